This design comes from an exercise in tuning for small area, a short achievable clock period and few clock cycles per item on the open sky130 flow, not from production work.
Only simulation tests tie the RTL to the original design; equivalence was not proved.
The runs stand in the order in which they began. Some may have run side by side, so a run need not build on the results above it, and the first need not be the original design.
Some runs may be left out. An edit can pass the tests and still lose a function that they never use.

`flow/config.mk`:
```
export PLATFORM = sky130hd
export DESIGN_NAME = iupac_probe_window_matcher_core
export DESIGN_NICKNAME = iupac_probe_window_matcher_core
export VERILOG_FILES = /design/flow/design.v
export SDC_FILE = /design/flow/constraint.sdc
export NUM_CORES = 4
export LEC_CHECK = 0
export CAP_MARGIN = 20
export CORE_MARGIN = 2
export CORE_UTILIZATION = 40
export PLACE_DENSITY = 0.6
export SLEW_MARGIN = 20
```
`flow/constraint.sdc`:
```
create_clock -name core_clock -period 13.0 [get_ports {clk}]
set_input_delay 2.6000 -clock core_clock [delete_from_list [all_inputs] [get_ports {clk}]]
set_output_delay 2.6000 -clock core_clock [all_outputs]
set_load 0.01 [all_outputs]
```
`flow/design.v`:
```
`default_nettype none
package ipwm_pkg;
    localparam int NUM_PROBES    = 8;
    localparam int MAX_PROBE_LEN = 32;
    localparam int PSEL_W  = 3;
    localparam int POFF_W  = 5;
    localparam int LEN_W   = 6;
    localparam int PADDR_W = PSEL_W + POFF_W;
    localparam int CFG_IDX_W  = 1;
    localparam int CFG_DATA_W = 7;
    localparam logic [CFG_IDX_W-1:0] CFG_THRESHOLD = 1'd0;
    localparam logic [CFG_IDX_W-1:0] CFG_NFILTER   = 1'd1;
    typedef enum logic [1:0] {
        OP_LOAD   = 2'd0,
        OP_GENOME = 2'd1,
        OP_RECORD = 2'd2,
        OP_NONE   = 2'd3
    } op_t;
    typedef enum logic [2:0] {
        ST_IDLE,
        ST_PROBE,
        ST_SCORE,
        ST_DIV,
        ST_EMIT,
        ST_WAIT
    } state_t;
    typedef struct packed {
        logic             clear;
        logic             step;
        logic [POFF_W-1:0] j;
    } score_ctl_t;
    localparam logic [7:0] CH_A = 8'h41;
    localparam logic [7:0] CH_C = 8'h43;
    localparam logic [7:0] CH_G = 8'h47;
    localparam logic [7:0] CH_T = 8'h54;
    localparam logic [7:0] CH_N = 8'h4E;
    function automatic logic [7:0] fold_upper(input logic [7:0] c);
        if (c >= 8'h61 && c <= 8'h7A)
            fold_upper = c - 8'd32;
        else
            fold_upper = c;
    endfunction
    function automatic logic [3:0] base_set(input logic [7:0] c);
        case (c)
            8'h41: base_set = 4'b0001;
            8'h43: base_set = 4'b0010;
            8'h47: base_set = 4'b0100;
            8'h54: base_set = 4'b1000;
            8'h59: base_set = 4'b1010;
            8'h52: base_set = 4'b0101;
            8'h4D: base_set = 4'b0011;
            8'h4B: base_set = 4'b1100;
            8'h53: base_set = 4'b0110;
            8'h57: base_set = 4'b1001;
            8'h48: base_set = 4'b1011;
            8'h42: base_set = 4'b1110;
            8'h56: base_set = 4'b0111;
            8'h44: base_set = 4'b1101;
            default: base_set = 4'b0000;
        endcase
    endfunction
    function automatic logic is_plain(input logic [7:0] c);
        is_plain = c == CH_A || c == CH_C || c == CH_G || c == CH_T;
    endfunction
    function automatic logic pair_score(input logic [7:0] g, input logic [7:0] q);
        logic lg, lq;
        lg = g >= 8'h41 && g <= 8'h5A;
        lq = q >= 8'h41 && q <= 8'h5A;
        if (!lg || !lq)
            pair_score = 1'b0;
        else if (g == q || g == CH_N || q == CH_N)
            pair_score = 1'b1;
        else if (is_plain(g) && (base_set(q) & base_set(g)) != 4'b0)
            pair_score = 1'b1;
        else if (is_plain(q) && (base_set(g) & base_set(q)) != 4'b0)
            pair_score = 1'b1;
        else
            pair_score = 1'b0;
    endfunction
endpackage
`default_nettype wire
`default_nettype none
module ipwm_score
(
    input  wire logic             clk,
    input  wire logic             rst_n,
    input  wire ipwm_pkg::score_ctl_t       ctl,
    input  wire logic [7:0]       gsym,
    input  wire logic [7:0]       psym,
    input  wire logic             div_start,
    input  wire logic [ipwm_pkg::LEN_W-1:0] len,
    output logic                  div_done,
    output logic [6:0]            pct,
    output logic                  any_n,
    output logic                  all_n
);
    logic [ipwm_pkg::LEN_W-1:0]  score_reg, score_next;
    logic              any_n_reg, any_n_next, all_n_reg, all_n_next;
    logic [12:0]       rem_reg, rem_next;
    logic [12:0]       quo_reg, quo_next;
    logic [3:0]        cnt_reg, cnt_next;
    logic              busy_reg, busy_next;
    logic [13:0]       trial;
    always_ff @(posedge clk or negedge rst_n)
    begin
        if (!rst_n)
        begin
            busy_reg <= 1'b0;
            cnt_reg  <= '0;
        end
        else
        begin
            busy_reg <= busy_next;
            cnt_reg  <= cnt_next;
        end
    end
    always_ff @(posedge clk)
    begin
        score_reg <= score_next;
        any_n_reg <= any_n_next;
        all_n_reg <= all_n_next;
        rem_reg   <= rem_next;
        quo_reg   <= quo_next;
    end
    always_comb
    begin
        score_next = score_reg;
        any_n_next = any_n_reg;
        all_n_next = all_n_reg;
        rem_next   = rem_reg;
        quo_next   = quo_reg;
        cnt_next   = cnt_reg;
        busy_next  = busy_reg;
        div_done   = 1'b0;
        trial      = '0;
        if (ctl.clear)
        begin
            score_next = '0;
            any_n_next = 1'b0;
            all_n_next = 1'b1;
        end
        else if (ctl.step)
        begin
            score_next = score_reg + ipwm_pkg::LEN_W'(ipwm_pkg::pair_score(gsym, psym));
            if (gsym == ipwm_pkg::CH_N)
                any_n_next = 1'b1;
            else
                all_n_next = 1'b0;
        end
        if (div_start)
        begin
            quo_next  = ({7'd0, score_reg} << 6) + ({7'd0, score_reg} << 5)
                      + ({7'd0, score_reg} << 2);
            rem_next  = '0;
            cnt_next  = 4'd13;
            busy_next = 1'b1;
        end
        else if (busy_reg)
        begin
            trial = {rem_reg, quo_reg[12]} - {8'd0, len};
            if (!trial[13])
                rem_next = trial[12:0];
            else
                rem_next = {rem_reg[11:0], quo_reg[12]};
            quo_next = {quo_reg[11:0], ~trial[13]};
            cnt_next = cnt_reg - 4'd1;
            if (cnt_reg == 4'd1)
            begin
                busy_next = 1'b0;
                div_done  = 1'b1;
            end
        end
    end
    assign pct   = quo_next[6:0];
    assign any_n = any_n_reg;
    assign all_n = all_n_reg;
endmodule
`default_nettype wire
`default_nettype none
module iupac_probe_window_matcher_core
(
    input  wire logic                  clk,
    input  wire logic                  rst_n,
    input  wire logic                  in_valid,
    output logic                       in_ready,
    input  wire logic [1:0]            in_operation,
    input  wire logic [ipwm_pkg::PSEL_W-1:0]     in_probe_select,
    input  wire logic [ipwm_pkg::POFF_W-1:0]     in_probe_offset,
    input  wire logic                  in_probe_end,
    input  wire logic [7:0]            in_symbol,
    output logic                       out_valid,
    input  wire logic                  out_ready,
    output logic [31:0]                out_hit_position,
    output logic [31:0]                out_hit_distance,
    output logic [2:0]                 out_hit_probe,
    output logic [6:0]                 out_match_percent,
    output logic                       out_last_hit,
    input  wire logic                  cfg_we,
    input  wire logic [ipwm_pkg::CFG_IDX_W-1:0]  cfg_index,
    input  wire logic [ipwm_pkg::CFG_DATA_W-1:0] cfg_data
);
    ipwm_pkg::state_t state_reg, state_next;
    logic [6:0] thr_reg;
    logic [1:0] nf_reg;
    logic [7:0]       pmem [ipwm_pkg::NUM_PROBES*ipwm_pkg::MAX_PROBE_LEN];
    logic [7:0]       prd_reg;
    logic [ipwm_pkg::LEN_W-1:0] plen_reg [ipwm_pkg::NUM_PROBES];
    logic [ipwm_pkg::LEN_W-1:0] longest_reg, longest_next;
    logic [7:0]       win_reg [ipwm_pkg::MAX_PROBE_LEN];
    logic [ipwm_pkg::LEN_W-1:0] fill_reg;
    logic [31:0]      wpos_reg, prev_reg, prev_next;
    logic [ipwm_pkg::PSEL_W-1:0] p_reg, p_next;
    logic [ipwm_pkg::LEN_W-1:0]  j_reg, j_next;
    logic [ipwm_pkg::PSEL_W:0]   pc_reg, pc_next;    
    logic              found_reg, found_next;
    logic [31:0] pos;
    logic        accept, do_shift, do_load, do_rec;
    logic [7:0]  sym_in;
    logic [ipwm_pkg::PADDR_W-1:0] raddr;
    logic [7:0]  gsym;
    ipwm_pkg::score_ctl_t  sctl;
    logic        div_start, div_done, any_n, all_n;
    logic [6:0]  pct;
    logic        ovalid_reg, ovalid_next, olast_reg, olast_next;
    logic [31:0] opos_reg, opos_next, odist_reg, odist_next;
    logic [2:0]  oprobe_reg, oprobe_next;
    logic [6:0]  opct_reg, opct_next;
    logic        is_hit, emit, more;
    logic [ipwm_pkg::LEN_W-1:0] len_cur;
    assign accept = in_valid && in_ready;
    assign sym_in = ipwm_pkg::fold_upper(in_symbol);
    assign in_ready = state_reg == ipwm_pkg::ST_IDLE;
    assign do_load = accept && in_operation == ipwm_pkg::OP_LOAD;
    assign do_shift = accept && in_operation == ipwm_pkg::OP_GENOME;
    assign do_rec = accept && in_operation == ipwm_pkg::OP_RECORD;
    assign pos = wpos_reg - {26'd0, longest_reg} + 32'd1;
    assign len_cur = plen_reg[p_reg];
    always_ff @(posedge clk or negedge rst_n)
    begin
        if (!rst_n)
        begin
            thr_reg <= 7'd100;
            nf_reg  <= 2'd0;
        end
        else if (cfg_we)
        begin
            unique case (cfg_index)
                ipwm_pkg::CFG_THRESHOLD: thr_reg <= cfg_data;
                ipwm_pkg::CFG_NFILTER:   nf_reg  <= cfg_data[1:0];
                default: ;
            endcase
        end
    end
    assign raddr = {p_reg, j_reg[ipwm_pkg::POFF_W-1:0]};
    always_ff @(posedge clk)
    begin
        if (do_load)
            pmem[{in_probe_select, in_probe_offset}] <= sym_in;
        prd_reg <= pmem[raddr];
    end
    always_comb
    begin
        longest_next = '0;
        for (int i = 0; i < ipwm_pkg::NUM_PROBES; i++)
        begin
            if (plen_reg[i] > longest_next)
                longest_next = plen_reg[i];
        end
    end
    always_ff @(posedge clk or negedge rst_n)
    begin
        if (!rst_n)
        begin
            for (int i = 0; i < ipwm_pkg::NUM_PROBES; i++)
                plen_reg[i] <= '0;
            for (int i = 0; i < ipwm_pkg::MAX_PROBE_LEN; i++)
                win_reg[i] <= '0;
            longest_reg <= '0;
            fill_reg    <= '0;
            wpos_reg    <= '0;
            prev_reg    <= '0;
            state_reg   <= ipwm_pkg::ST_IDLE;
            p_reg       <= '0;
            j_reg       <= '0;
            pc_reg      <= '0;
            found_reg   <= 1'b0;
            ovalid_reg  <= 1'b0;
        end
        else
        begin
            state_reg  <= state_next;
            p_reg      <= p_next;
            j_reg      <= j_next;
            pc_reg     <= pc_next;
            found_reg  <= found_next;
            ovalid_reg <= ovalid_next;
            prev_reg   <= prev_next;
            longest_reg <= longest_next;
            if (do_load && in_probe_end)
                plen_reg[in_probe_select] <= {1'b0, in_probe_offset} + ipwm_pkg::LEN_W'(1);
            if (do_rec)
            begin
                for (int i = 0; i < ipwm_pkg::MAX_PROBE_LEN; i++)
                    win_reg[i] <= '0;
                fill_reg <= '0;
                wpos_reg <= '0;
            end
            else if (do_shift)
            begin
                win_reg[0] <= sym_in;
                for (int i = 1; i < ipwm_pkg::MAX_PROBE_LEN; i++)
                    win_reg[i] <= win_reg[i-1];
                if (fill_reg != ipwm_pkg::LEN_W'(ipwm_pkg::MAX_PROBE_LEN))
                    fill_reg <= fill_reg + ipwm_pkg::LEN_W'(1);
                if (wpos_reg != 32'hFFFF_FFFF)
                    wpos_reg <= wpos_reg + 32'd1;
            end
        end
    end
    always_ff @(posedge clk)
    begin
        opos_reg   <= opos_next;
        odist_reg  <= odist_next;
        oprobe_reg <= oprobe_next;
        opct_reg   <= opct_next;
        olast_reg  <= olast_next;
    end
    logic [ipwm_pkg::LEN_W-1:0] widx;
    logic [ipwm_pkg::LEN_W-1:0] jd_reg;
    always_ff @(posedge clk)
        jd_reg <= j_reg;
    assign widx = longest_reg - ipwm_pkg::LEN_W'(1) - jd_reg;
    assign gsym = win_reg[widx[ipwm_pkg::POFF_W-1:0]];
    assign is_hit = pct >= thr_reg;
    always_comb
    begin
        unique case (nf_reg)
            2'd0: emit = !any_n;
            2'd1: emit = !all_n;
            default: emit = 1'b1;
        endcase
    end
    logic later_hit_possible;
    assign later_hit_possible = 1'b0;
    always_comb
    begin
        state_next  = state_reg;
        p_next      = p_reg;
        j_next      = j_reg;
        pc_next     = pc_reg;
        found_next  = found_reg;
        prev_next   = prev_reg;
        ovalid_next = ovalid_reg;
        opos_next   = opos_reg;
        odist_next  = odist_reg;
        oprobe_next = oprobe_reg;
        opct_next   = opct_reg;
        olast_next  = olast_reg;
        sctl.clear  = 1'b0;
        sctl.step   = 1'b0;
        sctl.j      = j_reg[ipwm_pkg::POFF_W-1:0];
        div_start   = 1'b0;
        more        = 1'b0;
        if (do_rec)
            prev_next = '0;
        unique case (state_reg)
            ipwm_pkg::ST_IDLE:
            begin
                if (do_shift)
                begin
                    state_next = ipwm_pkg::ST_WAIT;
                    p_next     = '0;
                    pc_next    = '0;
                    found_next = 1'b0;
                end
                else if (accept)
                begin
                    state_next = ipwm_pkg::ST_WAIT;
                    pc_next    = (ipwm_pkg::PSEL_W+1)'(ipwm_pkg::NUM_PROBES);
                end
            end
            ipwm_pkg::ST_WAIT:
            begin
                if (pc_reg == (ipwm_pkg::PSEL_W+1)'(ipwm_pkg::NUM_PROBES) || longest_reg == '0
                    || fill_reg < longest_reg)
                    state_next = ipwm_pkg::ST_IDLE;
                else
                    state_next = ipwm_pkg::ST_PROBE;
            end
            ipwm_pkg::ST_PROBE:
            begin
                if (pc_reg == (ipwm_pkg::PSEL_W+1)'(ipwm_pkg::NUM_PROBES))
                    state_next = ipwm_pkg::ST_IDLE;
                else if (len_cur == '0)
                begin
                    p_next  = p_reg + ipwm_pkg::PSEL_W'(1);
                    pc_next = pc_reg + (ipwm_pkg::PSEL_W+1)'(1);
                end
                else
                begin
                    sctl.clear = 1'b1;
                    j_next     = '0;
                    state_next = ipwm_pkg::ST_SCORE;
                end
            end
            ipwm_pkg::ST_SCORE:
            begin
                if (j_reg != '0)
                    sctl.step = 1'b1;
                if (j_reg == len_cur)
                begin
                    state_next = ipwm_pkg::ST_DIV;
                    div_start  = 1'b0;
                end
                else
                    j_next = j_reg + ipwm_pkg::LEN_W'(1);
            end
            ipwm_pkg::ST_DIV:
            begin
                if (j_reg != '0)
                begin
                    div_start = 1'b1;
                    j_next    = '0;
                end
                else if (div_done)
                begin
                    p_next  = p_reg + ipwm_pkg::PSEL_W'(1);
                    pc_next = pc_reg + (ipwm_pkg::PSEL_W+1)'(1);
                    state_next = ipwm_pkg::ST_PROBE;
                    if (is_hit)
                    begin
                        prev_next = pos;
                        if (emit)
                        begin
                            if (found_reg)
                            begin
                                ovalid_next = 1'b1;
                                olast_next  = 1'b0;
                                state_next  = ipwm_pkg::ST_EMIT;
                                more        = 1'b1;
                            end
                            found_next  = 1'b1;
                            opos_next   = pos;
                            odist_next  = (prev_reg == '0 || pos < prev_reg) ? 32'd0
                                        : pos - prev_reg;
                            oprobe_next = 3'(p_reg);
                            opct_next   = pct;
                        end
                    end
                end
            end
            ipwm_pkg::ST_EMIT:
            begin
                if (out_ready)
                begin
                    ovalid_next = 1'b0;
                    state_next  = olast_reg ? ipwm_pkg::ST_IDLE : ipwm_pkg::ST_PROBE;
                end
            end
            default: state_next = ipwm_pkg::ST_IDLE;
        endcase
        if (state_reg == ipwm_pkg::ST_PROBE && pc_reg == (ipwm_pkg::PSEL_W+1)'(ipwm_pkg::NUM_PROBES) && found_reg)
        begin
            ovalid_next = 1'b1;
            olast_next  = 1'b1;
            found_next  = 1'b0;
            state_next  = ipwm_pkg::ST_EMIT;
        end
    end
    logic [31:0] spos_reg, sdist_reg;
    logic [2:0]  sprobe_reg;
    logic [6:0]  spct_reg;
    always_ff @(posedge clk)
    begin
        if (more || (state_reg == ipwm_pkg::ST_PROBE && pc_reg == (ipwm_pkg::PSEL_W+1)'(ipwm_pkg::NUM_PROBES)))
        begin
            spos_reg   <= opos_reg;
            sdist_reg  <= odist_reg;
            sprobe_reg <= oprobe_reg;
            spct_reg   <= opct_reg;
        end
    end
    assign out_valid         = ovalid_reg && state_reg == ipwm_pkg::ST_EMIT;
    assign out_hit_position  = spos_reg;
    assign out_hit_distance  = sdist_reg;
    assign out_hit_probe     = sprobe_reg;
    assign out_match_percent = spct_reg;
    assign out_last_hit      = olast_reg && !later_hit_possible;
    ipwm_score u_score (
        .clk       (clk),
        .rst_n     (rst_n),
        .ctl       (sctl),
        .gsym      (gsym),
        .psym      (prd_reg),
        .div_start (div_start),
        .len       (len_cur),
        .div_done  (div_done),
        .pct       (pct),
        .any_n     (any_n),
        .all_n     (all_n)
    );
endmodule
`default_nettype wire
```
`flow/run.sh`:
```
#!/bin/bash
# synth_recipe.tcl (not shown) runs the flow's synth.tcl, then flattens the netlist and writes it again
# the make line also repeats each setting of config.mk as NAME=value (left out here)
make -C /OpenROAD-flow-scripts/flow DESIGN_CONFIG=/design/flow/config.mk WORK_HOME=/design/flow/orfs CLKGATE_MAP_FILE= SYNTH_SCRIPT=/design/flow/synth_recipe.tcl finish
```
==> results.sh, run 1 <==
export IMPL_period_share=0.915
export IMPL_synth_area_sq_um=110000
export IMPL_hold_buffers=0
export IMPL_async_flop_share=0.155
export IMPL_grt_max_degree=257
export IMPL_crit_buf_inv=9
export IMPL_yosys_area_top_type="edfxtp_1"
export IMPL_grt_pass1_wl_mm=406
export IMPL_io_pins=109
export IMPL_ys_seq_area_frac=0.700
export IMPL_critPathArrivalTime_ns=12.69
export IMPL_endpoint_kind="register"
export IMPL_grt_pass1_vias=58821
export IMPL_drv_slew=0
export IMPL_critPathMaxStageDelay_ns=0.52
export IMPL_design_area_sq_um=125000
export IMPL_die_area_sq_um=280000
export IMPL_clock_fmax_mhz=84.1
export IMPL_postRouteAntennaNets=0
export IMPL_synth_top_cell_area_share=0.599
export IMPL_vias=58776
export IMPL_syn_num_nets=6391
export IMPL_synth_edf_count=2202
export IMPL_wl_per_cell_microns=26.8
export IMPL_antenna_found_initial=8
export IMPL_setup_viol=0
export IMPL_cts_max_level=5
export IMPL_cts_sinks=2656
export IMPL_die_h_microns=529
export IMPL_placedInstanceArea_sq_um=116000
export IMPL_via_per_inst=5.72
export IMPL_start_util=0.403
export IMPL_die_x_microns=529
export IMPL_hold_path_class="register to register"
export IMPL_avgSynthCellArea_sq_um=17.9
export IMPL_gr_total_overflow=0
export IMPL_netlist_instances=6174
export IMPL_drtIter0Drc=6455
export IMPL_synth_area_leaders="edfxtp_1, mux4_2, dfrtp_1"
export IMPL_cp_top_family="compound AO/OA/AOI/OAI gates"
export IMPL_skew_ns=0.0786
export IMPL_dp_hpwl_mm=165
export IMPL_ys_ff_latch=2656
export IMPL_synth_cell_types=116
export IMPL_synth_warnings=4
export IMPL_syn_to_final_growth_pct=13.6
export IMPL_routed_wl_mm=275
export IMPL_coreArea_sq_um=274000
export IMPL_ctsLongestPathBuffers=4
export IMPL_drc=0
export IMPL_drive_gt1_frac=0.210
export IMPL_io_buffers=108
export IMPL_holdWs_ns=0.404
export IMPL_drt_first_pass_iters=8
export IMPL_track_usage=0.196
export IMPL_post_route_util=0.457
export IMPL_rows=192
export IMPL_setup_worst_path_start_class="register"
export IMPL_layout_common_cells="edfxtp_1, mux4_2, nor2_1"
export IMPL_cts_made_buffers=295
export IMPL_placedCellCount=9766
export IMPL_hold_viol=0
export IMPL_synth_flop_cell="edfxtp_1"
export IMPL_path_clk_slew_ns=0.06
export IMPL_insertion_delay_ns=0.95
export IMPL_cts_root_buf="clkbuf_16"
export IMPL_gp_congestion=0.817
export IMPL_crit_path_max_fanout=12
export IMPL_status="complete, no violations"
export IMPL_maxCapViolCount=0
export IMPL_final_common_cell="edfxtp_1"
export IMPL_critical_path_class="register to register"
export IMPL_post_route_min_period_ns=11.90
export IMPL_layout_cells_non_filler=10283
export IMPL_cp_required_ns=13.80
export IMPL_cp_slowest_cell="or4_1"
export IMPL_cts_tree="done"
export IMPL_nets=6606
export IMPL_relSlewSlack=0.233
export IMPL_largest_reg_flops=2048
export IMPL_tightest_slew_ns=1.14
==> final timing paths <==
| check | start | end | slack [ns] | cells past startpoint |
|---|---|---|---|---|
| max | plen_reg[0][4]$_DFFE_PN0P_ | longest_reg[1]$_DFF_PN0_ | 1.10 | 58 |
| min | odist_reg[10]$_SDFFCE_PP0P_ | sdist_reg[10]$_DFFE_PP_ | 0.40 | 0 |
| max reg2reg | plen_reg[0][4]$_DFFE_PN0P_ | longest_reg[1]$_DFF_PN0_ | 1.10 | 58 |
| min reg2reg | odist_reg[10]$_SDFFCE_PP0P_ | sdist_reg[10]$_DFFE_PP_ | 0.40 | 0 |
| max in group asynchronous | rst_n | win_reg[9][1]$_DFFE_PN0P_ | 8.68 | 3 |
| min in group asynchronous | rst_n | prev_reg[20]$_DFF_PN0_ | 1.79 | 1 |
==> cell families after synthesis <==
kind of cell / share of synthesized area
mux: 0.145
fa+ha+maj: 0.0217
compound gates: 0.0588
buf+inv: 0.0175
xor+xnor: 0.0110
simple gates: 0.0455
flops: 0.700
==> cell type report <==
cell class                      instances  area, sq um
Antenna cell                            3         7.51
Clock buffer                          363         7870
Clock inverter                        139         1230
Fill cell                           23051       149000
Inverter                              176          661
Multi-Input combinational cell       3014        31400
Sequential cell                      2656        77300
Tap cell                             3686         4610
Timing Repair Buffer                  246         2260
==> through the flow <==
step / setup TNS, ns / worst slack (ns)
after global placement: 0 / 0.205
after detailed placement: 0 / 0.217
after floorplan: 0 / 0.854
after CTS: 0 / 0.171
final: 0 / 1.10
after global routing: -0.0136 / -0.0136
==> repair_timing <==
action	4_1_cts	5_1_grt
endpoints found under the hold margin	0	0
gates resized for setup	0	11
setup endpoints to repair	0	6
setup buffers	0	10
==> metal layers <==
metal,up-vias,part of all wire,GRT usage
li1,25271,-,-
met1,31028,0.43,0.280
met2,2063,0.48,0.313
met3,414,0.065,0.0287
met4,0,0.024,0.0515
met5,-,0,0
==> cell usage after synthesis (25+ instances only) <==
cell	count
buf_1	60
mux2i_1	40
and3_1	47
dfrtp_1	409
nor2_1	467
a22oi_1	54
nand3_1	82
a211oi_1	29
a221oi_1	33
a22o_1	287
nor2b_1	35
clkbuf_1	261
xnor2_1	87
dfxtp_1	42
nand2b_1	36
mux4_2	679
a21oi_1	130
ha_1	178
o21ai_0	117
nand4_1	45
nand2_1	216
nor3_1	64
xor2_1	51
inv_1	175
mux2_2	25
edfxtp_1	2202
a31o_2	27
a21o_1	32
Testbench counts, summed over its fixed seeds: cycles 596,731, symbols 2,455.
Power of run 1 is not shown: the default activity estimate is doubtful for this run.
==> run 2, diff against run 1 <==
==> flow/design.v (replaced) <==
`default_nettype none
package ipwm_pkg;
    localparam int NUM_PROBES    = 8;
    localparam int MAX_PROBE_LEN = 32;
    localparam int PSEL_W  = 3;
    localparam int POFF_W  = 5;
    localparam int LEN_W   = 6;
    localparam int CODE_W  = 5;
    localparam int CFG_IDX_W  = 1;
    localparam int CFG_DATA_W = 7;
    localparam logic [CFG_IDX_W-1:0] CFG_THRESHOLD = 1'd0;
    localparam logic [CFG_IDX_W-1:0] CFG_NFILTER   = 1'd1;
    localparam logic [1:0] OP_LOAD   = 2'd0;
    localparam logic [1:0] OP_GENOME = 2'd1;
    localparam logic [1:0] OP_RECORD = 2'd2;
    localparam logic [1:0] OP_NONE   = 2'd3;
    localparam logic [CODE_W-1:0] CODE_N = 5'b01111;
    function automatic logic [CODE_W-1:0] encode(input logic [7:0] b);
        logic [7:0] c;
        if (b >= 8'h61 && b <= 8'h7A)
            c = b - 8'd32;
        else
            c = b;
        case (c)
            8'h41: encode = 5'b00001;  
            8'h43: encode = 5'b00010;  
            8'h47: encode = 5'b00100;  
            8'h54: encode = 5'b01000;  
            8'h52: encode = 5'b00101;  
            8'h59: encode = 5'b01010;  
            8'h4D: encode = 5'b00011;  
            8'h4B: encode = 5'b01100;  
            8'h53: encode = 5'b00110;  
            8'h57: encode = 5'b01001;  
            8'h48: encode = 5'b01011;  
            8'h42: encode = 5'b01110;  
            8'h56: encode = 5'b00111;  
            8'h44: encode = 5'b01101;  
            8'h4E: encode = 5'b01111;  
            8'h45: encode = 5'b10000;  
            8'h46: encode = 5'b10001;  
            8'h49: encode = 5'b10010;  
            8'h4A: encode = 5'b10011;  
            8'h4C: encode = 5'b10100;  
            8'h4F: encode = 5'b10101;  
            8'h50: encode = 5'b10110;  
            8'h51: encode = 5'b10111;  
            8'h55: encode = 5'b11000;  
            8'h58: encode = 5'b11001;  
            8'h5A: encode = 5'b11010;  
            default: encode = 5'b00000;
        endcase
    endfunction
    function automatic logic is_plain(input logic [CODE_W-1:0] c);
        is_plain = !c[4] && (c[3:0] == 4'b0001 || c[3:0] == 4'b0010
                             || c[3:0] == 4'b0100 || c[3:0] == 4'b1000);
    endfunction
    function automatic logic pair_match(input logic [CODE_W-1:0] g, input logic [CODE_W-1:0] q);
        logic lg, lq;
        lg = g != 5'b00000;
        lq = q != 5'b00000;
        pair_match = lg && lq && (g == q || g == CODE_N || q == CODE_N
                     || (!g[4] && !q[4] && (is_plain(g) || is_plain(q))
                         && (g[3:0] & q[3:0]) != 4'b0000));
    endfunction
endpackage
`default_nettype wire
`default_nettype none
module ipwm_score
(
    input  wire logic [ipwm_pkg::MAX_PROBE_LEN*ipwm_pkg::CODE_W-1:0] win,
    input  wire logic [ipwm_pkg::MAX_PROBE_LEN*ipwm_pkg::CODE_W-1:0] prb,
    input  wire logic [ipwm_pkg::LEN_W-1:0]                           len,
    output logic      [23:0]                                          part
);
    logic [31:0] m;
    always_comb
    begin
        for (int j = 0; j < 32; j++)
            m[j] = ipwm_pkg::pair_match(win[j*5 +: 5], prb[j*5 +: 5])
                   && (ipwm_pkg::LEN_W'(j) < len);
    end
    genvar gq;
    generate
        for (gq = 0; gq < 8; gq++)
        begin : g_q
            ipwm_pop4 u_pop (.x(m[gq*4 +: 4]), .y(part[gq*3 +: 3]));
        end
    endgenerate
endmodule
module ipwm_pop4 (
    input  wire logic [3:0] x,
    output logic [2:0] y
);
    logic w1;
    logic w2;
    logic w3;
    logic w4;
    logic w5;
    logic w6;
    assign w1 = x[0] ^ x[1] ^ x[2];
    assign w2 = (x[0] & x[1]) | (x[0] & x[2]) | (x[1] & x[2]);
    assign w3 = w1 ^ x[3];
    assign w4 = w1 & x[3];
    assign w5 = w2 ^ w4;
    assign w6 = w2 & w4;
    assign y = {w6, w5, w3};
endmodule
module ipwm_sum8x3 (
    input  wire logic [23:0] p,
    input  wire logic [5:0]  nm,
    output logic [5:0]       y,
    output logic             ge
);
    logic w1;
    logic w2;
    logic w3;
    logic w4;
    logic w5;
    logic w6;
    logic w7;
    logic w8;
    logic w9;
    logic w10;
    logic w11;
    logic w12;
    logic w13;
    logic w14;
    logic w15;
    logic w16;
    logic w17;
    logic w18;
    logic w19;
    logic w20;
    logic w21;
    logic w22;
    logic w23;
    logic w24;
    logic w25;
    logic w26;
    logic w27;
    logic w28;
    logic w29;
    logic w30;
    logic w31;
    logic w32;
    logic w33;
    logic w34;
    logic w35;
    logic w36;
    logic w37;
    logic w38;
    logic w39;
    logic w40;
    logic w41;
    logic w42;
    logic w43;
    logic w44;
    logic w45;
    logic w46;
    logic w47;
    logic w48;
    logic w49;
    logic w50;
    logic w51;
    logic w52;
    assign w1 = p[0] ^ p[3] ^ p[6];
    assign w2 = (p[0] & p[3]) | (p[0] & p[6]) | (p[3] & p[6]);
    assign w3 = p[9] ^ p[12] ^ p[15];
    assign w4 = (p[9] & p[12]) | (p[9] & p[15]) | (p[12] & p[15]);
    assign w5 = p[1] ^ p[4] ^ p[7];
    assign w6 = (p[1] & p[4]) | (p[1] & p[7]) | (p[4] & p[7]);
    assign w7 = p[10] ^ p[13] ^ p[16];
    assign w8 = (p[10] & p[13]) | (p[10] & p[16]) | (p[13] & p[16]);
    assign w9 = p[2] ^ p[5] ^ p[8];
    assign w10 = (p[2] & p[5]) | (p[2] & p[8]) | (p[5] & p[8]);
    assign w11 = p[11] ^ p[14] ^ p[17];
    assign w12 = (p[11] & p[14]) | (p[11] & p[17]) | (p[14] & p[17]);
    assign w13 = w1 ^ w3 ^ p[18];
    assign w14 = (w1 & w3) | (w1 & p[18]) | (w3 & p[18]);
    assign w15 = w2 ^ w4 ^ w5;
    assign w16 = (w2 & w4) | (w2 & w5) | (w4 & w5);
    assign w17 = w7 ^ p[19] ^ p[22];
    assign w18 = (w7 & p[19]) | (w7 & p[22]) | (p[19] & p[22]);
    assign w19 = w6 ^ w8 ^ w9;
    assign w20 = (w6 & w8) | (w6 & w9) | (w8 & w9);
    assign w21 = w11 ^ p[20] ^ p[23];
    assign w22 = (w11 & p[20]) | (w11 & p[23]) | (p[20] & p[23]);
    assign w23 = w14 ^ w15 ^ w17;
    assign w24 = (w14 & w15) | (w14 & w17) | (w15 & w17);
    assign w25 = w16 ^ w18 ^ w19;
    assign w26 = (w16 & w18) | (w16 & w19) | (w18 & w19);
    assign w27 = w20 ^ w22 ^ w10;
    assign w28 = (w20 & w22) | (w20 & w10) | (w22 & w10);
    assign w29 = w24 ^ w25 ^ w21;
    assign w30 = (w24 & w25) | (w24 & w21) | (w25 & w21);
    assign w31 = w26 ^ w27 ^ w12;
    assign w32 = (w26 & w27) | (w26 & w12) | (w27 & w12);
    assign w33 = w13 ^ p[21];
    assign w34 = w13 & p[21];
    assign w35 = w23 ^ w34;
    assign w36 = w23 & w34;
    assign w37 = w29 ^ w36;
    assign w38 = w29 & w36;
    assign w39 = w30 ^ w31 ^ w38;
    assign w40 = (w30 & w31) | (w30 & w38) | (w31 & w38);
    assign w41 = w32 ^ w28 ^ w40;
    assign w42 = (w32 & w28) | (w32 & w40) | (w28 & w40);
    assign w43 = w13 ^ p[21] ^ nm[0];
    assign w44 = (w13 & p[21]) | (w13 & nm[0]) | (p[21] & nm[0]);
    assign w45 = w30 ^ w31 ^ nm[3];
    assign w46 = (w30 & w31) | (w30 & nm[3]) | (w31 & nm[3]);
    assign w47 = w32 ^ w28 ^ nm[4];
    assign w48 = (w32 & w28) | (w32 & nm[4]) | (w28 & nm[4]);
    assign w49 = w44 ^ w23 ^ nm[1];
    assign w50 = (w44 & w23) | (w44 & nm[1]) | (w23 & nm[1]);
    assign w51 = w50 ^ w29 ^ nm[2];
    assign w52 = (w50 & w29) | (w50 & nm[2]) | (w29 & nm[2]);
    assign y = {w42, w41, w39, w37, w35, w33};
    logic [6:0] t;
    assign t = {1'b0, w48, w46, w52, w51, w49, w43} + {1'b0, nm[5], w47, w45, 1'b0, 1'b0, 1'b1};
    assign ge = t[6];
endmodule
module ipwm_mul6x16 (
    input  wire logic [5:0] s,
    input  wire logic [15:0] k,
    output logic [6:0] y
);
    logic w1;
    logic w2;
    logic w3;
    logic w4;
    logic w5;
    logic w6;
    logic w7;
    logic w8;
    logic w9;
    logic w10;
    logic w11;
    logic w12;
    logic w13;
    logic w14;
    logic w15;
    logic w16;
    logic w17;
    logic w18;
    logic w19;
    logic w20;
    logic w21;
    logic w22;
    logic w23;
    logic w24;
    logic w25;
    logic w26;
    logic w27;
    logic w28;
    logic w29;
    logic w30;
    logic w31;
    logic w32;
    logic w33;
    logic w34;
    logic w35;
    logic w36;
    logic w37;
    logic w38;
    logic w39;
    logic w40;
    logic w41;
    logic w42;
    logic w43;
    logic w44;
    logic w45;
    logic w46;
    logic w47;
    logic w48;
    logic w49;
    logic w50;
    logic w51;
    logic w52;
    logic w53;
    logic w54;
    logic w55;
    logic w56;
    logic w57;
    logic w58;
    logic w59;
    logic w60;
    logic w61;
    logic w62;
    logic w63;
    logic w64;
    logic w65;
    logic w66;
    logic w67;
    logic w68;
    logic w69;
    logic w70;
    logic w71;
    logic w72;
    logic w73;
    logic w74;
    logic w75;
    logic w76;
    logic w77;
    logic w78;
    logic w79;
    logic w80;
    logic w81;
    logic w82;
    logic w83;
    logic w84;
    logic w85;
    logic w86;
    logic w87;
    logic w88;
    logic w89;
    logic w90;
    logic w91;
    logic w92;
    logic w93;
    logic w94;
    logic w95;
    logic w96;
    logic w97;
    logic w98;
    logic w99;
    logic w100;
    assign w1 = (s[0] & k[2]) ^ (s[1] & k[1]) ^ (s[2] & k[0]);
    assign w2 = ((s[0] & k[2]) & (s[1] & k[1])) | ((s[0] & k[2]) & (s[2] & k[0])) | ((s[1] & k[1]) & (s[2] & k[0]));
    assign w3 = (s[0] & k[3]) ^ (s[1] & k[2]) ^ (s[2] & k[1]);
    assign w4 = ((s[0] & k[3]) & (s[1] & k[2])) | ((s[0] & k[3]) & (s[2] & k[1])) | ((s[1] & k[2]) & (s[2] & k[1]));
    assign w5 = (s[0] & k[4]) ^ (s[1] & k[3]) ^ (s[2] & k[2]);
    assign w6 = ((s[0] & k[4]) & (s[1] & k[3])) | ((s[0] & k[4]) & (s[2] & k[2])) | ((s[1] & k[3]) & (s[2] & k[2]));
    assign w7 = (s[0] & k[5]) ^ (s[1] & k[4]) ^ (s[2] & k[3]);
    assign w8 = ((s[0] & k[5]) & (s[1] & k[4])) | ((s[0] & k[5]) & (s[2] & k[3])) | ((s[1] & k[4]) & (s[2] & k[3]));
    assign w9 = (s[3] & k[2]) ^ (s[4] & k[1]) ^ (s[5] & k[0]);
    assign w10 = ((s[3] & k[2]) & (s[4] & k[1])) | ((s[3] & k[2]) & (s[5] & k[0])) | ((s[4] & k[1]) & (s[5] & k[0]));
    assign w11 = (s[0] & k[6]) ^ (s[1] & k[5]) ^ (s[2] & k[4]);
    assign w12 = ((s[0] & k[6]) & (s[1] & k[5])) | ((s[0] & k[6]) & (s[2] & k[4])) | ((s[1] & k[5]) & (s[2] & k[4]));
    assign w13 = (s[3] & k[3]) ^ (s[4] & k[2]) ^ (s[5] & k[1]);
    assign w14 = ((s[3] & k[3]) & (s[4] & k[2])) | ((s[3] & k[3]) & (s[5] & k[1])) | ((s[4] & k[2]) & (s[5] & k[1]));
    assign w15 = (s[0] & k[7]) ^ (s[1] & k[6]) ^ (s[2] & k[5]);
    assign w16 = ((s[0] & k[7]) & (s[1] & k[6])) | ((s[0] & k[7]) & (s[2] & k[5])) | ((s[1] & k[6]) & (s[2] & k[5]));
    assign w17 = (s[3] & k[4]) ^ (s[4] & k[3]) ^ (s[5] & k[2]);
    assign w18 = ((s[3] & k[4]) & (s[4] & k[3])) | ((s[3] & k[4]) & (s[5] & k[2])) | ((s[4] & k[3]) & (s[5] & k[2]));
    assign w19 = (s[0] & k[8]) ^ (s[1] & k[7]) ^ (s[2] & k[6]);
    assign w20 = ((s[0] & k[8]) & (s[1] & k[7])) | ((s[0] & k[8]) & (s[2] & k[6])) | ((s[1] & k[7]) & (s[2] & k[6]));
    assign w21 = (s[3] & k[5]) ^ (s[4] & k[4]) ^ (s[5] & k[3]);
    assign w22 = ((s[3] & k[5]) & (s[4] & k[4])) | ((s[3] & k[5]) & (s[5] & k[3])) | ((s[4] & k[4]) & (s[5] & k[3]));
    assign w23 = (s[0] & k[9]) ^ (s[1] & k[8]) ^ (s[2] & k[7]);
    assign w24 = ((s[0] & k[9]) & (s[1] & k[8])) | ((s[0] & k[9]) & (s[2] & k[7])) | ((s[1] & k[8]) & (s[2] & k[7]));
    assign w25 = (s[3] & k[6]) ^ (s[4] & k[5]) ^ (s[5] & k[4]);
    assign w26 = ((s[3] & k[6]) & (s[4] & k[5])) | ((s[3] & k[6]) & (s[5] & k[4])) | ((s[4] & k[5]) & (s[5] & k[4]));
    assign w27 = (s[0] & k[10]) ^ (s[1] & k[9]) ^ (s[2] & k[8]);
    assign w28 = ((s[0] & k[10]) & (s[1] & k[9])) | ((s[0] & k[10]) & (s[2] & k[8])) | ((s[1] & k[9]) & (s[2] & k[8]));
    assign w29 = (s[3] & k[7]) ^ (s[4] & k[6]) ^ (s[5] & k[5]);
    assign w30 = ((s[3] & k[7]) & (s[4] & k[6])) | ((s[3] & k[7]) & (s[5] & k[5])) | ((s[4] & k[6]) & (s[5] & k[5]));
    assign w31 = (s[0] & k[11]) ^ (s[1] & k[10]) ^ (s[2] & k[9]);
    assign w32 = ((s[0] & k[11]) & (s[1] & k[10])) | ((s[0] & k[11]) & (s[2] & k[9])) | ((s[1] & k[10]) & (s[2] & k[9]));
    assign w33 = (s[3] & k[8]) ^ (s[4] & k[7]) ^ (s[5] & k[6]);
    assign w34 = ((s[3] & k[8]) & (s[4] & k[7])) | ((s[3] & k[8]) & (s[5] & k[6])) | ((s[4] & k[7]) & (s[5] & k[6]));
    assign w35 = (s[0] & k[12]) ^ (s[1] & k[11]) ^ (s[2] & k[10]);
    assign w36 = ((s[0] & k[12]) & (s[1] & k[11])) | ((s[0] & k[12]) & (s[2] & k[10])) | ((s[1] & k[11]) & (s[2] & k[10]));
    assign w37 = (s[3] & k[9]) ^ (s[4] & k[8]) ^ (s[5] & k[7]);
    assign w38 = ((s[3] & k[9]) & (s[4] & k[8])) | ((s[3] & k[9]) & (s[5] & k[7])) | ((s[4] & k[8]) & (s[5] & k[7]));
    assign w39 = (s[0] & k[13]) ^ (s[1] & k[12]) ^ (s[2] & k[11]);
    assign w40 = ((s[0] & k[13]) & (s[1] & k[12])) | ((s[0] & k[13]) & (s[2] & k[11])) | ((s[1] & k[12]) & (s[2] & k[11]));
    assign w41 = (s[3] & k[10]) ^ (s[4] & k[9]) ^ (s[5] & k[8]);
    assign w42 = ((s[3] & k[10]) & (s[4] & k[9])) | ((s[3] & k[10]) & (s[5] & k[8])) | ((s[4] & k[9]) & (s[5] & k[8]));
    assign w43 = (s[0] & k[14]) ^ (s[1] & k[13]) ^ (s[2] & k[12]);
    assign w44 = ((s[0] & k[14]) & (s[1] & k[13])) | ((s[0] & k[14]) & (s[2] & k[12])) | ((s[1] & k[13]) & (s[2] & k[12]));
    assign w45 = (s[3] & k[11]) ^ (s[4] & k[10]) ^ (s[5] & k[9]);
    assign w46 = ((s[3] & k[11]) & (s[4] & k[10])) | ((s[3] & k[11]) & (s[5] & k[9])) | ((s[4] & k[10]) & (s[5] & k[9]));
    assign w47 = (s[0] & k[15]) ^ (s[1] & k[14]) ^ (s[2] & k[13]);
    assign w48 = ((s[0] & k[15]) & (s[1] & k[14])) | ((s[0] & k[15]) & (s[2] & k[13])) | ((s[1] & k[14]) & (s[2] & k[13]));
    assign w49 = (s[3] & k[12]) ^ (s[4] & k[11]) ^ (s[5] & k[10]);
    assign w50 = ((s[3] & k[12]) & (s[4] & k[11])) | ((s[3] & k[12]) & (s[5] & k[10])) | ((s[4] & k[11]) & (s[5] & k[10]));
    assign w51 = w2 ^ w3 ^ (s[3] & k[0]);
    assign w52 = (w2 & w3) | (w2 & (s[3] & k[0])) | (w3 & (s[3] & k[0]));
    assign w53 = w4 ^ w5 ^ (s[3] & k[1]);
    assign w54 = (w4 & w5) | (w4 & (s[3] & k[1])) | (w5 & (s[3] & k[1]));
    assign w55 = w6 ^ w7 ^ w9;
    assign w56 = (w6 & w7) | (w6 & w9) | (w7 & w9);
    assign w57 = w8 ^ w10 ^ w11;
    assign w58 = (w8 & w10) | (w8 & w11) | (w10 & w11);
    assign w59 = w12 ^ w14 ^ w15;
    assign w60 = (w12 & w14) | (w12 & w15) | (w14 & w15);
    assign w61 = w16 ^ w18 ^ w19;
    assign w62 = (w16 & w18) | (w16 & w19) | (w18 & w19);
    assign w63 = w20 ^ w22 ^ w23;
    assign w64 = (w20 & w22) | (w20 & w23) | (w22 & w23);
    assign w65 = w24 ^ w26 ^ w27;
    assign w66 = (w24 & w26) | (w24 & w27) | (w26 & w27);
    assign w67 = w28 ^ w30 ^ w31;
    assign w68 = (w28 & w30) | (w28 & w31) | (w30 & w31);
    assign w69 = w32 ^ w34 ^ w35;
    assign w70 = (w32 & w34) | (w32 & w35) | (w34 & w35);
    assign w71 = w36 ^ w38 ^ w39;
    assign w72 = (w36 & w38) | (w36 & w39) | (w38 & w39);
    assign w73 = w40 ^ w42 ^ w43;
    assign w74 = (w40 & w42) | (w40 & w43) | (w42 & w43);
    assign w75 = w44 ^ w46 ^ w47;
    assign w76 = (w44 & w46) | (w44 & w47) | (w46 & w47);
    assign w77 = w52 ^ w53 ^ (s[4] & k[0]);
    assign w78 = (w52 & w53) | (w52 & (s[4] & k[0])) | (w53 & (s[4] & k[0]));
    assign w79 = w56 ^ w57 ^ w13;
    assign w80 = (w56 & w57) | (w56 & w13) | (w57 & w13);
    assign w81 = w58 ^ w59 ^ w17;
    assign w82 = (w58 & w59) | (w58 & w17) | (w59 & w17);
    assign w83 = w60 ^ w61 ^ w21;
    assign w84 = (w60 & w61) | (w60 & w21) | (w61 & w21);
    assign w85 = w62 ^ w63 ^ w25;
    assign w86 = (w62 & w63) | (w62 & w25) | (w63 & w25);
    assign w87 = w64 ^ w65 ^ w29;
    assign w88 = (w64 & w65) | (w64 & w29) | (w65 & w29);
    assign w89 = w66 ^ w67 ^ w33;
    assign w90 = (w66 & w67) | (w66 & w33) | (w67 & w33);
    assign w91 = w68 ^ w69 ^ w37;
    assign w92 = (w68 & w69) | (w68 & w37) | (w69 & w37);
    assign w93 = w70 ^ w71 ^ w41;
    assign w94 = (w70 & w71) | (w70 & w41) | (w71 & w41);
    assign w95 = w72 ^ w73 ^ w45;
    assign w96 = (w72 & w73) | (w72 & w45) | (w73 & w45);
    assign w97 = w74 ^ w75 ^ w49;
    assign w98 = (w74 & w75) | (w74 & w49) | (w75 & w49);
    assign w99 = w78 ^ w54 ^ w55;
    assign w100 = (w78 & w54) | (w78 & w55) | (w54 & w55);
    logic [15:0] full;
    assign full = {w96, w94, w92, w90, w88, w86, w84, w82, w80, w100, w99, w77, w51, w1, (s[0] & k[1]), (s[0] & k[0])} + {w97, w95, w93, w91, w89, w87, w85, w83, w81, w79, 1'b0, 1'b0, 1'b0, 1'b0, (s[1] & k[0]), 1'b0};
    assign y = full[15:9];
endmodule
`default_nettype wire
`default_nettype none
module iupac_probe_window_matcher_core
(
    input  wire logic                  clk,
    input  wire logic                  rst_n,
    input  wire logic                  in_valid,
    output logic                       in_ready,
    input  wire logic [1:0]            in_operation,
    input  wire logic [ipwm_pkg::PSEL_W-1:0]     in_probe_select,
    input  wire logic [ipwm_pkg::POFF_W-1:0]     in_probe_offset,
    input  wire logic                  in_probe_end,
    input  wire logic [7:0]            in_symbol,
    output logic                       out_valid,
    input  wire logic                  out_ready,
    output logic [31:0]                out_hit_position,
    output logic [31:0]                out_hit_distance,
    output logic [2:0]                 out_hit_probe,
    output logic [6:0]                 out_match_percent,
    output logic                       out_last_hit,
    input  wire logic                  cfg_we,
    input  wire logic [ipwm_pkg::CFG_IDX_W-1:0]  cfg_index,
    input  wire logic [ipwm_pkg::CFG_DATA_W-1:0] cfg_data
);
    localparam int NP = ipwm_pkg::NUM_PROBES;
    localparam int ML = ipwm_pkg::MAX_PROBE_LEN;
    localparam int CW = ipwm_pkg::CODE_W;
    logic [6:0] thr_reg;
    logic [1:0] nf_reg;
    logic        q0_v, q1_v, rdy_reg;
    logic [1:0]  q0_op, q1_op;
    logic [2:0]  q0_sel, q1_sel;
    logic [4:0]  q0_off, q1_off;
    logic        q0_end, q1_end;
    logic [CW-1:0] q0_code, q1_code;
    logic        cp_v, cp_old, cp_idx;
    logic [6:0]  cp_data;
    logic        wr_v;
    logic [2:0]  wr_sel;
    logic [4:0]  wr_off;
    logic [CW-1:0] wr_code;
    logic [CW-1:0] win_reg [ML];
    logic [CW-1:0] pm_reg  [NP][ML];
    logic [5:0]    plen_reg [NP];
    logic [5:0]    minsc_reg [NP];
    logic [5:0]    lng_reg;        
    logic [4:0]    ins_reg;        
    logic [5:0]    fill_reg;
    logic [31:0]   n_reg, prev_reg;
    localparam logic [2:0] SQ_IDLE = 3'd0, SQ_LEN = 3'd1, SQ_SCAN = 3'd2, SQ_SET = 3'd3,
                           SQ_ROT = 3'd4;
    logic [2:0]  sq_reg;
    logic [4:0]  rot_reg;
    logic [2:0]  scan_reg;
    logic [5:0]  lnew_reg, lxnew_reg;
    logic        lxmax_reg;        
    logic [NP-1:0] todo_reg;       
    logic        cal_reg, cal_busy;
    logic [2:0]  cp_reg;           
    logic [5:0]  ci_reg, cm_reg;
    logic [7:0]  ca_reg;           
    logic        pend_reg;         
    logic        r_v;
    logic [23:0] r_part [NP];
    logic [5:0]  r_nfirst;
    logic [31:0] r_pos;
    logic        sc_v;
    logic [5:0]  sc_reg [NP];
    logic [NP-1:0] hit_reg, rep_reg, iss_reg;
    logic [31:0] scp_reg;
    logic        d_v, d_last;
    logic [5:0]  d_s;
    logic [15:0] d_k;
    logic [2:0]  d_probe;
    logic [31:0] d_pos, d_dist;
    logic        k_v, k_last;
    logic [5:0]  k_s;
    logic [15:0] k_k;
    logic [2:0]  k_probe;
    logic [31:0] k_pos, k_dist;
    logic        o_v;
    logic [31:0] o_pos, o_dist;
    logic [2:0]  o_probe;
    logic [6:0]  o_pct;
    logic        o_last;
    logic accept, pop, quiet, busy, blocked, light_ok, heavy_ok;
    logic is_gen, is_load, is_rec, heavy;
    logic cfg_apply, pend_take, r_move, sc_release;
    logic x_gen, x_load, x_rec, x_end, scan_new;
    logic [5:0] fill_new;
    logic [31:0] n_new;
    assign accept  = in_valid && rdy_reg;
    assign is_gen  = q0_op == ipwm_pkg::OP_GENOME;
    assign is_load = q0_op == ipwm_pkg::OP_LOAD;
    assign is_rec  = q0_op == ipwm_pkg::OP_RECORD;
    assign heavy   = is_rec || (is_load && q0_end);
    assign quiet   = !pend_reg && !r_v && !sc_v;
    assign busy    = sq_reg != SQ_IDLE;
    assign blocked = busy || (cp_v && !cp_old);
    assign cal_busy = cal_reg || todo_reg != '0;
    assign light_ok = !pend_reg || pend_take;
    assign heavy_ok = quiet && !(is_load && cal_busy);
    assign pop      = q0_v && !blocked && (heavy ? heavy_ok : light_ok);
    assign x_gen    = pop && is_gen;
    assign x_load   = pop && is_load;
    assign x_rec    = pop && is_rec;
    assign x_end    = x_load && q0_end;
    assign cfg_apply = cp_v && !cp_old && !busy && quiet && !cal_busy;
    assign fill_new = (fill_reg == 6'd32) ? fill_reg : fill_reg + 6'd1;
    assign n_new    = (n_reg == 32'hFFFF_FFFF) ? n_reg : n_reg + 32'd1;
    assign scan_new = lng_reg != 6'd0 && fill_new >= lng_reg;
    always_ff @(posedge clk or negedge rst_n)
    begin
        if (!rst_n)
        begin
            q0_v    <= 1'b0;
            q1_v    <= 1'b0;
            rdy_reg <= 1'b0;
            cp_v    <= 1'b0;
            cp_old  <= 1'b0;
            wr_v    <= 1'b0;
        end
        else
        begin
            if (pop)
            begin
                q0_v <= q1_v || accept;
                q1_v <= q1_v && accept;
            end
            else if (accept)
            begin
                q0_v <= 1'b1;
                q1_v <= q0_v;
            end
            if (cfg_we)
            begin
                cp_v   <= 1'b1;
                cp_old <= q0_v && !pop;
            end
            else
            begin
                if (cfg_apply)
                    cp_v <= 1'b0;
                if (pop)
                    cp_old <= 1'b0;
            end
            rdy_reg <= !cfg_we && !(cp_v && !cfg_apply)
                       && ((q0_v + q1_v + accept - pop) < 2);
            wr_v <= x_load;
        end
    end
    always_ff @(posedge clk)
    begin
        if (cfg_we)
        begin
            cp_idx  <= cfg_index;
            cp_data <= cfg_data;
        end
        if (pop)
        begin
            if (q1_v)
            begin
                q0_op <= q1_op; q0_sel <= q1_sel; q0_off <= q1_off;
                q0_end <= q1_end; q0_code <= q1_code;
            end
            else
            begin
                q0_op <= in_operation; q0_sel <= in_probe_select; q0_off <= in_probe_offset;
                q0_end <= in_probe_end; q0_code <= ipwm_pkg::encode(in_symbol);
            end
            q1_op <= in_operation; q1_sel <= in_probe_select; q1_off <= in_probe_offset;
            q1_end <= in_probe_end; q1_code <= ipwm_pkg::encode(in_symbol);
        end
        else if (accept)
        begin
            if (!q0_v)
            begin
                q0_op <= in_operation; q0_sel <= in_probe_select; q0_off <= in_probe_offset;
                q0_end <= in_probe_end; q0_code <= ipwm_pkg::encode(in_symbol);
            end
            q1_op <= in_operation; q1_sel <= in_probe_select; q1_off <= in_probe_offset;
            q1_end <= in_probe_end; q1_code <= ipwm_pkg::encode(in_symbol);
        end
        if (x_load)
        begin
            wr_sel  <= q0_sel;
            wr_off  <= q0_off;
            wr_code <= q0_code;
        end
    end
    assign in_ready = rdy_reg;
    always_ff @(posedge clk or negedge rst_n)
    begin
        if (!rst_n)
        begin
            thr_reg <= 7'd100;
            nf_reg  <= 2'd0;
        end
        else if (cfg_apply)
        begin
            if (cp_idx == ipwm_pkg::CFG_THRESHOLD)
                thr_reg <= cp_data;
            else
                nf_reg <= cp_data[1:0];
        end
    end
    logic rot, rotating;
    assign rotating = sq_reg == SQ_ROT;
    assign rot = x_gen || rotating;
    always_ff @(posedge clk)
    begin
        if (rot)
        begin
            for (int j = 0; j < ML; j++)
            begin
                if (!rotating && ins_reg == 5'(j))
                    win_reg[j] <= q0_code;
                else
                    win_reg[j] <= win_reg[(j + 1) % ML];
            end
        end
    end
    always_ff @(posedge clk)
    begin
        for (int p = 0; p < NP; p++)
            for (int j = 0; j < ML; j++)
                if (wr_v && wr_sel == 3'(p) && wr_off == 5'(j))
                    pm_reg[p][j] <= wr_code;
    end
    logic [8:0] ct;
    logic [2:0] todo_first;
    logic [5:0] scan_len;
    assign ct = {ca_reg[7], ca_reg} + {2'b00, thr_reg};
    assign scan_len = plen_reg[scan_reg];
    always_comb
    begin
        todo_first = '0;
        for (int p = NP - 1; p >= 0; p--)
            if (todo_reg[p])
                todo_first = 3'(p);
    end
    always_ff @(posedge clk or negedge rst_n)
    begin
        if (!rst_n)
        begin
            for (int p = 0; p < NP; p++)
                plen_reg[p] <= '0;
            lng_reg   <= '0;
            ins_reg   <= 5'd31;
            fill_reg  <= '0;
            n_reg     <= '0;
            sq_reg    <= SQ_IDLE;
            rot_reg   <= '0;
            scan_reg  <= '0;
            lnew_reg  <= '0;
            lxnew_reg <= '0;
            lxmax_reg <= 1'b0;
            todo_reg  <= '0;
            cal_reg   <= 1'b0;
            cp_reg    <= '0;
            ci_reg    <= '0;
            cm_reg    <= '0;
            ca_reg    <= '0;
        end
        else
        begin
            if (x_end)
            begin
                plen_reg[q0_sel] <= {1'b0, q0_off} + 6'd1;
                lxnew_reg <= {1'b0, q0_off} + 6'd1;
                lxmax_reg <= plen_reg[q0_sel] == lng_reg;
            end
            if (x_rec)
            begin
                fill_reg <= '0;
                n_reg    <= '0;
            end
            else if (x_gen)
            begin
                fill_reg <= fill_new;
                n_reg    <= n_new;
            end
            case (sq_reg)
                SQ_IDLE:
                begin
                    if (x_end)
                        sq_reg <= SQ_LEN;
                end
                SQ_LEN:
                begin
                    if (lxnew_reg >= lng_reg)
                    begin
                        lnew_reg <= lxnew_reg;
                        sq_reg   <= SQ_SET;
                    end
                    else if (lxmax_reg)
                    begin
                        lnew_reg <= '0;
                        scan_reg <= '0;
                        sq_reg   <= SQ_SCAN;
                    end
                    else
                        sq_reg <= SQ_IDLE;
                end
                SQ_SCAN:
                begin
                    if (scan_len > lnew_reg)
                        lnew_reg <= scan_len;
                    scan_reg <= scan_reg + 3'd1;
                    if (scan_reg == 3'd7)
                        sq_reg <= SQ_SET;
                end
                SQ_SET:
                begin
                    lng_reg <= lnew_reg;
                    ins_reg <= lnew_reg[4:0] - 5'd1;
                    rot_reg <= lng_reg[4:0] - lnew_reg[4:0];
                    if (lng_reg[4:0] != lnew_reg[4:0] && fill_reg != 6'd0)
                        sq_reg <= SQ_ROT;
                    else
                        sq_reg <= SQ_IDLE;
                end
                default:
                begin
                    rot_reg <= rot_reg - 5'd1;
                    if (rot_reg == 5'd1)
                        sq_reg <= SQ_IDLE;
                end
            endcase
            if (x_end)
                todo_reg[q0_sel] <= 1'b1;
            else if (cfg_apply && cp_idx == ipwm_pkg::CFG_THRESHOLD)
                todo_reg <= '1;
            if (!cal_reg)
            begin
                if (todo_reg != '0)
                begin
                    cal_reg <= 1'b1;
                    cp_reg  <= todo_first;
                    ci_reg  <= plen_reg[todo_first];
                    cm_reg  <= '0;
                    ca_reg  <= '0;
                    todo_reg[todo_first] <= 1'b0;
                end
            end
            else if (ci_reg != 6'd0)
            begin
                ci_reg <= ci_reg - 6'd1;
                if (!ct[8] && ct[7:0] > 8'd100)
                begin
                    ca_reg <= 8'(ct - 9'd200);
                    cm_reg <= cm_reg + 6'd2;
                end
                else if (!ct[8] && ct[7:0] != 8'd0)
                begin
                    ca_reg <= 8'(ct - 9'd100);
                    cm_reg <= cm_reg + 6'd1;
                end
                else
                    ca_reg <= 8'(ct);
            end
            else
                cal_reg <= 1'b0;
        end
    end
    always_ff @(posedge clk)
    begin
        if (cal_reg && ci_reg == 6'd0)
            minsc_reg[cp_reg] <= cm_reg;
    end
    logic [ML*CW-1:0] win_flat;
    logic [ML*CW-1:0] pm_flat [NP];
    logic [23:0] part [NP];
    always_comb
    begin
        for (int j = 0; j < ML; j++)
        begin
            win_flat[j*CW +: CW] = win_reg[j];
            for (int p = 0; p < NP; p++)
                pm_flat[p][j*CW +: CW] = pm_reg[p][j];
        end
    end
    genvar gp;
    generate
        for (gp = 0; gp < NP; gp++)
        begin : g_score
            ipwm_score u_score (
                .win   (win_flat),
                .prb   (pm_flat[gp]),
                .len   (plen_reg[gp]),
                .part  (part[gp])
            );
        end
    endgenerate
    logic [ML-1:0] nsel;
    logic [5:0]    nfirst;
    always_comb
    begin
        for (int j = 0; j < ML; j++)
            nsel[j] = (win_reg[j] == ipwm_pkg::CODE_N) ^ nf_reg[0];
        nfirst = 6'd32;
        for (int j = ML - 1; j >= 0; j--)
            if (nsel[j])
                nfirst = 6'(j);
    end
    logic [5:0]    score [NP];
    logic [NP-1:0] hit_now, emit_now, reach;
    generate
        for (gp = 0; gp < NP; gp++)
        begin : g_add
            ipwm_sum8x3 u_add (
                .p  (r_part[gp]),
                .nm (~minsc_reg[gp]),
                .y  (score[gp]),
                .ge (reach[gp])
            );
        end
    endgenerate
    always_comb
    begin
        for (int p = 0; p < NP; p++)
        begin
            hit_now[p]  = plen_reg[p] != 6'd0 && reach[p];
            emit_now[p] = nf_reg[1] || (nf_reg[0] ^ (r_nfirst >= plen_reg[p]));
        end
    end
    logic [NP-1:0] pending, pick, below;
    logic [2:0]    pidx;
    logic          issue, d_take, first_hit_rep;
    logic [31:0]   dist0;
    logic [5:0]    ilen;
    logic [15:0]   recip;
    always_comb
    begin
        pending = rep_reg & ~iss_reg;
        pick = pending & (~pending + 8'd1);
        pidx = '0;
        for (int p = NP - 1; p >= 0; p--)
            if (pending[p])
                pidx = 3'(p);
        below = pick - 8'd1;
        ilen = plen_reg[pidx];
        recip = '0;
        for (int l = 1; l <= ML; l++)
            if (ilen == 6'(l))
                recip = 16'((51200 + l - 1) / l);
    end
    assign first_hit_rep = (hit_reg & below) == '0 && iss_reg == '0;
    assign dist0 = (prev_reg == 32'd0 || scp_reg < prev_reg) ? 32'd0 : scp_reg - prev_reg;
    assign d_take     = !k_v;               
    assign issue      = sc_v && pending != '0 && d_take;
    assign sc_release = sc_v && (pending == '0 || (issue && (pending & ~pick) == '0));
    assign r_move     = r_v && !cal_busy && (!sc_v || sc_release);
    assign pend_take  = pend_reg && (!r_v || r_move);
    always_ff @(posedge clk or negedge rst_n)
    begin
        if (!rst_n)
        begin
            pend_reg <= 1'b0;
            r_v      <= 1'b0;
            sc_v     <= 1'b0;
            prev_reg <= '0;
        end
        else
        begin
            if (x_gen && scan_new)
                pend_reg <= 1'b1;
            else if (pend_take)
                pend_reg <= 1'b0;
            if (pend_take)
                r_v <= 1'b1;
            else if (r_move)
                r_v <= 1'b0;
            if (r_move)
                sc_v <= 1'b1;
            else if (sc_release)
                sc_v <= 1'b0;
            if (x_rec)
                prev_reg <= '0;
            else if (sc_release && hit_reg != '0)
                prev_reg <= scp_reg;
        end
    end
    always_ff @(posedge clk)
    begin
        if (pend_take)
        begin
            for (int p = 0; p < NP; p++)
                r_part[p] <= part[p];
            r_nfirst <= nfirst;
            r_pos    <= n_reg - {26'd0, lng_reg} + 32'd1;
        end
        if (r_move)
        begin
            for (int p = 0; p < NP; p++)
                sc_reg[p] <= score[p];
            hit_reg <= hit_now;
            rep_reg <= hit_now & emit_now;
            iss_reg <= '0;
            scp_reg <= r_pos;
        end
        else if (issue)
            iss_reg <= iss_reg | pick;
    end
    logic d_free, o_free;
    logic [6:0] d_pct;
    logic [5:0]  i_s;
    logic [2:0]  i_probe;
    logic        i_last;
    logic [31:0] i_dist;
    assign o_free = !o_v || out_ready;
    assign d_free = !d_v || o_free;
    assign i_s     = sc_reg[pidx];
    assign i_probe = pidx;
    assign i_last  = (pending & ~pick) == '0;
    assign i_dist  = first_hit_rep ? dist0 : 32'd0;
    always_ff @(posedge clk or negedge rst_n)
    begin
        if (!rst_n)
        begin
            k_v <= 1'b0;
            d_v <= 1'b0;
            o_v <= 1'b0;
        end
        else
        begin
            if (k_v)
            begin
                if (d_free)
                    k_v <= 1'b0;
            end
            else if (issue && !d_free)
                k_v <= 1'b1;
            if (d_free)
                d_v <= k_v || issue;
            if (o_free)
                o_v <= d_v;
        end
    end
    always_ff @(posedge clk)
    begin
        if (!k_v)
        begin
            k_s <= i_s; k_k <= recip; k_probe <= i_probe; k_last <= i_last;
            k_pos <= scp_reg; k_dist <= i_dist;
        end
        if (d_free)
        begin
            if (k_v)
            begin
                d_s <= k_s; d_k <= k_k; d_probe <= k_probe; d_last <= k_last;
                d_pos <= k_pos; d_dist <= k_dist;
            end
            else
            begin
                d_s <= i_s; d_k <= recip; d_probe <= i_probe; d_last <= i_last;
                d_pos <= scp_reg; d_dist <= i_dist;
            end
        end
        if (o_free)
        begin
            o_pos <= d_pos; o_dist <= d_dist; o_probe <= d_probe;
            o_pct <= d_pct; o_last <= d_last;
        end
    end
    ipwm_mul6x16 u_mul (.s(d_s), .k(d_k), .y(d_pct));
    assign out_valid         = o_v;
    assign out_hit_position  = o_pos;
    assign out_hit_distance  = o_dist;
    assign out_hit_probe     = o_probe;
    assign out_match_percent = o_pct;
    assign out_last_hit      = o_last;
endmodule
`default_nettype wire
==> run 2 against run 1 <==
  * Critical endpoint is now o_pct[6]$_DFFE_PP_
  * Global-route usage up 7.4 points
  * Worst setup slack improved by 7.0 ns
  * Critical path depth is 39 lower
  * Via count is 82% higher
  * Core utilization down 0.62 points
  * Still clean on timing, DRC and antenna
  * Final cell count up 75%
  * Area after synthesis grew 28%
==> results.sh, run 2 <==
export IMPL_grt_max_degree=117
export IMPL_ys_seq_area_frac=0.481
export IMPL_cp_slowest_cell="edfxtp_1"
export IMPL_netlist_instances=12661
export IMPL_synth_warnings=16
export IMPL_maxCapViolCount=0
export IMPL_async_flop_share=0.0882
export IMPL_hold_buffers=0
export IMPL_yosys_area_top_type="edfxtp_1"
export IMPL_layout_common_cells="edfxtp_1, ha_1, nor2_1"
export IMPL_synth_cell_types=115
export IMPL_period_share=0.377
export IMPL_status="complete, no violations"
export IMPL_rsz0062_at_grt="no"
export IMPL_cts_max_level=5
export IMPL_crit_buf_inv=3
export IMPL_multi_input_area_sq_um=69300
export IMPL_drive_gt1_frac=0.0785
export IMPL_nets=14995
export IMPL_hold_viol=0
export IMPL_cp_top_family="adder cells"
export IMPL_clock_fmax_mhz=204
export IMPL_relSlewSlack=0.121
export IMPL_critical_path_class="register to register"
export IMPL_endpoint_kind="register"
export IMPL_fin_tns_setup_ns=0
export IMPL_wl_per_cell_microns=27.6
export IMPL_synth_common_cells="edfxtp_1, ha_1, nor2_1, o21ai_0, inv_1"
export IMPL_holdPathEnd="o_pos[3]$_DFFE_PP_"
export IMPL_drc=0
export IMPL_insertion_delay_ns=0.95
export IMPL_setup_worst_path_start_class="register"
export IMPL_drt_first_pass_iters=10
export IMPL_synth_edf_count=2032
export IMPL_cts_tree="done"
export IMPL_reg2reg_from="d_s[0]$_DFFE_PN_"
export IMPL_final_common_cell="edfxtp_1"
export IMPL_r2r_end="o_pct[6]$_DFFE_PP_"
export IMPL_gr_total_overflow=0
export IMPL_synth_most_common_cell="edfxtp_1"
export IMPL_tightest_slew_ns=1.31
export IMPL_drv_slew=0
export IMPL_dp_hpwl_mm=353
export IMPL_hp_start="d_pos[3]$_DFFE_PN_"
export IMPL_io_buffers=108
export IMPL_critPathArrivalTime_ns=5.52
export IMPL_cts_made_buffers=278
export IMPL_antenna_found_initial=65
export IMPL_post_route_min_period_ns=4.90
export IMPL_die_area_sq_um=359000
export IMPL_routed_wl_mm=496
export IMPL_via_per_inst=5.96
export IMPL_r2r_worst_path_cells=19
export IMPL_synth_flop_cell="edfxtp_1"
export IMPL_grt_pass1_vias=99858
export IMPL_grt_pass1_wl_mm=702
export IMPL_die_x_microns=599
export IMPL_die_h_microns=599
export IMPL_rows=218
export IMPL_start_util=0.402
export IMPL_track_usage=0.270
export IMPL_syn_num_nets=14666
export IMPL_cts_sinks=2336
export IMPL_critical_path_cell_chain="nand2_1, fa_1, inv_1, fa_1, inv_1, fa_1, inv_1, fa_1, ha_1, nand4_1, o41ai_1, a21o_1, a21oi_1, o21bai_1, a21oi_1, o21ai_0, o21ai_0, a21oi_1, a31oi_1"
export IMPL_whs_path_depth=0
export IMPL_ctsLongestPathBuffers=4
export IMPL_critPathMaxStageDelay_ns=0.68
export IMPL_hold_path_class="register to register"
export IMPL_seq_area_sq_um=68200
export IMPL_vias=107196
export IMPL_crit_path_max_fanout=15
export IMPL_synth_area_leaders="edfxtp_1, ha_1, fa_1"
export IMPL_cts_root_buf="clkbuf_16"
export IMPL_synth_top_cell_area_share=0.431
export IMPL_postRouteAntennaNets=0
export IMPL_cts_setup_buffers=0
export IMPL_syn_to_final_growth_pct=12.3
export IMPL_gp_congestion=1.02
export IMPL_setup_viol=0
export IMPL_cp_required_ns=13.62
export IMPL_cts_resized=0
export IMPL_skew_ns=0.0816
export IMPL_path_clk_slew_ns=0.06
export IMPL_drtIter0Drc=11643
export IMPL_fillers=32639
export IMPL_avgSynthCellArea_sq_um=11.2
export IMPL_rrSetupSlack_ns=8.10
export IMPL_largest_reg_flops=1280
export IMPL_synth_area_sq_um=142000
export IMPL_coreArea_sq_um=352000
export IMPL_crit_top_cell="fa_1"
export IMPL_ys_ff_latch=2336
export IMPL_io_pins=109
run 2: cell type report:
cell class	instances	share of cell area
sequential	2336	0.429
inverter	946	0.0223
antenna	32	0.000504
clock buffer	349	0.0473
tap	4730	0.0372
clock inverter	155	0.0107
multi-input combinational	9103	0.436
timing repair buffer	325	0.0173
run 2: worst reg2reg max path, cell delays in order, from the launching register on:
cell	delay [ns]
edfxtp_1	0.68
nand2_1	0.16
fa_1	0.57
inv_1	0.06
fa_1	0.37
inv_1	0.08
fa_1	0.17
inv_1	0.06
fa_1	0.42
ha_1	0.28
nand4_1	0.09
o41ai_1	0.35
a21o_1	0.17
a21oi_1	0.09
o21bai_1	0.24
a21oi_1	0.17
o21ai_0	0.32
o21ai_0	0.16
a21oi_1	0.16
a31oi_1	0.05
run 2: worst max path at each step:
stage / slack, ns / cells after the start / to / from
detailed placement: 7.89 / 8 / q0_code[4]$_DFFE_PP_ / in_symbol[2]
finish: 8.10 / 19 / o_pct[6]$_DFFE_PP_ / d_s[0]$_DFFE_PN_
global route: 7.63 / 17 / o_pct[6]$_DFFE_PP_ / d_s[0]$_DFFE_PN_
global placement: 7.86 / 8 / q0_code[4]$_DFFE_PP_ / in_symbol[2]
CTS: 8.07 / 19 / o_pct[6]$_DFFE_PP_ / d_s[0]$_DFFE_PN_
floorplan: 5.57 / 7 / r_nfirst[0]$_SDFFCE_PP0P_ / rep_reg[3]$_DFFE_PP_
run 2: logic make-up after synthesis:
family	after synthesis	synth area share
AO/OA/AOI/OAI	2753	0.119
XOR/XNOR	359	0.0222
buffers and inverters	1222	0.0330
multiplexers	330	0.0254
adder cells (fa/ha/maj)	2043	0.195
flip-flops	2336	0.481
AND/OR/NAND/NOR	3618	0.124
run 2: metal layers:
layer / up-vias / track usage / routed length (microns) / share of wire
met4: 38 / 0.178 / 38100 / 0.077
li1: 48350 / - / - / -
met5: - / 0 / 236 / 0.00048
met2: 5173 / 0.411 / 215000 / 0.43
met3: 1295 / 0.0570 / 48300 / 0.097
met1: 52340 / 0.347 / 195000 / 0.39
run 2: per-stage QoR:
step,worst slack (ns),area (sq um),instances,hold WS (ns),utilization
after floorplan,5.57,142000,12661,0.400,-
after global placement,7.86,150000,17439,0.401,0.425
after detailed placement,7.89,150000,17439,0.405,0.425
after CTS,8.07,159000,17943,0.380,0.451
after global routing,7.63,159000,17947,0.379,0.451
final,8.10,159000,17976,0.380,0.451
Testbench counts for the RTL of run 2, summed over its fixed seeds: cycles 3,132, symbols 2,455.
Power of run 2 is not shown: the default activity estimate is doubtful for this run.
==> run 3, diff against run 2 <==
--- a/flow/design.v
+++ b/flow/design.v
@@ -222,9 +222,18 @@
     assign ge = t[6];
 endmodule
-module ipwm_mul6x16 (
-    input  wire logic [5:0] s,
+module ipwm_pct (
+    input  wire logic [5:0]  s,
     input  wire logic [15:0] k,
-    output logic [6:0] y
+    output logic [6:0]       y
 );
+    logic n0, o0, t0, n1, o1, t1, o2, t2;
+    assign n0 = s[1];
+    assign o0 = s[0];
+    assign t0 = s[1] & ~s[0];
+    assign n1 = s[3] & ~(s[2] & s[1]);
+    assign o1 = s[2] ^ s[1];
+    assign t1 = (s[3] & ~s[2] & ~s[1]) | (~s[3] & s[2] & s[1]);
+    assign o2 = s[4] ^ s[3];
+    assign t2 = s[4] & s[3];
     logic w1;
     logic w2;
@@ -255,179 +264,35 @@
     logic w27;
     logic w28;
-    logic w29;
-    logic w30;
-    logic w31;
-    logic w32;
-    logic w33;
-    logic w34;
-    logic w35;
-    logic w36;
-    logic w37;
-    logic w38;
-    logic w39;
-    logic w40;
-    logic w41;
-    logic w42;
-    logic w43;
-    logic w44;
-    logic w45;
-    logic w46;
-    logic w47;
-    logic w48;
-    logic w49;
-    logic w50;
-    logic w51;
-    logic w52;
-    logic w53;
-    logic w54;
-    logic w55;
-    logic w56;
-    logic w57;
-    logic w58;
-    logic w59;
-    logic w60;
-    logic w61;
-    logic w62;
-    logic w63;
-    logic w64;
-    logic w65;
-    logic w66;
-    logic w67;
-    logic w68;
-    logic w69;
-    logic w70;
-    logic w71;
-    logic w72;
-    logic w73;
-    logic w74;
-    logic w75;
-    logic w76;
-    logic w77;
-    logic w78;
-    logic w79;
-    logic w80;
-    logic w81;
-    logic w82;
-    logic w83;
-    logic w84;
-    logic w85;
-    logic w86;
-    logic w87;
-    logic w88;
-    logic w89;
-    logic w90;
-    logic w91;
-    logic w92;
-    logic w93;
-    logic w94;
-    logic w95;
-    logic w96;
-    logic w97;
-    logic w98;
-    logic w99;
-    logic w100;
-    assign w1 = (s[0] & k[2]) ^ (s[1] & k[1]) ^ (s[2] & k[0]);
-    assign w2 = ((s[0] & k[2]) & (s[1] & k[1])) | ((s[0] & k[2]) & (s[2] & k[0])) | ((s[1] & k[1]) & (s[2] & k[0]));
-    assign w3 = (s[0] & k[3]) ^ (s[1] & k[2]) ^ (s[2] & k[1]);
-    assign w4 = ((s[0] & k[3]) & (s[1] & k[2])) | ((s[0] & k[3]) & (s[2] & k[1])) | ((s[1] & k[2]) & (s[2] & k[1]));
-    assign w5 = (s[0] & k[4]) ^ (s[1] & k[3]) ^ (s[2] & k[2]);
-    assign w6 = ((s[0] & k[4]) & (s[1] & k[3])) | ((s[0] & k[4]) & (s[2] & k[2])) | ((s[1] & k[3]) & (s[2] & k[2]));
-    assign w7 = (s[0] & k[5]) ^ (s[1] & k[4]) ^ (s[2] & k[3]);
-    assign w8 = ((s[0] & k[5]) & (s[1] & k[4])) | ((s[0] & k[5]) & (s[2] & k[3])) | ((s[1] & k[4]) & (s[2] & k[3]));
-    assign w9 = (s[3] & k[2]) ^ (s[4] & k[1]) ^ (s[5] & k[0]);
-    assign w10 = ((s[3] & k[2]) & (s[4] & k[1])) | ((s[3] & k[2]) & (s[5] & k[0])) | ((s[4] & k[1]) & (s[5] & k[0]));
-    assign w11 = (s[0] & k[6]) ^ (s[1] & k[5]) ^ (s[2] & k[4]);
-    assign w12 = ((s[0] & k[6]) & (s[1] & k[5])) | ((s[0] & k[6]) & (s[2] & k[4])) | ((s[1] & k[5]) & (s[2] & k[4]));
-    assign w13 = (s[3] & k[3]) ^ (s[4] & k[2]) ^ (s[5] & k[1]);
-    assign w14 = ((s[3] & k[3]) & (s[4] & k[2])) | ((s[3] & k[3]) & (s[5] & k[1])) | ((s[4] & k[2]) & (s[5] & k[1]));
-    assign w15 = (s[0] & k[7]) ^ (s[1] & k[6]) ^ (s[2] & k[5]);
-    assign w16 = ((s[0] & k[7]) & (s[1] & k[6])) | ((s[0] & k[7]) & (s[2] & k[5])) | ((s[1] & k[6]) & (s[2] & k[5]));
-    assign w17 = (s[3] & k[4]) ^ (s[4] & k[3]) ^ (s[5] & k[2]);
-    assign w18 = ((s[3] & k[4]) & (s[4] & k[3])) | ((s[3] & k[4]) & (s[5] & k[2])) | ((s[4] & k[3]) & (s[5] & k[2]));
-    assign w19 = (s[0] & k[8]) ^ (s[1] & k[7]) ^ (s[2] & k[6]);
-    assign w20 = ((s[0] & k[8]) & (s[1] & k[7])) | ((s[0] & k[8]) & (s[2] & k[6])) | ((s[1] & k[7]) & (s[2] & k[6]));
-    assign w21 = (s[3] & k[5]) ^ (s[4] & k[4]) ^ (s[5] & k[3]);
-    assign w22 = ((s[3] & k[5]) & (s[4] & k[4])) | ((s[3] & k[5]) & (s[5] & k[3])) | ((s[4] & k[4]) & (s[5] & k[3]));
-    assign w23 = (s[0] & k[9]) ^ (s[1] & k[8]) ^ (s[2] & k[7]);
-    assign w24 = ((s[0] & k[9]) & (s[1] & k[8])) | ((s[0] & k[9]) & (s[2] & k[7])) | ((s[1] & k[8]) & (s[2] & k[7]));
-    assign w25 = (s[3] & k[6]) ^ (s[4] & k[5]) ^ (s[5] & k[4]);
-    assign w26 = ((s[3] & k[6]) & (s[4] & k[5])) | ((s[3] & k[6]) & (s[5] & k[4])) | ((s[4] & k[5]) & (s[5] & k[4]));
-    assign w27 = (s[0] & k[10]) ^ (s[1] & k[9]) ^ (s[2] & k[8]);
-    assign w28 = ((s[0] & k[10]) & (s[1] & k[9])) | ((s[0] & k[10]) & (s[2] & k[8])) | ((s[1] & k[9]) & (s[2] & k[8]));
-    assign w29 = (s[3] & k[7]) ^ (s[4] & k[6]) ^ (s[5] & k[5]);
-    assign w30 = ((s[3] & k[7]) & (s[4] & k[6])) | ((s[3] & k[7]) & (s[5] & k[5])) | ((s[4] & k[6]) & (s[5] & k[5]));
-    assign w31 = (s[0] & k[11]) ^ (s[1] & k[10]) ^ (s[2] & k[9]);
-    assign w32 = ((s[0] & k[11]) & (s[1] & k[10])) | ((s[0] & k[11]) & (s[2] & k[9])) | ((s[1] & k[10]) & (s[2] & k[9]));
-    assign w33 = (s[3] & k[8]) ^ (s[4] & k[7]) ^ (s[5] & k[6]);
-    assign w34 = ((s[3] & k[8]) & (s[4] & k[7])) | ((s[3] & k[8]) & (s[5] & k[6])) | ((s[4] & k[7]) & (s[5] & k[6]));
-    assign w35 = (s[0] & k[12]) ^ (s[1] & k[11]) ^ (s[2] & k[10]);
-    assign w36 = ((s[0] & k[12]) & (s[1] & k[11])) | ((s[0] & k[12]) & (s[2] & k[10])) | ((s[1] & k[11]) & (s[2] & k[10]));
-    assign w37 = (s[3] & k[9]) ^ (s[4] & k[8]) ^ (s[5] & k[7]);
-    assign w38 = ((s[3] & k[9]) & (s[4] & k[8])) | ((s[3] & k[9]) & (s[5] & k[7])) | ((s[4] & k[8]) & (s[5] & k[7]));
-    assign w39 = (s[0] & k[13]) ^ (s[1] & k[12]) ^ (s[2] & k[11]);
-    assign w40 = ((s[0] & k[13]) & (s[1] & k[12])) | ((s[0] & k[13]) & (s[2] & k[11])) | ((s[1] & k[12]) & (s[2] & k[11]));
-    assign w41 = (s[3] & k[10]) ^ (s[4] & k[9]) ^ (s[5] & k[8]);
-    assign w42 = ((s[3] & k[10]) & (s[4] & k[9])) | ((s[3] & k[10]) & (s[5] & k[8])) | ((s[4] & k[9]) & (s[5] & k[8]));
-    assign w43 = (s[0] & k[14]) ^ (s[1] & k[13]) ^ (s[2] & k[12]);
-    assign w44 = ((s[0] & k[14]) & (s[1] & k[13])) | ((s[0] & k[14]) & (s[2] & k[12])) | ((s[1] & k[13]) & (s[2] & k[12]));
-    assign w45 = (s[3] & k[11]) ^ (s[4] & k[10]) ^ (s[5] & k[9]);
-    assign w46 = ((s[3] & k[11]) & (s[4] & k[10])) | ((s[3] & k[11]) & (s[5] & k[9])) | ((s[4] & k[10]) & (s[5] & k[9]));
-    assign w47 = (s[0] & k[15]) ^ (s[1] & k[14]) ^ (s[2] & k[13]);
-    assign w48 = ((s[0] & k[15]) & (s[1] & k[14])) | ((s[0] & k[15]) & (s[2] & k[13])) | ((s[1] & k[14]) & (s[2] & k[13]));
-    assign w49 = (s[3] & k[12]) ^ (s[4] & k[11]) ^ (s[5] & k[10]);
-    assign w50 = ((s[3] & k[12]) & (s[4] & k[11])) | ((s[3] & k[12]) & (s[5] & k[10])) | ((s[4] & k[11]) & (s[5] & k[10]));
-    assign w51 = w2 ^ w3 ^ (s[3] & k[0]);
-    assign w52 = (w2 & w3) | (w2 & (s[3] & k[0])) | (w3 & (s[3] & k[0]));
-    assign w53 = w4 ^ w5 ^ (s[3] & k[1]);
-    assign w54 = (w4 & w5) | (w4 & (s[3] & k[1])) | (w5 & (s[3] & k[1]));
-    assign w55 = w6 ^ w7 ^ w9;
-    assign w56 = (w6 & w7) | (w6 & w9) | (w7 & w9);
-    assign w57 = w8 ^ w10 ^ w11;
-    assign w58 = (w8 & w10) | (w8 & w11) | (w10 & w11);
-    assign w59 = w12 ^ w14 ^ w15;
-    assign w60 = (w12 & w14) | (w12 & w15) | (w14 & w15);
-    assign w61 = w16 ^ w18 ^ w19;
-    assign w62 = (w16 & w18) | (w16 & w19) | (w18 & w19);
-    assign w63 = w20 ^ w22 ^ w23;
-    assign w64 = (w20 & w22) | (w20 & w23) | (w22 & w23);
-    assign w65 = w24 ^ w26 ^ w27;
-    assign w66 = (w24 & w26) | (w24 & w27) | (w26 & w27);
-    assign w67 = w28 ^ w30 ^ w31;
-    assign w68 = (w28 & w30) | (w28 & w31) | (w30 & w31);
-    assign w69 = w32 ^ w34 ^ w35;
-    assign w70 = (w32 & w34) | (w32 & w35) | (w34 & w35);
-    assign w71 = w36 ^ w38 ^ w39;
-    assign w72 = (w36 & w38) | (w36 & w39) | (w38 & w39);
-    assign w73 = w40 ^ w42 ^ w43;
-    assign w74 = (w40 & w42) | (w40 & w43) | (w42 & w43);
-    assign w75 = w44 ^ w46 ^ w47;
-    assign w76 = (w44 & w46) | (w44 & w47) | (w46 & w47);
-    assign w77 = w52 ^ w53 ^ (s[4] & k[0]);
-    assign w78 = (w52 & w53) | (w52 & (s[4] & k[0])) | (w53 & (s[4] & k[0]));
-    assign w79 = w56 ^ w57 ^ w13;
-    assign w80 = (w56 & w57) | (w56 & w13) | (w57 & w13);
-    assign w81 = w58 ^ w59 ^ w17;
-    assign w82 = (w58 & w59) | (w58 & w17) | (w59 & w17);
-    assign w83 = w60 ^ w61 ^ w21;
-    assign w84 = (w60 & w61) | (w60 & w21) | (w61 & w21);
-    assign w85 = w62 ^ w63 ^ w25;
-    assign w86 = (w62 & w63) | (w62 & w25) | (w63 & w25);
-    assign w87 = w64 ^ w65 ^ w29;
-    assign w88 = (w64 & w65) | (w64 & w29) | (w65 & w29);
-    assign w89 = w66 ^ w67 ^ w33;
-    assign w90 = (w66 & w67) | (w66 & w33) | (w67 & w33);
-    assign w91 = w68 ^ w69 ^ w37;
-    assign w92 = (w68 & w69) | (w68 & w37) | (w69 & w37);
-    assign w93 = w70 ^ w71 ^ w41;
-    assign w94 = (w70 & w71) | (w70 & w41) | (w71 & w41);
-    assign w95 = w72 ^ w73 ^ w45;
-    assign w96 = (w72 & w73) | (w72 & w45) | (w73 & w45);
-    assign w97 = w74 ^ w75 ^ w49;
-    assign w98 = (w74 & w75) | (w74 & w49) | (w75 & w49);
-    assign w99 = w78 ^ w54 ^ w55;
-    assign w100 = (w78 & w54) | (w78 & w55) | (w54 & w55);
+    assign w1 = (n0 ^ ((o0 & k[2]) | (t0 & k[1]))) ^ (n1 ^ ((o1 & k[0]))) ^ n1;
+    assign w2 = ((n0 ^ ((o0 & k[2]) | (t0 & k[1]))) & (n1 ^ ((o1 & k[0])))) | ((n0 ^ ((o0 & k[2]) | (t0 & k[1]))) & n1) | ((n1 ^ ((o1 & k[0]))) & n1);
+    assign w3 = (n0 ^ ((o0 & k[4]) | (t0 & k[3]))) ^ (n1 ^ ((o1 & k[2]) | (t1 & k[1]))) ^ ((o2 & k[0]));
+    assign w4 = ((n0 ^ ((o0 & k[4]) | (t0 & k[3]))) & (n1 ^ ((o1 & k[2]) | (t1 & k[1])))) | ((n0 ^ ((o0 & k[4]) | (t0 & k[3]))) & ((o2 & k[0]))) | ((n1 ^ ((o1 & k[2]) | (t1 & k[1]))) & ((o2 & k[0])));
+    assign w5 = (n0 ^ ((o0 & k[5]) | (t0 & k[4]))) ^ (n1 ^ ((o1 & k[3]) | (t1 & k[2]))) ^ ((o2 & k[1]) | (t2 & k[0]));
+    assign w6 = ((n0 ^ ((o0 & k[5]) | (t0 & k[4]))) & (n1 ^ ((o1 & k[3]) | (t1 & k[2])))) | ((n0 ^ ((o0 & k[5]) | (t0 & k[4]))) & ((o2 & k[1]) | (t2 & k[0]))) | ((n1 ^ ((o1 & k[3]) | (t1 & k[2]))) & ((o2 & k[1]) | (t2 & k[0])));
+    assign w7 = (n0 ^ ((o0 & k[6]) | (t0 & k[5]))) ^ (n1 ^ ((o1 & k[4]) | (t1 & k[3]))) ^ ((o2 & k[2]) | (t2 & k[1]));
+    assign w8 = ((n0 ^ ((o0 & k[6]) | (t0 & k[5]))) & (n1 ^ ((o1 & k[4]) | (t1 & k[3])))) | ((n0 ^ ((o0 & k[6]) | (t0 & k[5]))) & ((o2 & k[2]) | (t2 & k[1]))) | ((n1 ^ ((o1 & k[4]) | (t1 & k[3]))) & ((o2 & k[2]) | (t2 & k[1])));
+    assign w9 = (n0 ^ ((o0 & k[7]) | (t0 & k[6]))) ^ (n1 ^ ((o1 & k[5]) | (t1 & k[4]))) ^ ((o2 & k[3]) | (t2 & k[2]));
+    assign w10 = ((n0 ^ ((o0 & k[7]) | (t0 & k[6]))) & (n1 ^ ((o1 & k[5]) | (t1 & k[4])))) | ((n0 ^ ((o0 & k[7]) | (t0 & k[6]))) & ((o2 & k[3]) | (t2 & k[2]))) | ((n1 ^ ((o1 & k[5]) | (t1 & k[4]))) & ((o2 & k[3]) | (t2 & k[2])));
+    assign w11 = (n0 ^ ((o0 & k[8]) | (t0 & k[7]))) ^ (n1 ^ ((o1 & k[6]) | (t1 & k[5]))) ^ ((o2 & k[4]) | (t2 & k[3]));
+    assign w12 = ((n0 ^ ((o0 & k[8]) | (t0 & k[7]))) & (n1 ^ ((o1 & k[6]) | (t1 & k[5])))) | ((n0 ^ ((o0 & k[8]) | (t0 & k[7]))) & ((o2 & k[4]) | (t2 & k[3]))) | ((n1 ^ ((o1 & k[6]) | (t1 & k[5]))) & ((o2 & k[4]) | (t2 & k[3])));
+    assign w13 = (n0 ^ ((o0 & k[9]) | (t0 & k[8]))) ^ (n1 ^ ((o1 & k[7]) | (t1 & k[6]))) ^ ((o2 & k[5]) | (t2 & k[4]));
+    assign w14 = ((n0 ^ ((o0 & k[9]) | (t0 & k[8]))) & (n1 ^ ((o1 & k[7]) | (t1 & k[6])))) | ((n0 ^ ((o0 & k[9]) | (t0 & k[8]))) & ((o2 & k[5]) | (t2 & k[4]))) | ((n1 ^ ((o1 & k[7]) | (t1 & k[6]))) & ((o2 & k[5]) | (t2 & k[4])));
+    assign w15 = (n0 ^ ((o0 & k[10]) | (t0 & k[9]))) ^ (n1 ^ ((o1 & k[8]) | (t1 & k[7]))) ^ ((o2 & k[6]) | (t2 & k[5]));
+    assign w16 = ((n0 ^ ((o0 & k[10]) | (t0 & k[9]))) & (n1 ^ ((o1 & k[8]) | (t1 & k[7])))) | ((n0 ^ ((o0 & k[10]) | (t0 & k[9]))) & ((o2 & k[6]) | (t2 & k[5]))) | ((n1 ^ ((o1 & k[8]) | (t1 & k[7]))) & ((o2 & k[6]) | (t2 & k[5])));
+    assign w17 = (n0 ^ ((o0 & k[11]) | (t0 & k[10]))) ^ (n1 ^ ((o1 & k[9]) | (t1 & k[8]))) ^ ((o2 & k[7]) | (t2 & k[6]));
+    assign w18 = ((n0 ^ ((o0 & k[11]) | (t0 & k[10]))) & (n1 ^ ((o1 & k[9]) | (t1 & k[8])))) | ((n0 ^ ((o0 & k[11]) | (t0 & k[10]))) & ((o2 & k[7]) | (t2 & k[6]))) | ((n1 ^ ((o1 & k[9]) | (t1 & k[8]))) & ((o2 & k[7]) | (t2 & k[6])));
+    assign w19 = (n0 ^ ((o0 & k[12]) | (t0 & k[11]))) ^ (n1 ^ ((o1 & k[10]) | (t1 & k[9]))) ^ ((o2 & k[8]) | (t2 & k[7]));
+    assign w20 = ((n0 ^ ((o0 & k[12]) | (t0 & k[11]))) & (n1 ^ ((o1 & k[10]) | (t1 & k[9])))) | ((n0 ^ ((o0 & k[12]) | (t0 & k[11]))) & ((o2 & k[8]) | (t2 & k[7]))) | ((n1 ^ ((o1 & k[10]) | (t1 & k[9]))) & ((o2 & k[8]) | (t2 & k[7])));
+    assign w21 = (n0 ^ ((o0 & k[13]) | (t0 & k[12]))) ^ (n1 ^ ((o1 & k[11]) | (t1 & k[10]))) ^ ((o2 & k[9]) | (t2 & k[8]));
+    assign w22 = ((n0 ^ ((o0 & k[13]) | (t0 & k[12]))) & (n1 ^ ((o1 & k[11]) | (t1 & k[10])))) | ((n0 ^ ((o0 & k[13]) | (t0 & k[12]))) & ((o2 & k[9]) | (t2 & k[8]))) | ((n1 ^ ((o1 & k[11]) | (t1 & k[10]))) & ((o2 & k[9]) | (t2 & k[8])));
+    assign w23 = (n0 ^ ((o0 & k[14]) | (t0 & k[13]))) ^ (n1 ^ ((o1 & k[12]) | (t1 & k[11]))) ^ ((o2 & k[10]) | (t2 & k[9]));
+    assign w24 = ((n0 ^ ((o0 & k[14]) | (t0 & k[13]))) & (n1 ^ ((o1 & k[12]) | (t1 & k[11])))) | ((n0 ^ ((o0 & k[14]) | (t0 & k[13]))) & ((o2 & k[10]) | (t2 & k[9]))) | ((n1 ^ ((o1 & k[12]) | (t1 & k[11]))) & ((o2 & k[10]) | (t2 & k[9])));
+    assign w25 = (n0 ^ ((o0 & k[15]) | (t0 & k[14]))) ^ (n1 ^ ((o1 & k[13]) | (t1 & k[12]))) ^ ((o2 & k[11]) | (t2 & k[10]));
+    assign w26 = ((n0 ^ ((o0 & k[15]) | (t0 & k[14]))) & (n1 ^ ((o1 & k[13]) | (t1 & k[12])))) | ((n0 ^ ((o0 & k[15]) | (t0 & k[14]))) & ((o2 & k[11]) | (t2 & k[10]))) | ((n1 ^ ((o1 & k[13]) | (t1 & k[12]))) & ((o2 & k[11]) | (t2 & k[10])));
+    assign w27 = w2 ^ (n0 ^ ((o0 & k[3]) | (t0 & k[2]))) ^ (n1 ^ ((o1 & k[1]) | (t1 & k[0])));
+    assign w28 = (w2 & (n0 ^ ((o0 & k[3]) | (t0 & k[2])))) | (w2 & (n1 ^ ((o1 & k[1]) | (t1 & k[0])))) | ((n0 ^ ((o0 & k[3]) | (t0 & k[2]))) & (n1 ^ ((o1 & k[1]) | (t1 & k[0]))));
     logic [15:0] full;
-    assign full = {w96, w94, w92, w90, w88, w86, w84, w82, w80, w100, w99, w77, w51, w1, (s[0] & k[1]), (s[0] & k[0])} + {w97, w95, w93, w91, w89, w87, w85, w83, w81, w79, 1'b0, 1'b0, 1'b0, 1'b0, (s[1] & k[0]), 1'b0};
-    assign y = full[15:9];
+    assign full = {w24, w22, w20, w18, w16, w14, w12, w10, w8, w6, w4, w28, w27, w1, (n0 ^ ((o0 & k[1]) | (t0 & k[0]))), (n0 ^ ((o0 & k[0])))} + {w25, w23, w21, w19, w17, w15, w13, w11, w9, w7, w5, w3, 1'b0, 1'b0, 1'b0, n0};
+    assign y = s[5] ? 7'd100 : full[15:9];
 endmodule
 `default_nettype wire
@@ -473,4 +338,5 @@
     logic [CW-1:0] wr_code;
     logic [CW-1:0] win_reg [ML];
+    logic [ML-1:0] winn_reg;       
     logic [CW-1:0] pm_reg  [NP][ML];
     logic [5:0]    plen_reg [NP];
@@ -484,5 +350,6 @@
     logic [2:0]  sq_reg;
     logic [4:0]  rot_reg;
-    logic [2:0]  scan_reg;
+    logic [3:0]  scan_reg;
+    logic [5:0]  sl_reg;
     logic [5:0]  lnew_reg, lxnew_reg;
     logic        lxmax_reg;        
@@ -495,10 +362,12 @@
     logic        r_v;
     logic [23:0] r_part [NP];
-    logic [5:0]  r_nfirst;
+    logic [NP-1:0] r_em;           
     logic [31:0] r_pos;
-    logic        sc_v;
+    logic        sc_v, t_v;
     logic [5:0]  sc_reg [NP];
-    logic [NP-1:0] hit_reg, rep_reg, iss_reg;
-    logic [31:0] scp_reg;
+    logic [5:0]  t_sc [NP];
+    logic [NP-1:0] hit_reg, rep_reg, iss_reg, t_hit, t_rep;
+    logic [31:0] scp_reg, t_pos;
+    logic        prevz_reg;        
     logic        d_v, d_last;
     logic [5:0]  d_s;
@@ -506,9 +375,4 @@
     logic [2:0]  d_probe;
     logic [31:0] d_pos, d_dist;
-    logic        k_v, k_last;
-    logic [5:0]  k_s;
-    logic [15:0] k_k;
-    logic [2:0]  k_probe;
-    logic [31:0] k_pos, k_dist;
     logic        o_v;
     logic [31:0] o_pos, o_dist;
@@ -527,5 +391,5 @@
     assign is_rec  = q0_op == ipwm_pkg::OP_RECORD;
     assign heavy   = is_rec || (is_load && q0_end);
-    assign quiet   = !pend_reg && !r_v && !sc_v;
+    assign quiet   = !pend_reg && !r_v && !sc_v && !t_v;
     assign busy    = sq_reg != SQ_IDLE;
     assign blocked = busy || (cp_v && !cp_old);
@@ -647,7 +511,13 @@
             begin
                 if (!rotating && ins_reg == 5'(j))
-                    win_reg[j] <= q0_code;
+                begin
+                    win_reg[j]  <= q0_code;
+                    winn_reg[j] <= q0_code == ipwm_pkg::CODE_N;
+                end
                 else
-                    win_reg[j] <= win_reg[(j + 1) % ML];
+                begin
+                    win_reg[j]  <= win_reg[(j + 1) % ML];
+                    winn_reg[j] <= winn_reg[(j + 1) % ML];
+                end
             end
         end
@@ -664,5 +534,5 @@
     logic [5:0] scan_len;
     assign ct = {ca_reg[7], ca_reg} + {2'b00, thr_reg};
-    assign scan_len = plen_reg[scan_reg];
+    assign scan_len = plen_reg[scan_reg[2:0]];
     always_comb
     begin
@@ -685,4 +555,5 @@
             rot_reg   <= '0;
             scan_reg  <= '0;
+            sl_reg    <= '0;
             lnew_reg  <= '0;
             lxnew_reg <= '0;
@@ -737,8 +608,9 @@
                 SQ_SCAN:
                 begin
-                    if (scan_len > lnew_reg)
-                        lnew_reg <= scan_len;
-                    scan_reg <= scan_reg + 3'd1;
-                    if (scan_reg == 3'd7)
+                    sl_reg <= scan_len;
+                    if (scan_reg != 4'd0 && sl_reg > lnew_reg)
+                        lnew_reg <= sl_reg;
+                    scan_reg <= scan_reg + 4'd1;
+                    if (scan_reg == 4'd8)
                         sq_reg <= SQ_SET;
                 end
@@ -830,5 +702,5 @@
     begin
         for (int j = 0; j < ML; j++)
-            nsel[j] = (win_reg[j] == ipwm_pkg::CODE_N) ^ nf_reg[0];
+            nsel[j] = winn_reg[j] ^ nf_reg[0];
         nfirst = 6'd32;
         for (int j = ML - 1; j >= 0; j--)
@@ -854,5 +726,5 @@
         begin
             hit_now[p]  = plen_reg[p] != 6'd0 && reach[p];
-            emit_now[p] = nf_reg[1] || (nf_reg[0] ^ (r_nfirst >= plen_reg[p]));
+            emit_now[p] = r_em[p];
         end
     end
@@ -879,9 +751,15 @@
     end
     assign first_hit_rep = (hit_reg & below) == '0 && iss_reg == '0;
-    assign dist0 = (prev_reg == 32'd0 || scp_reg < prev_reg) ? 32'd0 : scp_reg - prev_reg;
-    assign d_take     = !k_v;               
+    logic [32:0] pdiff;
+    assign pdiff = {1'b0, scp_reg} - {1'b0, prev_reg};
+    assign dist0 = (prevz_reg || pdiff[32]) ? 32'd0 : pdiff[31:0];
+    assign d_take     = d_free;             
     assign issue      = sc_v && pending != '0 && d_take;
     assign sc_release = sc_v && (pending == '0 || (issue && (pending & ~pick) == '0));
-    assign r_move     = r_v && !cal_busy && (!sc_v || sc_release);
+    logic head_load, t_drop, t_live;
+    assign t_drop     = t_v && t_hit == '0;
+    assign t_live     = t_v && !t_drop;
+    assign r_move     = r_v && !cal_busy && !t_live;
+    assign head_load  = r_move && (!sc_v || sc_release);
     assign pend_take  = pend_reg && (!r_v || r_move);
     always_ff @(posedge clk or negedge rst_n)
@@ -892,5 +770,7 @@
             r_v      <= 1'b0;
             sc_v     <= 1'b0;
+            t_v      <= 1'b0;
             prev_reg <= '0;
+            prevz_reg <= 1'b1;
         end
         else
@@ -904,12 +784,22 @@
             else if (r_move)
                 r_v <= 1'b0;
-            if (r_move)
+            if (head_load || (sc_release && t_live))
                 sc_v <= 1'b1;
             else if (sc_release)
                 sc_v <= 1'b0;
+            if (r_move && !head_load)
+                t_v <= 1'b1;
+            else if ((sc_release && t_live) || t_drop)
+                t_v <= 1'b0;
             if (x_rec)
-                prev_reg <= '0;
+            begin
+                prev_reg  <= '0;
+                prevz_reg <= 1'b1;
+            end
             else if (sc_release && hit_reg != '0)
-                prev_reg <= scp_reg;
+            begin
+                prev_reg  <= scp_reg;
+                prevz_reg <= 1'b0;
+            end
         end
     end
@@ -920,8 +810,9 @@
             for (int p = 0; p < NP; p++)
                 r_part[p] <= part[p];
-            r_nfirst <= nfirst;
+            for (int p = 0; p < NP; p++)
+                r_em[p] <= nf_reg[1] || (nf_reg[0] ^ (nfirst >= plen_reg[p]));
             r_pos    <= n_reg - {26'd0, lng_reg} + 32'd1;
         end
-        if (r_move)
+        if (head_load)
         begin
             for (int p = 0; p < NP; p++)
@@ -932,24 +823,32 @@
             scp_reg <= r_pos;
         end
+        else if (sc_release && t_live)
+        begin
+            for (int p = 0; p < NP; p++)
+                sc_reg[p] <= t_sc[p];
+            hit_reg <= t_hit;
+            rep_reg <= t_rep;
+            iss_reg <= '0;
+            scp_reg <= t_pos;
+        end
         else if (issue)
             iss_reg <= iss_reg | pick;
+        if (!t_live)
+        begin
+            for (int p = 0; p < NP; p++)
+                t_sc[p] <= score[p];
+            t_hit <= hit_now;
+            t_rep <= hit_now & emit_now;
+            t_pos <= r_pos;
+        end
     end
     logic d_free, o_free;
     logic [6:0] d_pct;
-    logic [5:0]  i_s;
-    logic [2:0]  i_probe;
-    logic        i_last;
-    logic [31:0] i_dist;
     assign o_free = !o_v || out_ready;
     assign d_free = !d_v || o_free;
-    assign i_s     = sc_reg[pidx];
-    assign i_probe = pidx;
-    assign i_last  = (pending & ~pick) == '0;
-    assign i_dist  = first_hit_rep ? dist0 : 32'd0;
     always_ff @(posedge clk or negedge rst_n)
     begin
         if (!rst_n)
         begin
-            k_v <= 1'b0;
             d_v <= 1'b0;
             o_v <= 1'b0;
@@ -957,13 +856,6 @@
         else
         begin
-            if (k_v)
-            begin
-                if (d_free)
-                    k_v <= 1'b0;
-            end
-            else if (issue && !d_free)
-                k_v <= 1'b1;
             if (d_free)
-                d_v <= k_v || issue;
+                d_v <= issue;
             if (o_free)
                 o_v <= d_v;
@@ -972,21 +864,12 @@
     always_ff @(posedge clk)
     begin
-        if (!k_v)
-        begin
-            k_s <= i_s; k_k <= recip; k_probe <= i_probe; k_last <= i_last;
-            k_pos <= scp_reg; k_dist <= i_dist;
-        end
-        if (d_free)
+        if (issue)
         begin
-            if (k_v)
-            begin
-                d_s <= k_s; d_k <= k_k; d_probe <= k_probe; d_last <= k_last;
-                d_pos <= k_pos; d_dist <= k_dist;
-            end
-            else
-            begin
-                d_s <= i_s; d_k <= recip; d_probe <= i_probe; d_last <= i_last;
-                d_pos <= scp_reg; d_dist <= i_dist;
-            end
+            d_s     <= sc_reg[pidx];
+            d_k     <= recip;
+            d_probe <= pidx;
+            d_last  <= (pending & ~pick) == '0;
+            d_pos   <= scp_reg;
+            d_dist  <= first_hit_rep ? dist0 : 32'd0;
         end
         if (o_free)
@@ -996,5 +879,5 @@
         end
     end
-    ipwm_mul6x16 u_mul (.s(d_s), .k(d_k), .y(d_pct));
+    ipwm_pct u_pct (.s(d_s), .k(d_k), .y(d_pct));
     assign out_valid         = o_v;
     assign out_hit_position  = o_pos;
--- a/flow/config.mk
+++ b/flow/config.mk
@@ -6,7 +6,7 @@
 export NUM_CORES = 4
 export LEC_CHECK = 0
-export CAP_MARGIN = 20
+export CAP_MARGIN = 50
 export CORE_MARGIN = 2
 export CORE_UTILIZATION = 40
 export PLACE_DENSITY = 0.6
-export SLEW_MARGIN = 20
+export SLEW_MARGIN = 30
==> run 3 against run 2 <==
  * Maximum frequency fell by 1.5%
  * Still clean on timing, DRC and antenna
  * Sequential share of layout area increased by 0.36 points
  * Final cell count up 2.3%
  * Register-to-register slack worse by 0.07 ns
==> results.sh, run 3 <==
export IMPL_grt_use_met3=0.0610
export IMPL_syn_to_final_growth_pct=13.8
export IMPL_skew_ns=0.0762
export IMPL_relSlewSlack=0.258
export IMPL_reg2reg_from="nf_reg[0]$_DFFE_PN0P_"
export IMPL_setup_worst_path_start_class="register"
export IMPL_cts_made_buffers=279
export IMPL_endpoint_kind="register"
export IMPL_cp_startpoint="nf_reg[0]$_DFFE_PN0P_"
export IMPL_gp_congestion=1.01
export IMPL_io_buffers=108
export IMPL_wl_per_cell_microns=27.1
export IMPL_coreArea_sq_um=356000
export IMPL_ys_seq_area_frac=0.492
export IMPL_met1_usage=0.349
export IMPL_grt_pass1_vias=101365
export IMPL_synth_top_cell_area_share=0.453
export IMPL_clock_fmax_mhz=201
export IMPL_dp_hpwl_mm=355
export IMPL_cts_max_level=5
export IMPL_drv_slew=0
export IMPL_drt_first_pass_iters=15
export IMPL_via_per_inst=5.94
export IMPL_synth_warnings=18
export IMPL_die_h_microns=602
export IMPL_fillers=32446
export IMPL_syn_num_nets=14816
export IMPL_drc=0
export IMPL_status="complete, no violations"
export IMPL_async_flop_share=0.0898
export IMPL_cts_setup_buffers=0
export IMPL_avgSynthCellArea_sq_um=11.1
export IMPL_postRouteAntennaNets=0
export IMPL_cts_root_buf="clkbuf_16"
export IMPL_track_usage=0.267
export IMPL_netlist_instances=12842
export IMPL_fin_tns_setup_ns=0
export IMPL_rows=219
export IMPL_met2_usage=0.404
export IMPL_hold_viol=0
export IMPL_yosys_area_top_type="edfxtp_1"
export IMPL_synth_most_common_cell="edfxtp_1"
export IMPL_hold_buffers=0
export IMPL_busiest_layer="met2"
export IMPL_synth_flop_cell="edfxtp_1"
export IMPL_vias=109242
export IMPL_synth_area_leaders="edfxtp_1, ha_1, o21ai_0"
export IMPL_critPathArrivalTime_ns=5.67
export IMPL_nets=15369
export IMPL_gr_total_overflow=0
export IMPL_final_common_cell="edfxtp_1"
export IMPL_critical_path_class="register to register"
export IMPL_hold_path_class="register to register"
export IMPL_die_x_microns=602
export IMPL_antenna_found_initial=41
export IMPL_insertion_delay_ns=0.96
export IMPL_layout_common_cells="edfxtp_1, ha_1, nor2_1"
export IMPL_io_pins=109
export IMPL_drive_gt1_frac=0.0850
export IMPL_tightest_slew_ns=1.11
export IMPL_cp_required_ns=13.70
export IMPL_ctsLongestPathBuffers=4
export IMPL_largest_reg_flops=1280
export IMPL_setup_viol=0
export IMPL_grt_max_degree=150
export IMPL_post_route_min_period_ns=4.97
export IMPL_crit_path_max_fanout=64
export IMPL_path_clk_slew_ns=0.06
export IMPL_synth_edf_count=2162
export IMPL_ys_ff_latch=2384
export IMPL_synth_cell_types=84
export IMPL_cts_tree="done"
export IMPL_synth_common_cells="edfxtp_1, ha_1, nor2_1, o21ai_0, inv_1"
export IMPL_grt_pass1_wl_mm=707
export IMPL_routed_wl_mm=499
export IMPL_maxCapViolCount=0
export IMPL_period_share=0.382
export IMPL_start_util=0.402
export IMPL_rsz0062_at_grt="no"
export IMPL_synth_area_sq_um=143000
export IMPL_cts_sinks=2384
export IMPL_drtIter0Drc=13580
export IMPL_cts_resized=0
export IMPL_hp_start="d_dist[9]$_SDFFCE_PP0P_"
export IMPL_die_area_sq_um=363000
## run 3: cell type report
type | count | area [sq um] | share of cell area
tap | 4751 | 5940 | 0.0365
inverter | 949 | 3560 | 0.0219
multi-input combinational | 9246 | 68700 | 0.422
antenna | 29 | 72.6 | 0.000445
clock inverter | 155 | 1640 | 0.0100
timing repair buffer | 535 | 5050 | 0.0310
clock buffer | 349 | 7480 | 0.0459
sequential | 2384 | 70500 | 0.432
## run 3: critical path: stages, from the launching register on
cell and delay [ns]:
dfrtp_2 0.34, buf_4 0.53, nor3_1 0.14, o31ai_1 0.10, o21ai_0 0.13, o22ai_1 0.17
a22oi_1 0.13, o22ai_1 0.22, a21oi_1 0.09, nor4_1 0.18, nor3_1 0.10, a221oi_1 0.28
o21bai_1 0.10, a22oi_1 0.35, buf_2 0.31, ha_1 0.26, nand2b_1 0.14, a21o_1 0.18
a21oi_1 0.15, nor2b_1 0.06, o21ai_0 0.18, nand2b_1 0.10, a21oi_1 0.19, xor2_1 0.16
nand2b_1 0.07
## run 3: worst paths after layout
check                      depth (start not counted)                     to  slack (ns)
setup / recovery                                  24      r_em[5]$_DFFE_PP_        8.03
hold / removal                                     0    o_dist[9]$_DFFE_PP_        0.42
setup reg to reg                                  24      r_em[5]$_DFFE_PP_        8.03
hold reg to reg                                    0    o_dist[9]$_DFFE_PP_        0.42
max in group asynchronous                          3  n_reg[16]$_DFFE_PN0P_       10.39
min in group asynchronous                          1  ca_reg[7]$_DFFE_PN0P_        1.60
## run 3: cell families (layout without fill, tap and decap cells)
| family | Yosys count | in the layout | share of synthesized area |
|---|---|---|---|
| AO/OA/AOI/OAI | 2762 | 2762 | 0.117 |
| XOR/XNOR | 369 | 369 | 0.0226 |
| adder cells (fa/ha/maj) | 2017 | 2017 | 0.189 |
| buffers and inverters | 1212 | 1988 | 0.0318 |
| flip-flops | 2384 | 2384 | 0.492 |
| multiplexers | 286 | 286 | 0.0221 |
| other | 0 | 29 | 0 |
| AND/OR/NAND/NOR | 3812 | 3812 | 0.126 |
## run 3: stage by stage
stage / util / worst slack (ns) / instance area, sq um / hold slack (ns) / instances
detailed placement: 0.431 / 7.64 / 154000 / 0.405 / 17845
finish: 0.458 / 8.03 / 163000 / 0.416 / 18398
CTS: 0.457 / 8.07 / 163000 / 0.417 / 18349
global route: 0.458 / 7.73 / 163000 / 0.422 / 18374
global placement: 0.425 / 7.10 / 151000 / 0.402 / 17652
floorplan: - / 2.37 / 143000 / 0.400 / 12842
## run 3: routing by layer
metal | up-vias | wire (microns)
met5 | - | 147
met4 | 20 | 35400
met3 | 1248 | 54400
met2 | 5494 | 214000
met1 | 53069 | 195000
li1 | 49411 | -
Testbench counts for the RTL of run 3, summed over its fixed seeds: cycles 3,045, symbols 2,455.
Power of run 3 is not shown: the default activity estimate is doubtful for this run.
==> run 4, diff against run 3 <==
==> flow/design.v: back to that of run 2 <==
--- a/flow/config.mk
+++ b/flow/config.mk
@@ -6,7 +6,8 @@
 export NUM_CORES = 4
 export LEC_CHECK = 0
-export CAP_MARGIN = 50
+export CAP_MARGIN = 30
 export CORE_MARGIN = 2
 export CORE_UTILIZATION = 40
+export GPL_TIMING_DRIVEN = 1
 export PLACE_DENSITY = 0.6
-export SLEW_MARGIN = 30
+export SLEW_MARGIN = 20
==> run 4 against run 3 <==
  * Still clean on timing, DRC and antenna
  * Clock skew grew 0.0021 ns
  * Die area shrank 1.1%
  * Sequential share of layout area shrank 0.42 points
  * Register-to-register slack gained 0.06 ns
  * Area after synthesis shrank 1.1%
==> results.sh, run 4 <==
export IMPL_endpoint="o_pct[6]$_DFFE_PP_"
export IMPL_synth_area_sq_um=142000
export IMPL_cts_made_buffers=275
export IMPL_top_layer_used="met5"
export IMPL_layout_cells_non_filler=18019
export IMPL_synth_compound_area_frac=0.119
export IMPL_grt_pass1_vias=99793
export IMPL_drt_first_pass_iters=8
export IMPL_syn_to_final_growth_pct=12.4
export IMPL_cts_tree="done"
export IMPL_gp_congestion=1.02
export IMPL_hold_viol=0
export IMPL_drv_slew=0
export IMPL_critical_path_class="register to register"
export IMPL_post_route_min_period_ns=4.91
export IMPL_critPathArrivalTime_ns=5.57
export IMPL_status="complete, no violations"
export IMPL_synth_top_cell_area_share=0.431
export IMPL_syn_num_nets=14666
export IMPL_dp_slack_ns=7.91
export IMPL_cts_root_buf="clkbuf_16"
export IMPL_hold_path_class="register to register"
export IMPL_postRouteAntennaNets=0
export IMPL_die_x_microns=599
export IMPL_synth_flop_cell="edfxtp_1"
export IMPL_drive_gt1_frac=0.0811
export IMPL_hold_buffers=0
export IMPL_gr_total_overflow=0
export IMPL_avgSynthCellArea_sq_um=11.2
export IMPL_reg2reg_from="d_s[0]$_DFFE_PN_"
export IMPL_insertion_delay_ns=0.95
export IMPL_cp_slowest_cell="edfxtp_1"
export IMPL_nets=15042
export IMPL_setup_worst_path_start_class="register"
export IMPL_wl_met1_mm=193
export IMPL_fillers=32666
export IMPL_io_buffers=108
export IMPL_synth_cell_types=115
export IMPL_synth_most_common_cell="edfxtp_1"
export IMPL_maxCapViolCount=0
export IMPL_cts_max_level=5
export IMPL_layout_common_cells="edfxtp_1, ha_1, nor2_1"
export IMPL_synth_comb_area_leader="adder cells"
export IMPL_rsz0062_at_grt="no"
export IMPL_largest_reg_flops=1280
export IMPL_io_pins=109
export IMPL_relSlewSlack=0.0917
export IMPL_ys_ff_latch=2336
export IMPL_critPathMaxStageDelay_ns=0.66
export IMPL_die_area_sq_um=359000
export IMPL_vias=107447
export IMPL_rrSetupSlack_ns=8.09
export IMPL_synth_edf_count=2032
export IMPL_yosys_area_share_simple=0.124
export IMPL_ys_seq_area_frac=0.481
export IMPL_final_common_cell="edfxtp_1"
export IMPL_cp_required_ns=13.67
export IMPL_synth_fa_ha_area_frac=0.195
export IMPL_period_share=0.377
export IMPL_wl_met3_mm=51.7
export IMPL_grt_max_degree=117
export IMPL_synthMuxAreaShare=0.0254
export IMPL_rows=218
export IMPL_via_per_inst=5.96
export IMPL_die_h_microns=599
export IMPL_endpoint_kind="register"
export IMPL_cts_setup_buffers=0
export IMPL_synth_common_cells="edfxtp_1, ha_1, nor2_1, o21ai_0, inv_1"
export IMPL_wl_met2_mm=215
export IMPL_placedCellCount=17478
export IMPL_cts_resized=0
export IMPL_setup_viol=0
export IMPL_critical_path_cell_chain="nand2_1, fa_1, inv_1, fa_1, inv_1, fa_1, inv_1, fa_1, ha_1, nand4_1, o41ai_1, a21o_1, a21oi_1, o21bai_1, a21oi_1, o21ai_0, o21ai_0, a21oi_1, a31oi_1"
export IMPL_yosys_area_top_type="edfxtp_1"
export IMPL_drtIter0Drc=12272
export IMPL_coreArea_sq_um=352000
export IMPL_dp_hpwl_mm=355
export IMPL_netlist_instances=12661
export IMPL_r2r_worst_path_cells=19
export IMPL_cp_startpoint="d_s[0]$_DFFE_PN_"
export IMPL_skew_ns=0.0783
export IMPL_path_clk_slew_ns=0.06
export IMPL_ctsLongestPathBuffers=4
export IMPL_track_usage=0.270
export IMPL_async_flop_share=0.0882
export IMPL_routed_wl_mm=497
export IMPL_crit_top_cell="fa_1"
export IMPL_crit_path_max_fanout=15
export IMPL_antenna_found_initial=61
export IMPL_finalWorstSetupSlack_ns=8.09
export IMPL_wl_per_cell_microns=27.6
export IMPL_synth_warnings=16
export IMPL_tightest_slew_ns=1.35
export IMPL_grt_pass1_wl_mm=702
export IMPL_synth_area_leaders="edfxtp_1, ha_1, fa_1"
export IMPL_fin_tns_setup_ns=0
export IMPL_synthXorXnorAreaFrac=0.0222
export IMPL_cts_sinks=2336
export IMPL_clock_fmax_mhz=204
export IMPL_start_util=0.402
export IMPL_r2r_end="o_pct[6]$_DFFE_PP_"
export IMPL_drc=0
## run 4: how the worst min path moves through the flow
stage,end,cells past startpoint,slack [ns],startpoint
2_1_floorplan,o_dist[0]$_DFFE_PP_,0,0.40,d_dist[0]$_DFFE_PN_
3_3_place_gp,scp_reg[13]$_DFFE_PP_,0,0.40,r_pos[13]$_DFFE_PP_
3_5_place_dp,o_dist[10]$_DFFE_PP_,0,0.40,d_dist[10]$_DFFE_PN_
4_1_cts,o_pos[31]$_DFFE_PP_,0,0.41,d_pos[31]$_DFFE_PN_
5_1_grt,o_pos[11]$_DFFE_PP_,0,0.42,d_pos[11]$_DFFE_PN_
6_report,o_pos[31]$_DFFE_PP_,0,0.41,d_pos[31]$_DFFE_PN_
## run 4: kinds of logic (layout without fill, tap and decap cells)
kind of cell,after synthesis,in the layout
mux,330,330
flops,2336,2336
simple gates,3618,3618
fa+ha+maj,2043,2043
xor+xnor,359,359
other cells,0,36
buf+inv,1222,1814
compound gates,2753,2753
## run 4: routing by layer
layer	global-route usage	up-vias
li1	-	48406
met1	0.347	52276
met2	0.412	5445
met4	0.174	30
met3	0.0602	1290
met5	0	-
## run 4: layout make-up
| cell class | instances | area [sq um] | share of cell area |
|---|---|---|---|
| inverter | 946 | 3550 | 0.0223 |
| sequential | 2336 | 68200 | 0.428 |
| multi-input combinational | 9103 | 69300 | 0.435 |
| clock buffer | 347 | 7320 | 0.0460 |
| clock inverter | 146 | 1600 | 0.0101 |
| antenna | 36 | 90.1 | 0.000566 |
| timing repair buffer | 375 | 3290 | 0.0207 |
| tap | 4730 | 5920 | 0.0372 |
## run 4: stage by stage
stage | util | instance area [sq um] | hold slack, ns
after global routing | 0.451 | 159000 | 0.423
after global placement | 0.425 | 150000 | 0.401
after floorplan | - | 142000 | 0.400
final | 0.452 | 159000 | 0.411
after CTS | 0.451 | 159000 | 0.407
after detailed placement | 0.426 | 150000 | 0.405
## run 4: worst max-delay path, delay by kind of cell, from the launching register on
family                     cells  cell delay, ns
DFF                            1            0.66
buffers and inverters          3            0.19
adders and majority gates      5            1.83
AOI/OAI and AO/OA              9            1.75
and+or+nand+nor                2            0.24
Testbench counts for the RTL of run 4, summed over its fixed seeds: cycles 3,132, symbols 2,455.
Power of run 4 is not shown: the default activity estimate is doubtful for this run.

==> afterwards: timing with drivers on the ports <==
Ports are ideal in the flow. The routed layouts listed here were re-timed in OpenROAD. Step 1 (the two cells are an assumption about what drives the block):
set clk [get_ports {clk}]
set_driving_cell -lib_cell sky130_fd_sc_hd__clkbuf_16 $clk
set_driving_cell -lib_cell sky130_fd_sc_hd__buf_2 [delete_from_list [all_inputs] $clk]
Step 2 also shifts input and output timing later by t, the mid clock arrival at the registers, as if the neighbouring blocks saw the same clock. a / b / c = ideal ports / drivers / drivers and shift; a / b = the first two.
run	t, ns	setup WS [ns]	worst data-port slew with drivers (ns)
run 1	1.002	1.104 / 1.104 / 1.104	0.10
run 2	1.023	8.103 / 8.103 / 7.925	0.14
run 3	1.022	8.029 / 8.029 / 7.614	0.09
run 4	1.030	8.093 / 8.093 / 7.888	0.12
After both steps setup and hold are still met in every run listed. The setup slack of run 3, which loses most, moves by 0.000 ns with the drivers and by -0.415 ns with both steps.
